Context: an optimization exercise on an open-source flow, tuned for small area. The choices shown serve that exercise and are no tape-out recipe.
Where RTL was checked, it was by simulation tests only, not by an equivalence proof against the original.
The runs stand in the order in which they began. Some may have run side by side, so a run need not build on the results above it, and the first need not be the original design.
Some runs may be left out. An edit can pass the tests and still lose a function that they never use.
Function not checked in runs 2 and 3: the RTL went through the layout flow alone.
Power and IR drop assume default switching activity.

$ cat design.v
package frame_pkg;
	localparam int beat_bytes = 5;
	localparam int beat_bits = beat_bytes * 8;
	localparam int header_bytes = 14;
	localparam int payload_bytes = 80;
	localparam int frame_bytes = header_bytes + payload_bytes;
	localparam int frame_beats = (frame_bytes + beat_bytes - 1) / beat_bytes;
	typedef logic [beat_bits-1:0] beat_t;
	typedef logic [beat_bytes-1:0] keep_t;
	typedef logic [47:0] mac_t;
	typedef logic [15:0] ether_type_t;
endpackage
`timescale 1ns/1ps
module prbs_word_source #(
	parameter int lane = 0
) (
	input logic [4:0] beat,
	output logic [7:0] data
);
	function automatic logic [31:0] prbs_step(input logic [31:0] s);
		prbs_step = {s[0] ^ s[10] ^ s[30] ^ s[31], s[31:1]};
	endfunction
	function automatic logic [32*8-1:0] make_table(input int ln);
		logic [31:0] w;
		logic [32*8-1:0] t;
		int p;
		t = '0;
		w = 32'hffff_ffff;
		for (int n = 0; n < 80; n++) begin
			if (n % 4 == 0)
				w = prbs_step(w);
			p = n + 14 - ln;
			if (p % 5 == 0)
				t[8*(p/5) +: 8] = w[8*(n%4) +: 8];
		end
		make_table = t;
	endfunction
	localparam logic [32*8-1:0] table_bits = make_table(lane);
	assign data = table_bits[8*beat +: 8];
endmodule
`timescale 1ns/1ps
module frame_packer (
	input logic clock,
	input logic reset,
	input logic start,
	input frame_pkg::mac_t dest_mac,
	input frame_pkg::mac_t src_mac,
	input frame_pkg::ether_type_t ether_type,
	output logic tvalid,
	input logic tready,
	output frame_pkg::beat_t tdata,
	output frame_pkg::keep_t tkeep,
	output logic tlast,
	output logic busy
);
	logic [4:0] beat;
	logic [111:0] hdr_q;
	logic [39:0] pay_data;
	for (genvar k = 0; k < 5; k++) begin : g_lane
		prbs_word_source #(.lane(k)) pay_rom (
			.beat(beat),
			.data(pay_data[8*k +: 8])
		);
	end
	always_ff @(posedge clock) begin
		if (reset)
			tvalid <= 1'b0;
		else if (!tvalid)
			tvalid <= start;
		else if (tready && beat == 5'd18)
			tvalid <= 1'b0;
		if (!tvalid)
			beat <= '0;
		else if (tready)
			beat <= beat + 5'd1;
		if (!tvalid)
			hdr_q <= {dest_mac, src_mac, ether_type};
	end
	assign busy = tvalid;
	always_comb begin
		tdata = pay_data;
		for (int k = 0; k < 5; k++) begin
			case (beat)
				5'd0: tdata[8*k +: 8] = hdr_q[111 - 8*k -: 8];
				5'd1: tdata[8*k +: 8] = hdr_q[71 - 8*k -: 8];
				5'd2: if (k < 4) tdata[8*k +: 8] = hdr_q[31 - 8*k -: 8];
				default: ;
			endcase
		end
	end
	assign tlast = beat == 5'd18;
	assign tkeep = {!tlast, 4'b1111};
endmodule
`timescale 1ns/1ps
module header_capture (
	input logic clock,
	input logic reset,
	input logic rx_valid,
	input frame_pkg::beat_t rx_data,
	input frame_pkg::keep_t rx_keep,
	input logic rx_last,
	output frame_pkg::mac_t dest_mac,
	output frame_pkg::mac_t src_mac,
	output frame_pkg::ether_type_t ether_type,
	output logic header_valid,
	output logic [39:0] slot_data,
	output logic [4:0] slot_pay,
	output logic [24:0] slot_beat,
	output logic frame_end,
	output logic frame_len_ok
);
	logic [4:0] grp;
	logic [4:0] mod_oh;
	logic [2:0] below [0:4];
	logic [4:0] lane_slot [0:4];
	logic [4:0] slot_v;
	logic [4:0] slot_next;
	logic [2:0] n_kept;
	logic [4:0] mod_next;
	logic grp_carry;
	logic [7:0] hdr_work [0:12];
	logic [7:0] hdr_next [0:12];
	logic [12:0] hdr_we;
	logic hdr_done;
	logic grp_is0, grp_is1, grp_is2, grp_ge2, grp_ge3;
	function automatic logic [4:0] rotl5(input logic [4:0] v, input logic [2:0] n);
		case (n)
			3'd0: rotl5 = v;
			3'd1: rotl5 = {v[3:0], v[4]};
			3'd2: rotl5 = {v[2:0], v[4:3]};
			3'd3: rotl5 = {v[1:0], v[4:2]};
			3'd4: rotl5 = {v[0], v[4:1]};
			default: rotl5 = v;
		endcase
	endfunction
	always_comb begin
		below[0] = 3'd0;
		for (int i = 1; i < 5; i++)
			below[i] = below[i-1] + 3'(rx_keep[i-1]);
		n_kept = below[4] + 3'(rx_keep[4]);
		for (int i = 0; i < 5; i++)
			lane_slot[i] = rx_keep[i] ? rotl5(mod_oh, below[i]) : 5'b0;
		slot_data = '0;
		slot_v = '0;
		for (int k = 0; k < 5; k++) begin
			for (int i = 0; i < 5; i++) begin
				if (lane_slot[i][k]) begin
					slot_data[8*k +: 8] = slot_data[8*k +: 8] | rx_data[8*i +: 8];
					slot_v[k] = 1'b1;
				end
			end
		end
		for (int k = 0; k < 5; k++)
			slot_next[k] = |(mod_oh >> (k + 1));
		mod_next = rotl5(mod_oh, n_kept);
		grp_carry = 1'b0;
		for (int k = 0; k < 5; k++)
			if (mod_oh[k] && k + int'(n_kept) >= 5)
				grp_carry = 1'b1;
	end
	assign grp_is0 = grp == 5'd0;
	assign grp_is1 = grp == 5'd1;
	assign grp_is2 = grp == 5'd2;
	assign grp_ge2 = grp >= 5'd2;
	assign grp_ge3 = grp >= 5'd3;
	for (genvar k = 0; k < 5; k++) begin : g_slot
		assign slot_beat[5*k +: 5] = grp + 5'(slot_next[k]);
		assign slot_pay[k] = rx_valid && slot_v[k] && (slot_next[k] ? grp_ge2 : grp_ge3 || k == 4 && grp_is2);
	end
	for (genvar j = 0; j < 13; j++) begin : g_hdr
		if (j < 5)
			assign hdr_we[j] = rx_valid && slot_v[j] && !slot_next[j] && grp_is0;
		else if (j < 10)
			assign hdr_we[j] = rx_valid && slot_v[j - 5] && (slot_next[j - 5] ? grp_is0 : grp_is1);
		else
			assign hdr_we[j] = rx_valid && slot_v[j - 10] && (slot_next[j - 10] ? grp_is1 : grp_is2);
		assign hdr_next[j] = hdr_we[j] ? slot_data[8*(j % 5) +: 8] : hdr_work[j];
	end
	assign hdr_done = rx_valid && slot_v[3] && (slot_next[3] ? grp_is1 : grp_is2);
	assign frame_len_ok = grp == 5'd18 && mod_oh[4];
	always_ff @(posedge clock) begin
		if (reset) begin
			grp <= '0;
			mod_oh <= 5'b00001;
			header_valid <= 1'b0;
			frame_end <= 1'b0;
		end else begin
			header_valid <= hdr_done;
			frame_end <= rx_valid && rx_last;
			if (frame_end) begin
				grp <= '0;
				mod_oh <= 5'b00001;
			end else if (rx_valid) begin
				grp <= grp + 5'(grp_carry);
				mod_oh <= mod_next;
			end
		end
	end
	always_ff @(posedge clock) begin
		for (int j = 0; j < 13; j++)
			hdr_work[j] <= hdr_next[j];
		if (hdr_done) begin
			for (int j = 0; j < 6; j++) begin
				dest_mac[47 - 8*j -: 8] <= hdr_next[j];
				src_mac[47 - 8*j -: 8] <= hdr_next[6 + j];
			end
			ether_type <= {hdr_next[12], slot_data[31:24]};
		end
	end
endmodule
`timescale 1ns/1ps
module payload_checker (
	input logic clock,
	input logic reset,
	input logic [39:0] slot_data,
	input logic [4:0] slot_pay,
	input logic [24:0] slot_beat,
	input logic frame_end,
	input logic frame_len_ok,
	output logic frame_done,
	output logic frame_error,
	output logic [15:0] error_count
);
	logic [39:0] expect_data;
	logic [4:0] bad;
	logic [2:0] n_bad;
	logic [2:0] n_bad_q;
	logic any_bad;
	logic [16:0] err_sum;
	for (genvar k = 0; k < 5; k++) begin : g_slot
		prbs_word_source #(.lane(k)) pay_rom (
			.beat(slot_beat[5*k +: 5]),
			.data(expect_data[8*k +: 8])
		);
		assign bad[k] = slot_pay[k] && slot_data[8*k +: 8] != expect_data[8*k +: 8];
	end
	assign n_bad = 3'(bad[0]) + 3'(bad[1]) + 3'(bad[2]) + 3'(bad[3]) + 3'(bad[4]);
	assign err_sum = {1'b0, error_count} + {14'b0, n_bad_q};
	always_ff @(posedge clock) begin
		if (reset) begin
			n_bad_q <= '0;
			any_bad <= 1'b0;
			frame_done <= 1'b0;
			frame_error <= 1'b0;
			error_count <= '0;
		end else begin
			n_bad_q <= n_bad;
			error_count <= err_sum[16] ? 16'hffff : err_sum[15:0];
			frame_done <= frame_end;
			if (frame_end) begin
				frame_error <= any_bad || !frame_len_ok;
				any_bad <= 1'b0;
			end else if (bad != '0) begin
				any_bad <= 1'b1;
			end
		end
	end
endmodule
`timescale 1ns/1ps
module eth_prbs_top (
	input logic clock,
	input logic reset,
	input logic start,
	input frame_pkg::mac_t dest_mac,
	input frame_pkg::mac_t src_mac,
	input frame_pkg::ether_type_t ether_type,
	output logic tvalid,
	input logic tready,
	output frame_pkg::beat_t tdata,
	output frame_pkg::keep_t tkeep,
	output logic tlast,
	output logic busy,
	input logic rx_valid,
	input frame_pkg::beat_t rx_data,
	input frame_pkg::keep_t rx_keep,
	input logic rx_last,
	output frame_pkg::mac_t rx_dest_mac,
	output frame_pkg::mac_t rx_src_mac,
	output frame_pkg::ether_type_t rx_ether_type,
	output logic header_valid,
	output logic frame_done,
	output logic frame_error,
	output logic [15:0] error_count
);
	logic [39:0] slot_data;
	logic [4:0] slot_pay;
	logic [24:0] slot_beat;
	logic frame_end;
	logic frame_len_ok;
	frame_packer packer (
		.clock(clock),
		.reset(reset),
		.start(start),
		.dest_mac(dest_mac),
		.src_mac(src_mac),
		.ether_type(ether_type),
		.tvalid(tvalid),
		.tready(tready),
		.tdata(tdata),
		.tkeep(tkeep),
		.tlast(tlast),
		.busy(busy)
	);
	header_capture capture (
		.clock(clock),
		.reset(reset),
		.rx_valid(rx_valid),
		.rx_data(rx_data),
		.rx_keep(rx_keep),
		.rx_last(rx_last),
		.dest_mac(rx_dest_mac),
		.src_mac(rx_src_mac),
		.ether_type(rx_ether_type),
		.header_valid(header_valid),
		.slot_data(slot_data),
		.slot_pay(slot_pay),
		.slot_beat(slot_beat),
		.frame_end(frame_end),
		.frame_len_ok(frame_len_ok)
	);
	payload_checker payload_check (
		.clock(clock),
		.reset(reset),
		.slot_data(slot_data),
		.slot_pay(slot_pay),
		.slot_beat(slot_beat),
		.frame_end(frame_end),
		.frame_len_ok(frame_len_ok),
		.frame_done(frame_done),
		.frame_error(frame_error),
		.error_count(error_count)
	);
endmodule
$ cat run.sh
#!/bin/bash
# synth_recipe.tcl (not shown) runs the flow's synth.tcl, then flattens the netlist and writes it again
# the make line also repeats each setting of config.mk as NAME=value (left out here)
make -C /OpenROAD-flow-scripts/flow DESIGN_CONFIG=/design/flow/config.mk WORK_HOME=/design/flow/orfs CLKGATE_MAP_FILE= SYNTH_SCRIPT=/design/flow/synth_recipe.tcl finish
$ cat config.mk
export PLATFORM = sky130hd
export DESIGN_NAME = eth_prbs_top
export DESIGN_NICKNAME = eth_prbs_top
export VERILOG_FILES = /design/flow/design.v
export SDC_FILE = /design/flow/constraint.sdc
export NUM_CORES = 4
export LEC_CHECK = 0
export CAP_MARGIN = 20
export CORE_MARGIN = 2
export CORE_UTILIZATION = 40
export SLEW_MARGIN = 20
$ cat constraint.sdc
create_clock -name core_clock -period 9.0 [get_ports {clock}]
set_input_delay 1.8000 -clock core_clock [delete_from_list [all_inputs] [get_ports {clock}]]
set_output_delay 1.8000 -clock core_clock [all_outputs]
set_load 0.01 [all_outputs]
==> results of run 1 <==
logic make-up (layout without fill, tap and decap cells):
family	after synthesis	in the layout	share of synthesized area
other cells	1	5	0.000216
simple gates	405	405	0.115
mux	93	93	0.0589
xor+xnor	52	52	0.0262
buf+inv	141	490	0.0360
compound gates	418	418	0.178
flops	368	368	0.553
fa+ha+maj	43	43	0.0331
worst min-delay path, stage by stage (launching register included):
cell	delay [ns]
dfxtp_1	0.31
nand2_1	0.04
o21ai_0	0.08
routing by layer:
layer,vias to the layer above,track usage,wire length (um)
li1,6523,-,-
met1,6935,0.330,24000
met2,696,0.387,26100
met3,148,0.0606,4930
met4,2,0.100,2300
met5,-,0,13
how the worst max path moves through the flow:
stage | start | end | slack, ns | cells after the start
after floorplan | rx_keep[0] | capture.dest_mac[0] | 0.91 | 14
after CTS | rx_keep[2] | payload_check.n_bad_q[1] | 1.20 | 21
after detailed placement | rx_keep[2] | payload_check.n_bad_q[1] | 0.59 | 21
after global placement | rx_keep[2] | payload_check.n_bad_q[1] | 0.67 | 21
final | rx_keep[2] | payload_check.n_bad_q[1] | 1.09 | 21
after global routing | rx_keep[2] | payload_check.n_bad_q[1] | 0.82 | 21
power by group:
part           internal, mW  switching, mW
combinational         0.603          0.881
clock                  1.02          0.682
sequential             2.15         0.0682
total                  3.77           1.63
cells in the mapped netlist (all sizes together), types with 5 or more instances:
master  number  area (sq um)
or3         12          80.1
nor2b       18           113
a31oi       30           188
inv         46           173
a221oi       8          70.1
a22o        14           123
and3        16           100
a221o       14           140
mux2i       18           180
a21oi      102           510
ha          38           475
dfxtp      144          2880
o21ai       56           284
a22oi       23           178
a21o         8          60.1
xnor2       32           280
a222oi      61           611
clkbuf      52           195
o311ai      10           113
a211oi      24           190
nor3        40           200
o22ai        6          43.8
o31ai        6          45.0
fa           5           100
and2        16           103
a211o        8          70.1
nand3       26           130
edfxtp     224          6730
nand3b       7          52.6
o211ai       9          72.6
nor4         7          43.8
nand2b      10          62.6
nand2      107           402
xor2        20           175
mux2        75           845
nand4       13          81.3
o221ai      10           113
nor2       108           410
buf         40           248
state kept, by name (all words and copies together), names as in the netlist, 3 cells and up:
| register | flops |
|---|---|
| capture.mod_oh | 5 |
| capture.src_mac | 48 |
| payload_check.n_bad_q | 3 |
| packer.beat | 5 |
| capture.grp | 5 |
| payload_check.error_count | 16 |
| capture.hdr_work | 104 |
| capture.ether_type | 16 |
| packer.hdr_q | 112 |
| capture.dest_mac | 48 |
cell type report:
class	count	area share
Tap cell	585	0.0322
Inverter	49	0.00820
Multi-Input combinational cell	1015	0.317
Timing Repair Buffer	367	0.158
Sequential cell	368	0.423
Antenna cell	1	0.000110
Clock inverter	13	0.00688
Clock buffer	61	0.0546
through the flow:
| stage | area [sq um] | std cells | setup slack (ns) | util | total power, mW |
|---|---|---|---|---|---|
| after floorplan | 17400 | 1524 | 0.905 | - | 3.19 |
| after global placement | 21300 | 2384 | 0.666 | 0.496 | 3.70 |
| after detailed placement | 21300 | 2384 | 0.589 | 0.496 | 3.72 |
| after CTS | 22700 | 2458 | 1.20 | 0.529 | 5.44 |
| after global routing | 22700 | 2458 | 0.816 | 0.529 | 5.66 |
| final | 22700 | 2459 | 1.09 | 0.529 | 5.41 |
==> metrics.cfg, run 1 <==
[status]
status=complete, no violations

[floorplan]
ios=342
initial_core_util=0.405
die-area_sq_um=45200
die_x_um=213
die_y_um=213
coreArea_sq_um=43000
num_rows=76

[worst_setup_path]
crit_slowest_cell=o311ai_0
cp.required_ns=9.45
r2r_cells=17
crit_type=in -> reg
crit_chain=clkdlybuf4s50_1, inv_1, fa_1, inv_1, ha_1, fa_1, buf_4, mux2_2, a22o_1, a222oi_1, nor2_1, a22oi_1, nand2_1, nor3_1, o22ai_1, o311ai_0, ha_1, fa_1, ha_1, fa_1, nor2b_1
cpPeakStageDelay_ns=0.66
timing.rr.start=capture.mod_oh[4]
crit_family=adder cells
rrSetupSlack_ns=3.31
critical_path_buf_inv_count=4
crit_top_cell=fa_1
cp_data_arrival_time_ns=8.36
worst-path-max-fanout=15
critPathCaptureType=flip-flop
timing.rr.end=payload_check.n_bad_q[1]
critPathLaunchType=input port

[sta]
clock.fmax_mhz=126
setup_viol=0
layout_min_cycle_time_ns=7.91
period_share=0.879
worst_pin_slew_ns=1.11
grt_setup_unrepaired=no
relSlewSlack=0.261
whs_ns=0.460
skew_ns=0.0266
tns_ns=0
drv_slew=0
final_hold_viol_count=0

[placement]
globalplace.congestion=0.951
port_buffers=337
hpwlAfterDp_um=42500

[synth]
ys_async_sr_fraction=0
syn_area_sq_um=17400
yosys_warnings=7
syn_area_per_cell_sq_um=11.4
synth-seq-cells=368
synth_cell_types=90
synth_edf_count=224
synthCells=1521
seq_area_frac_synth=0.553
synth_flop_cell=edfxtp_1

[min_path]
min_path_cells=2
hold_path_end=capture.hdr_work[8][5]
hold_path_class=reg -> reg
worstHoldStart=capture.hdr_work[8][5]

[finish]
ff_latch_area_sq_um=9610
nFillCells=3766
final_common_cell=clkdlybuf4s50_1
finalNetCount=2047
layout_common_cells=337 x clkdlybuf4s50_1, 224 x edfxtp_1, 144 x dfxtp_1
area_delta_synth_final_pct=30.7
multiInputGateArea_sq_um=7210
drive_above_1_share=0.111

[power]
ir_drop_mv=0.170
leakagePower_nw=8.46
power_density_nw_per_um2=238

[cts]
cts-root-buf=clkbuf_16
postCtsSetupRepairBufs=0
cts_hold_buf=0
cts.sinks=368
clock_latency_ns=0.57
path_clk_slew_ns=0.06
clk_path_buf_depth=3
cts_buffers=40
h-tree-depth=2
cts.repair.resized=0
tritoncts=done

[drt]
totalWireLength_um=57400
wl_per_cell_um=23.3
via_count=14300
drc_errors=0
antenna_left=0
drt_iter0_drc=1828
dr.pass1.iters=9
vias_per_cell=5.82

[flow_run]
maxCapViolCount=0

[grt]
grt_pass1_vias=13600
overflow=0
grt_max_degree=78
antenna_found_initial=2
grt_use_total=0.248
grt_pass1_wl_um=84700

==> inputs of run 2 (changes only) <==
--- a/design.v
+++ b/design.v
@@ -11,32 +11,195 @@
 	typedef logic [15:0] ether_type_t;
 endpackage
 `timescale 1ns/1ps
-module prbs_word_source #(
-	parameter int lane = 0
-) (
+module tx_payload_table (
+	input logic [4:0] beat,
+	output logic [39:0] data
+);
+	localparam logic [31:0] col_0 = 32'hfffffdff;
+	localparam logic [31:0] col_1 = 32'hffffdfff;
+	localparam logic [31:0] col_2 = 32'hccccffff;
+	localparam logic [31:0] col_3 = 32'hfffffdff;
+	localparam logic [31:0] col_4 = 32'hffffcfff;
+	localparam logic [31:0] col_5 = 32'hccccffdf;
+	localparam logic [31:0] col_6 = 32'hfffffdff;
+	localparam logic [31:0] col_7 = 32'hffffcfff;
+	localparam logic [31:0] col_8 = 32'heeee7fff;
+	localparam logic [31:0] col_9 = 32'hfffffeff;
+	localparam logic [31:0] col_10 = 32'hffffefff;
+	localparam logic [31:0] col_11 = 32'heeee7fff;
+	localparam logic [31:0] col_12 = 32'h3333feff;
+	localparam logic [31:0] col_13 = 32'hffffe7ff;
+	localparam logic [31:0] col_14 = 32'heeee7fef;
+	localparam logic [31:0] col_15 = 32'h3333feff;
+	localparam logic [31:0] col_16 = 32'hfffff7ff;
+	localparam logic [31:0] col_17 = 32'hffff3fff;
+	localparam logic [31:0] col_18 = 32'h3333ff7f;
+	localparam logic [31:0] col_19 = 32'hfffff7ff;
+	localparam logic [31:0] col_20 = 32'hffff3fff;
+	localparam logic [31:0] col_21 = 32'h1111ff7f;
+	localparam logic [31:0] col_22 = 32'hfffff3ff;
+	localparam logic [31:0] col_23 = 32'hffff3ff0;
+	localparam logic [31:0] col_24 = 32'h1111ffff;
+	localparam logic [31:0] col_25 = 32'hfffffbff;
+	localparam logic [31:0] col_26 = 32'hffff9fff;
+	localparam logic [31:0] col_27 = 32'h1111ffbf;
+	localparam logic [31:0] col_28 = 32'hfffffbff;
+	localparam logic [31:0] col_29 = 32'hffff9fff;
+	localparam logic [31:0] col_30 = 32'h0000ffbf;
+	localparam logic [31:0] col_31 = 32'hfffff9ff;
+	localparam logic [31:0] col_32 = 32'h3333dfff;
+	localparam logic [31:0] col_33 = 32'h0000ffff;
+	localparam logic [31:0] col_34 = 32'h3333fdff;
+	localparam logic [31:0] col_35 = 32'h3333cfff;
+	localparam logic [31:0] col_36 = 32'h0000ffdf;
+	localparam logic [31:0] col_37 = 32'h3333fdff;
+	localparam logic [31:0] col_38 = 32'h3333cfff;
+	localparam logic [31:0] col_39 = 32'h00007fdf;
+	assign data[0] = col_0[beat];
+	assign data[1] = col_1[beat];
+	assign data[2] = col_2[beat];
+	assign data[3] = col_3[beat];
+	assign data[4] = col_4[beat];
+	assign data[5] = col_5[beat];
+	assign data[6] = col_6[beat];
+	assign data[7] = col_7[beat];
+	assign data[8] = col_8[beat];
+	assign data[9] = col_9[beat];
+	assign data[10] = col_10[beat];
+	assign data[11] = col_11[beat];
+	assign data[12] = col_12[beat];
+	assign data[13] = col_13[beat];
+	assign data[14] = col_14[beat];
+	assign data[15] = col_15[beat];
+	assign data[16] = col_16[beat];
+	assign data[17] = col_17[beat];
+	assign data[18] = col_18[beat];
+	assign data[19] = col_19[beat];
+	assign data[20] = col_20[beat];
+	assign data[21] = col_21[beat];
+	assign data[22] = col_22[beat];
+	assign data[23] = col_23[beat];
+	assign data[24] = col_24[beat];
+	assign data[25] = col_25[beat];
+	assign data[26] = col_26[beat];
+	assign data[27] = col_27[beat];
+	assign data[28] = col_28[beat];
+	assign data[29] = col_29[beat];
+	assign data[30] = col_30[beat];
+	assign data[31] = col_31[beat];
+	assign data[32] = col_32[beat];
+	assign data[33] = col_33[beat];
+	assign data[34] = col_34[beat];
+	assign data[35] = col_35[beat];
+	assign data[36] = col_36[beat];
+	assign data[37] = col_37[beat];
+	assign data[38] = col_38[beat];
+	assign data[39] = col_39[beat];
+endmodule
+module rx_payload_table_0 (
 	input logic [4:0] beat,
 	output logic [7:0] data
 );
-	function automatic logic [31:0] prbs_step(input logic [31:0] s);
-		prbs_step = {s[0] ^ s[10] ^ s[30] ^ s[31], s[31:1]};
-	endfunction
-	function automatic logic [32*8-1:0] make_table(input int ln);
-		logic [31:0] w;
-		logic [32*8-1:0] t;
-		int p;
-		t = '0;
-		w = 32'hffff_ffff;
-		for (int n = 0; n < 80; n++) begin
-			if (n % 4 == 0)
-				w = prbs_step(w);
-			p = n + 14 - ln;
-			if (p % 5 == 0)
-				t[8*(p/5) +: 8] = w[8*(n%4) +: 8];
-		end
-		make_table = t;
-	endfunction
-	localparam logic [32*8-1:0] table_bits = make_table(lane);
-	assign data = table_bits[8*beat +: 8];
+	localparam logic [31:0] col_0 = 32'hfffffdff;
+	localparam logic [31:0] col_1 = 32'hffffdfff;
+	localparam logic [31:0] col_2 = 32'hccccffff;
+	localparam logic [31:0] col_3 = 32'hfffffdff;
+	localparam logic [31:0] col_4 = 32'hffffcfff;
+	localparam logic [31:0] col_5 = 32'hccccffdf;
+	localparam logic [31:0] col_6 = 32'hfffffdff;
+	localparam logic [31:0] col_7 = 32'hffffcfff;
+	assign data[0] = col_0[beat];
+	assign data[1] = col_1[beat];
+	assign data[2] = col_2[beat];
+	assign data[3] = col_3[beat];
+	assign data[4] = col_4[beat];
+	assign data[5] = col_5[beat];
+	assign data[6] = col_6[beat];
+	assign data[7] = col_7[beat];
+endmodule
+module rx_payload_table_1 (
+	input logic [4:0] beat,
+	output logic [7:0] data
+);
+	localparam logic [31:0] col_0 = 32'heeee7fff;
+	localparam logic [31:0] col_1 = 32'hfffffeff;
+	localparam logic [31:0] col_2 = 32'hffffefff;
+	localparam logic [31:0] col_3 = 32'heeee7fff;
+	localparam logic [31:0] col_4 = 32'h3333feff;
+	localparam logic [31:0] col_5 = 32'hffffe7ff;
+	localparam logic [31:0] col_6 = 32'heeee7fef;
+	localparam logic [31:0] col_7 = 32'h3333feff;
+	assign data[0] = col_0[beat];
+	assign data[1] = col_1[beat];
+	assign data[2] = col_2[beat];
+	assign data[3] = col_3[beat];
+	assign data[4] = col_4[beat];
+	assign data[5] = col_5[beat];
+	assign data[6] = col_6[beat];
+	assign data[7] = col_7[beat];
+endmodule
+module rx_payload_table_2 (
+	input logic [4:0] beat,
+	output logic [7:0] data
+);
+	localparam logic [31:0] col_0 = 32'hfffff7ff;
+	localparam logic [31:0] col_1 = 32'hffff3fff;
+	localparam logic [31:0] col_2 = 32'h3333ff7f;
+	localparam logic [31:0] col_3 = 32'hfffff7ff;
+	localparam logic [31:0] col_4 = 32'hffff3fff;
+	localparam logic [31:0] col_5 = 32'h1111ff7f;
+	localparam logic [31:0] col_6 = 32'hfffff3ff;
+	localparam logic [31:0] col_7 = 32'hffff3ff0;
+	assign data[0] = col_0[beat];
+	assign data[1] = col_1[beat];
+	assign data[2] = col_2[beat];
+	assign data[3] = col_3[beat];
+	assign data[4] = col_4[beat];
+	assign data[5] = col_5[beat];
+	assign data[6] = col_6[beat];
+	assign data[7] = col_7[beat];
+endmodule
+module rx_payload_table_3 (
+	input logic [4:0] beat,
+	output logic [7:0] data
+);
+	localparam logic [31:0] col_0 = 32'h1111ffff;
+	localparam logic [31:0] col_1 = 32'hfffffbff;
+	localparam logic [31:0] col_2 = 32'hffff9fff;
+	localparam logic [31:0] col_3 = 32'h1111ffbf;
+	localparam logic [31:0] col_4 = 32'hfffffbff;
+	localparam logic [31:0] col_5 = 32'hffff9fff;
+	localparam logic [31:0] col_6 = 32'h0000ffbf;
+	localparam logic [31:0] col_7 = 32'hfffff9ff;
+	assign data[0] = col_0[beat];
+	assign data[1] = col_1[beat];
+	assign data[2] = col_2[beat];
+	assign data[3] = col_3[beat];
+	assign data[4] = col_4[beat];
+	assign data[5] = col_5[beat];
+	assign data[6] = col_6[beat];
+	assign data[7] = col_7[beat];
+endmodule
+module rx_payload_table_4 (
+	input logic [4:0] beat,
+	output logic [7:0] data
+);
+	localparam logic [31:0] col_0 = 32'hffffdfff;
+	localparam logic [31:0] col_1 = 32'h0000ffff;
+	localparam logic [31:0] col_2 = 32'hfffffdff;
+	localparam logic [31:0] col_3 = 32'hffffcfff;
+	localparam logic [31:0] col_4 = 32'h0000ffdf;
+	localparam logic [31:0] col_5 = 32'hfffffdff;
+	localparam logic [31:0] col_6 = 32'hffffcfff;
+	localparam logic [31:0] col_7 = 32'h00007fdf;
+	assign data[0] = col_0[beat];
+	assign data[1] = col_1[beat];
+	assign data[2] = col_2[beat];
+	assign data[3] = col_3[beat];
+	assign data[4] = col_4[beat];
+	assign data[5] = col_5[beat];
+	assign data[6] = col_6[beat];
+	assign data[7] = col_7[beat];
 endmodule
 `timescale 1ns/1ps
 module frame_packer (
@@ -56,12 +219,10 @@
 	logic [4:0] beat;
 	logic [111:0] hdr_q;
 	logic [39:0] pay_data;
-	for (genvar k = 0; k < 5; k++) begin : g_lane
-		prbs_word_source #(.lane(k)) pay_rom (
-			.beat(beat),
-			.data(pay_data[8*k +: 8])
-		);
-	end
+	tx_payload_table pay_rom (
+		.beat(beat),
+		.data(pay_data)
+	);
 	always_ff @(posedge clock) begin
 		if (reset)
 			tvalid <= 1'b0;
@@ -111,52 +272,29 @@
 );
 	logic [4:0] grp;
 	logic [4:0] mod_oh;
-	logic [2:0] below [0:4];
-	logic [4:0] lane_slot [0:4];
+	logic [4:0] ptr [0:5];
 	logic [4:0] slot_v;
 	logic [4:0] slot_next;
-	logic [2:0] n_kept;
-	logic [4:0] mod_next;
-	logic grp_carry;
 	logic [7:0] hdr_work [0:12];
 	logic [7:0] hdr_next [0:12];
 	logic [12:0] hdr_we;
 	logic hdr_done;
 	logic grp_is0, grp_is1, grp_is2, grp_ge2, grp_ge3;
-	function automatic logic [4:0] rotl5(input logic [4:0] v, input logic [2:0] n);
-		case (n)
-			3'd0: rotl5 = v;
-			3'd1: rotl5 = {v[3:0], v[4]};
-			3'd2: rotl5 = {v[2:0], v[4:3]};
-			3'd3: rotl5 = {v[1:0], v[4:2]};
-			3'd4: rotl5 = {v[0], v[4:1]};
-			default: rotl5 = v;
-		endcase
-	endfunction
 	always_comb begin
-		below[0] = 3'd0;
-		for (int i = 1; i < 5; i++)
-			below[i] = below[i-1] + 3'(rx_keep[i-1]);
-		n_kept = below[4] + 3'(rx_keep[4]);
+		ptr[0] = mod_oh;
 		for (int i = 0; i < 5; i++)
-			lane_slot[i] = rx_keep[i] ? rotl5(mod_oh, below[i]) : 5'b0;
+			ptr[i+1] = rx_keep[i] ? {ptr[i][3:0], ptr[i][4]} : ptr[i];
 		slot_data = '0;
 		slot_v = '0;
 		for (int k = 0; k < 5; k++) begin
 			for (int i = 0; i < 5; i++) begin
-				if (lane_slot[i][k]) begin
-					slot_data[8*k +: 8] = slot_data[8*k +: 8] | rx_data[8*i +: 8];
-					slot_v[k] = 1'b1;
-				end
+				slot_data[8*k +: 8] = slot_data[8*k +: 8]
+					| ({8{rx_keep[i] && ptr[i][k]}} & rx_data[8*i +: 8]);
+				slot_v[k] = slot_v[k] | (rx_keep[i] && ptr[i][k]);
 			end
 		end
 		for (int k = 0; k < 5; k++)
 			slot_next[k] = |(mod_oh >> (k + 1));
-		mod_next = rotl5(mod_oh, n_kept);
-		grp_carry = 1'b0;
-		for (int k = 0; k < 5; k++)
-			if (mod_oh[k] && k + int'(n_kept) >= 5)
-				grp_carry = 1'b1;
 	end
 	assign grp_is0 = grp == 5'd0;
 	assign grp_is1 = grp == 5'd1;
@@ -191,8 +329,8 @@
 				grp <= '0;
 				mod_oh <= 5'b00001;
 			end else if (rx_valid) begin
-				grp <= grp + 5'(grp_carry);
-				mod_oh <= mod_next;
+				grp <= grp + 5'(slot_v[4]);
+				mod_oh <= ptr[5];
 			end
 		end
 	end
@@ -228,10 +366,17 @@
 	logic any_bad;
 	logic [16:0] err_sum;
 	for (genvar k = 0; k < 5; k++) begin : g_slot
-		prbs_word_source #(.lane(k)) pay_rom (
-			.beat(slot_beat[5*k +: 5]),
-			.data(expect_data[8*k +: 8])
-		);
+		if (k == 0) begin : g_rom
+			rx_payload_table_0 pay_rom (.beat(slot_beat[5*k +: 5]), .data(expect_data[8*k +: 8]));
+		end else if (k == 1) begin : g_rom
+			rx_payload_table_1 pay_rom (.beat(slot_beat[5*k +: 5]), .data(expect_data[8*k +: 8]));
+		end else if (k == 2) begin : g_rom
+			rx_payload_table_2 pay_rom (.beat(slot_beat[5*k +: 5]), .data(expect_data[8*k +: 8]));
+		end else if (k == 3) begin : g_rom
+			rx_payload_table_3 pay_rom (.beat(slot_beat[5*k +: 5]), .data(expect_data[8*k +: 8]));
+		end else begin : g_rom
+			rx_payload_table_4 pay_rom (.beat(slot_beat[5*k +: 5]), .data(expect_data[8*k +: 8]));
+		end
 		assign bad[k] = slot_pay[k] && slot_data[8*k +: 8] != expect_data[8*k +: 8];
 	end
 	assign n_bad = 3'(bad[0]) + 3'(bad[1]) + 3'(bad[2]) + 3'(bad[3]) + 3'(bad[4]);
==> flow/run.sh (new file) <==
#!/bin/bash
# Standard layout, with the port buffers made from the smallest buffer cell.
set -euo pipefail
bash standard.sh BUFFER_PORTS_ARGS="-buffer_cell sky130_fd_sc_hd__buf_1" finish > standard_make.log 2>&1
==> standard.sh (new file) <==
#!/bin/bash
# synth_recipe.tcl (not shown) runs the flow's synth.tcl, then flattens the netlist and writes it again
# the make line also repeats each setting of config.mk as NAME=value (left out here)
make -C /OpenROAD-flow-scripts/flow DESIGN_CONFIG=/design/flow/config.mk WORK_HOME=/design/flow/orfs CLKGATE_MAP_FILE= SYNTH_SCRIPT=/design/flow/synth_recipe.tcl "${@:-finish}"
removed: run.sh
==> run 2 against run 1 <==
Net effect:
- still clean
- clock skew decreased by 0.0044 ns
- combinational power decreased by 44%
- non-clock buffer count decreased by 5
- utilization decreased by 5.0 points
- die area decreased by 4.5%
- critical endpoint unchanged
- largest cell class unchanged
- largest power group unchanged
==> metrics.cfg, run 2 <==
[worst_setup_path]
cp_num_cells=14  ; -33%
cp.required_ns=9.44  ; about the same
cp_data_arrival_time_ns=7.07  ; -1.29 ns
worst-path-max-fanout=16  ; +1
crit_chain=buf_1, xor2_1, a221o_1, a21o_1, mux2_2, and2_1, a221oi_1, a31oi_1, o31a_1, ha_1, fa_1, ha_1, fa_1, nor2b_1
crit_slowest_cell=a221oi_1
crit_type=in -> reg
critPathLaunchType=input port
r2r_cells=17  ; unchanged
timing.rr.end=payload_check.n_bad_q[1]
rrSetupSlack_ns=3.41  ; +0.10 ns
crit_family=compound AO/OA/AOI/OAI gates
cpPeakStageDelay_ns=0.82  ; +0.16 ns
critical_path_buf_inv_count=1  ; -3
endpoint=payload_check.n_bad_q[1]
cp-startpoint=rx_keep[1]
timing.rr.start=capture.mod_oh[2]
critPathCaptureType=flip-flop

[finish]
nFillCells=3866  ; +2.7%
largestRegisters=packer.hdr_q: 112 flops, capture.hdr_work: 104 flops
largest_reg_flops=112  ; unchanged
ff_latch_area_sq_um=9610  ; unchanged
drive_above_1_share=0.0985  ; -0.0120
multiInputGateArea_sq_um=6430  ; -11%
final_common_cell=buf_1
area_delta_synth_final_pct=18.2
largest_register=packer.hdr_q
n_antenna_cell=0  ; -1
finalNetCount=1956  ; -4.4%
layout_common_cells=336 x buf_1, 224 x edfxtp_1, 144 x dfxtp_1

[power]
p_comb_frac=0.177  ; -0.098
ir_drop_mv=0.172  ; +1.0%
p_clk_frac=0.351  ; +0.037
seq_power_share=0.472  ; +0.061
p_sw_frac=0.273  ; -0.0285
leakagePower_nw=7.03  ; -17%
power_density_nw_per_um2=239  ; +0.52%
switchingPower_mw=1.28  ; -21%
power.internal_mw=3.41  ; -9.8%

[grt]
overflow=0  ; unchanged
met1_usage=0.336  ; +0.00678
grt_max_degree=73  ; -6.4%
grt.busiest_layer=met2
grt_pass1_wl_um=82500  ; -2.6%
grt_use_total=0.251  ; +0.00353
use_met2=0.404  ; +0.0168
use_met3=0.0555  ; -0.00504
antenna_found_initial=0  ; -2
grt_pass1_vias=12800  ; -5.9%

[synth]
yosys-top-cells-count=224 x edfxtp_1, 144 x dfxtp_1, 139 x nand2_1, 107 x a21oi_1, 100 x nor2_1
synthMuxAreaShare=0.0553  ; -0.00365
synth_cell_types=87  ; -3.3%
synth_top_area_cell=edfxtp_1
yosys_warnings=6  ; -1
synth-seq-cells=368  ; unchanged
ys_top_cells_by_area=edfxtp_1 41%, dfxtp_1 17%, a21oi_1 3.2%, nand2_1 3.1%, mux2_2 2.7%
syn_area_sq_um=16600  ; -4.6%
synth_top_area_frac=0.405  ; +0.0186
synth-xor-area-share=0.0227  ; -0.00349
synth_most_common_cell=edfxtp_1
seq_area_frac_synth=0.579  ; +0.0265
synth_simple_gate_area_share=0.128  ; +0.0135
yosys.area_share.adder=0.0217  ; -0.0114
synthCells=1459  ; -4.1%
synth_compound_area_frac=0.158  ; -0.0205
ys_async_sr_fraction=0  ; unchanged
syn_area_per_cell_sq_um=11.4  ; -0.53%
synth_flop_cell=edfxtp_1
synth_edf_count=224  ; unchanged
synth_comb_area_leader=compound AO/OA/AOI/OAI gates

[cts]
postCtsSetupRepairBufs=0  ; unchanged
path_clk_slew_ns=0.06  ; about the same
h-tree-depth=2  ; unchanged
cts.repair.resized=0  ; unchanged
clk_path_buf_depth=3  ; unchanged
cts_buffers=40  ; unchanged
cts_hold_buf=0  ; unchanged
clock_latency_ns=0.57  ; about the same
tritoncts=done
cts-root-buf=clkbuf_16
cts.sinks=368  ; unchanged

[floorplan]
die_x_um=208  ; -2.3%
ios=342  ; unchanged
num_rows=74  ; -2.6%
die-area_sq_um=43100  ; -4.5%
initial_core_util=0.405  ; +0.000861
die_y_um=208  ; -2.3%
coreArea_sq_um=40900  ; -4.8%

[flow_run]
maxCapViolCount=0  ; unchanged

[placement]
port_buffers=337  ; unchanged
globalplace.congestion=0.937  ; -1.5%
hpwlAfterDp_um=39800  ; -6.4%

[sta]
clock.fmax_mhz=151  ; +19%
final_hold_viol_count=0  ; unchanged
period_share=0.737  ; -0.141
worst_pin_slew_ns=0.990  ; -0.119 ns
grt_setup_unrepaired=no
skew_ns=0.0222  ; -0.00436 ns
tns_ns=0  ; unchanged
layout_min_cycle_time_ns=6.63  ; -1.27 ns
relSlewSlack=0.340  ; +0.0796
whs_ns=0.462  ; +0.00125 ns
drv_slew=0  ; unchanged
setup_viol=0  ; unchanged

[drt]
drc_errors=0  ; unchanged
via_count=13200  ; -7.5%
antenna_left=0  ; unchanged
drt_iter0_drc=1167  ; -36%
dr.pass1.iters=7  ; -2
vias_per_cell=5.68  ; -2.3%
totalWireLength_um=55500  ; -3.4%
wl_per_cell_um=23.8  ; +2.0%

[status]
status=complete, no violations

[min_path]
hold_path_class=reg -> reg

## run 2: cell type report
cell class              instances  area share
clock buffers                  54      0.0558
clock inverters                19      0.0110
inverters                      34     0.00664
multi-input cells             960       0.328
flip-flops and latches        368       0.490
well taps                     532      0.0339
repair buffers                362      0.0748
## run 2: worst min-delay path by stage
stage / endpoint / startpoint / depth (start not counted)
finish: capture.hdr_work[1][0] / capture.hdr_work[1][0] / 2
detailed placement: capture.hdr_work[1][7] / capture.hdr_work[1][7] / 2
floorplan: capture.hdr_work[12][0] / capture.hdr_work[12][0] / 2
CTS: capture.hdr_work[1][0] / capture.hdr_work[1][0] / 2
global route: capture.hdr_work[3][6] / capture.hdr_work[3][6] / 1
global placement: capture.hdr_work[12][3] / capture.hdr_work[12][3] / 2
## run 2: stage by stage
| step | total power [mW] | setup WS, ns | cell area (sq um) | cells | utilization |
|---|---|---|---|---|---|
| 6_report | 4.69 | 2.37 | 19600 | 2329 | 0.479 |
| 5_1_grt | 4.90 | 2.13 | 19600 | 2329 | 0.479 |
| 4_1_cts | 4.72 | 2.46 | 19600 | 2329 | 0.479 |
| 3_5_place_dp | 3.07 | 1.87 | 18300 | 2256 | 0.447 |
| 2_1_floorplan | 2.78 | 0.992 | 16600 | 1462 | - |
| 3_3_place_gp | 3.06 | 2.04 | 18300 | 2256 | 0.447 |
## run 2: layer usage
layer / wire length (um) / part of all wire / vias to the layer above
li1: - / - / 6078
met1: 23300 / 0.42 / 6411
met2: 25900 / 0.47 / 619
met3: 4320 / 0.078 / 125
met4: 1880 / 0.034 / 0
met5: 0 / 0 / -
## run 2: logic make-up after synthesis
family / Yosys count
AND/OR/NAND/NOR: 437
AO/OA/AOI/OAI: 371
flip-flops: 368
buffers and inverters: 134
multiplexers: 78
XOR/XNOR: 43
adder cells (fa/ha/maj): 27
other: 1
## run 2: worst min-delay path, cell delays in order (launching register included)
cell     delay [ns]
dfxtp_1        0.31
nand2_1        0.04
o21ai_0        0.08
## run 2: power by group through the flow
stage                     clock network, mW  logic [mW]  registers, mW
final                                  1.64       0.829           2.21
after global routing                   1.75       0.912           2.24
after CTS                              1.68       0.828           2.22
after detailed placement                  0       0.821           2.25
after global placement                    0       0.813           2.24
after floorplan                           0       0.551           2.23
==> inputs of run 3 (changes only) <==
--- a/config.mk
+++ b/config.mk
@@ -7,5 +7,5 @@
 export LEC_CHECK = 0
 export CAP_MARGIN = 20
 export CORE_MARGIN = 2
-export CORE_UTILIZATION = 40
+export CORE_UTILIZATION = 65
 export SLEW_MARGIN = 20
==> run 3 against run 2 <==
Net effect:
- still clean on timing, DRC and antenna
- non-clock buffer count shrank 7
- global-route usage is 13 points higher
- die area shrank 38%
- clock skew barely moved
- critical endpoint unchanged
- highest routed layer unchanged
==> metrics.cfg, run 3 <==
[worst_setup_path]
cp.required_ns=9.40  ; -0.04 ns
critical_path_buf_inv_count=3  ; +2
crit_slowest_cell=a221oi_1
critPathCaptureType=flip-flop
r2r_cells=17  ; unchanged
rrSetupSlack_ns=3.41  ; about the same
critPathLaunchType=input port
cpPeakStageDelay_ns=0.80  ; -0.02 ns
crit_chain=clkbuf_2, buf_4, and2_1, a221o_1, a21o_1, and2_1, a221oi_1, inv_1, mux2i_1, nand3_1, o31a_1, ha_1, fa_1, ha_1, fa_1, nor2b_1
crit_type=in -> reg
timing.rr.end=payload_check.n_bad_q[1]
timing.rr.start=capture.mod_oh[4]
crit_family=compound AO/OA/AOI/OAI gates
cp_data_arrival_time_ns=7.04  ; -0.03 ns
worst-path-max-fanout=29  ; +13

[sta]
layout_min_cycle_time_ns=6.64  ; +0.00747 ns
drv_slew=0  ; unchanged
skew_ns=0.0218  ; -0.000355 ns
setup_viol=0  ; unchanged
relSlewSlack=0.313  ; -0.0276
period_share=0.738  ; +0.000830
grt_setup_unrepaired=no
whs_ns=0.471  ; +0.00927 ns
worst_pin_slew_ns=1.03  ; +0.0357 ns
tns_ns=0  ; unchanged
final_hold_viol_count=0  ; unchanged
worst_slack_ns=2.36  ; -0.00747 ns
clock.fmax_mhz=151  ; -0.11%

[synth]
synth_flop_cell=edfxtp_1
synth_cell_types=87  ; unchanged
ys_async_sr_fraction=0  ; unchanged
synth_edf_count=224  ; unchanged
synthCells=1459  ; unchanged
synth_top_area_cell=edfxtp_1
yosys_warnings=6  ; unchanged
syn_area_sq_um=16600  ; unchanged
ys_top_cells_by_area=edfxtp_1 41%, dfxtp_1 17%, a21oi_1 3.2%, nand2_1 3.1%, mux2_2 2.7%
synth_most_common_cell=edfxtp_1
synth-seq-cells=368  ; unchanged
syn_area_per_cell_sq_um=11.4  ; unchanged
seq_area_frac_synth=0.579  ; unchanged
synth_top_area_frac=0.405  ; unchanged
yosys-top-cells-count=224 x edfxtp_1, 144 x dfxtp_1, 139 x nand2_1, 107 x a21oi_1, 100 x nor2_1

[power]
power.internal_mw=3.37  ; -0.90%
p_sw_frac=0.271  ; -0.00269
leakagePower_nw=6.97  ; -0.84%
p_comb_frac=0.179  ; +0.002
ir_drop_mv=0.238  ; +39%
switchingPower_mw=1.25  ; -2.2%
p_clk_frac=0.338  ; -0.013
power_density_nw_per_um2=241  ; +0.70%
seq_power_share=0.483  ; +0.011

[cts]
cts.sinks=368  ; unchanged
h-tree-depth=2  ; unchanged
cts.repair.resized=0  ; unchanged
cts_hold_buf=0  ; unchanged
postCtsSetupRepairBufs=0  ; unchanged
clk_path_buf_depth=3  ; unchanged
cts_buffers=37  ; -7.5%
tritoncts=done
clock_latency_ns=0.53  ; -0.04 ns
cts-root-buf=clkbuf_16
path_clk_slew_ns=0.06  ; about the same

[drt]
via_count=13900  ; +4.9%
vias_per_cell=6.57  ; +16%
totalWireLength_um=53200  ; -4.2%
drt_iter0_drc=2026  ; +74%
dr.pass1.iters=7  ; unchanged
drc_errors=0  ; unchanged
antenna_left=0  ; unchanged
wl_per_cell_um=25.1  ; +5.6%

[min_path]
hold_path_end=capture.hdr_work[8][6]
min_path_cells=1  ; -1
worstHoldStart=capture.hdr_work[8][6]
hold_path_class=reg -> reg

[placement]
placed_cells=2047  ; -9.3%
hpwlAfterDp_um=36700  ; -7.7%
pre_cts_ws_ns=1.98  ; +0.113 ns
globalplace.congestion=1.06  ; +13%
port_buffers=337  ; unchanged

[grt]
grt_pass1_vias=13300  ; +4.5%
antenna_found_initial=0  ; unchanged
overflow=0  ; unchanged
grt_max_degree=78  ; +6.8%
grt_use_total=0.384  ; +0.133
grt_pass1_wl_um=77300  ; -6.3%

[flow_run]
maxCapViolCount=0  ; unchanged

[floorplan]
coreArea_sq_um=25100  ; -39%
die-area_sq_um=26800  ; -38%
initial_core_util=0.661  ; +0.255
die_y_um=164  ; -21%
die_x_um=164  ; -21%
num_rows=58  ; -22%
ios=342  ; unchanged

[finish]
largest_reg_flops=112  ; unchanged
layout_common_cells=336 x buf_1, 224 x edfxtp_1, 144 x dfxtp_1
largest_register=packer.hdr_q
ff_latch_area_sq_um=9610  ; unchanged
post-route-util=0.766  ; +0.287
final_common_cell=buf_1
drive_above_1_share=0.0925  ; -0.00601
n_antenna_cell=0  ; unchanged
finalNetCount=1946  ; -0.51%
area_delta_synth_final_pct=15.9
nFillCells=1560  ; -60%
multiInputGateArea_sq_um=6430  ; unchanged
largestRegisters=packer.hdr_q: 112 flops, capture.hdr_work: 104 flops
fin_cells=2114  ; -9.2%

[status]
status=complete, no violations

-- run 3: cell counts after synthesis --
Identical to the previous run, type by type.
-- run 3: power groups by stage --
stage / Combinational, mW / Sequential, mW / Clock, mW
2_1_floorplan: 0.551 / 2.23 / 0
3_3_place_gp: 0.772 / 2.25 / 0
3_5_place_dp: 0.801 / 2.26 / 0
4_1_cts: 0.814 / 2.23 / 1.57
5_1_grt: 0.889 / 2.26 / 1.63
6_report: 0.828 / 2.24 / 1.56
-- run 3: final cells by class --
type | count | area share
Sequential cell | 368 | 0.500
Multi-Input combinational cell | 960 | 0.334
Timing Repair Buffer | 355 | 0.0729
Clock buffer | 50 | 0.0555
Tap cell | 330 | 0.0215
Clock inverter | 17 | 0.00931
Inverter | 34 | 0.00677
-- run 3: worst max-delay path by stage --
| stage | slack [ns] | depth (start not counted) | endpoint | from |
|---|---|---|---|---|
| detailed placement | 1.98 | 16 | payload_check.n_bad_q[1] | rx_keep[0] |
| global placement | 2.15 | 16 | payload_check.n_bad_q[1] | rx_keep[0] |
| floorplan | 0.99 | 9 | capture.dest_mac[0] | rx_keep[1] |
| finish | 2.36 | 16 | payload_check.n_bad_q[1] | rx_keep[0] |
| CTS | 2.51 | 16 | payload_check.n_bad_q[1] | rx_keep[0] |
| global route | 2.23 | 16 | payload_check.n_bad_q[1] | rx_keep[0] |
-- run 3: metrics by stage --
step | total power [mW] | cell area (sq um)
3_5_place_dp | 3.06 | 18000
4_1_cts | 4.62 | 19200
6_report | 4.63 | 19200
3_3_place_gp | 3.02 | 18000
5_1_grt | 4.78 | 19200
2_1_floorplan | 2.78 | 16600
-- run 3: worst reg2reg max path, cell delays in order, from the launching register on --
cell,delay (ns)
dfxtp_1,0.57
or3_1,0.64
or2_2,0.41
ha_1,0.26
ha_1,0.29
a21o_1,0.20
a21oi_1,0.14
a21oi_1,0.08
nor3_1,0.39
a21oi_1,0.12
or3_1,0.33
nor4_2,0.33
a211oi_1,0.10
ha_1,0.36
fa_1,0.48
ha_1,0.22
fa_1,0.42
nor2b_1,0.14
-- run 3: routing by layer --
layer | GRT usage | share of wire | wire, um
met5 | 0 | 0 | 0
met1 | 0.460 | 0.35 | 18400
met3 | 0.119 | 0.13 | 6800
met4 | 0.179 | 0.052 | 2780
met2 | 0.638 | 0.47 | 25200
-- run 3: cell families (layout without fill, tap and decap cells) --
family / Yosys count / after routing / synth area share
flops: 368 / 368 / 0.579
fa+ha+maj: 27 / 27 / 0.0217
mux: 78 / 78 / 0.0553
buf+inv: 134 / 456 / 0.0350
simple gates: 437 / 437 / 0.128
other cells: 1 / 4 / 0.000226
xor+xnor: 43 / 43 / 0.0227
compound gates: 371 / 371 / 0.158
==> inputs of run 4 (changes only) <==
--- a/design.v
+++ b/design.v
@@ -98,108 +98,113 @@
 endmodule
 module rx_payload_table_0 (
 	input logic [4:0] beat,
+	input logic next,
 	output logic [7:0] data
 );
-	localparam logic [31:0] col_0 = 32'hfffffdff;
-	localparam logic [31:0] col_1 = 32'hffffdfff;
-	localparam logic [31:0] col_2 = 32'hccccffff;
-	localparam logic [31:0] col_3 = 32'hfffffdff;
-	localparam logic [31:0] col_4 = 32'hffffcfff;
-	localparam logic [31:0] col_5 = 32'hccccffdf;
-	localparam logic [31:0] col_6 = 32'hfffffdff;
-	localparam logic [31:0] col_7 = 32'hffffcfff;
-	assign data[0] = col_0[beat];
-	assign data[1] = col_1[beat];
-	assign data[2] = col_2[beat];
-	assign data[3] = col_3[beat];
-	assign data[4] = col_4[beat];
-	assign data[5] = col_5[beat];
-	assign data[6] = col_6[beat];
-	assign data[7] = col_7[beat];
+	localparam logic [63:0] col_0 = 64'hfffffefffffffdff;
+	localparam logic [63:0] col_1 = 64'hffffefffffffdfff;
+	localparam logic [63:0] col_2 = 64'haaaa7fffccccffff;
+	localparam logic [63:0] col_3 = 64'hfffffefffffffdff;
+	localparam logic [63:0] col_4 = 64'hffffe7ffffffcfff;
+	localparam logic [63:0] col_5 = 64'haaaa7fefccccffdf;
+	localparam logic [63:0] col_6 = 64'hfffffefffffffdff;
+	localparam logic [63:0] col_7 = 64'hffffe7ffffffcfff;
+	assign data[0] = col_0[{next, beat}];
+	assign data[1] = col_1[{next, beat}];
+	assign data[2] = col_2[{next, beat}];
+	assign data[3] = col_3[{next, beat}];
+	assign data[4] = col_4[{next, beat}];
+	assign data[5] = col_5[{next, beat}];
+	assign data[6] = col_6[{next, beat}];
+	assign data[7] = col_7[{next, beat}];
 endmodule
 module rx_payload_table_1 (
 	input logic [4:0] beat,
+	input logic next,
 	output logic [7:0] data
 );
-	localparam logic [31:0] col_0 = 32'heeee7fff;
-	localparam logic [31:0] col_1 = 32'hfffffeff;
-	localparam logic [31:0] col_2 = 32'hffffefff;
-	localparam logic [31:0] col_3 = 32'heeee7fff;
-	localparam logic [31:0] col_4 = 32'h3333feff;
-	localparam logic [31:0] col_5 = 32'hffffe7ff;
-	localparam logic [31:0] col_6 = 32'heeee7fef;
-	localparam logic [31:0] col_7 = 32'h3333feff;
-	assign data[0] = col_0[beat];
-	assign data[1] = col_1[beat];
-	assign data[2] = col_2[beat];
-	assign data[3] = col_3[beat];
-	assign data[4] = col_4[beat];
-	assign data[5] = col_5[beat];
-	assign data[6] = col_6[beat];
-	assign data[7] = col_7[beat];
+	localparam logic [63:0] col_0 = 64'hffff3fffeeee7fff;
+	localparam logic [63:0] col_1 = 64'hffffff7ffffffeff;
+	localparam logic [63:0] col_2 = 64'hfffff7ffffffefff;
+	localparam logic [63:0] col_3 = 64'hffff3fffeeee7fff;
+	localparam logic [63:0] col_4 = 64'h5555ff7f3333feff;
+	localparam logic [63:0] col_5 = 64'hfffff3ffffffe7ff;
+	localparam logic [63:0] col_6 = 64'hffff3ff5eeee7fef;
+	localparam logic [63:0] col_7 = 64'h5555ff7f3333feff;
+	assign data[0] = col_0[{next, beat}];
+	assign data[1] = col_1[{next, beat}];
+	assign data[2] = col_2[{next, beat}];
+	assign data[3] = col_3[{next, beat}];
+	assign data[4] = col_4[{next, beat}];
+	assign data[5] = col_5[{next, beat}];
+	assign data[6] = col_6[{next, beat}];
+	assign data[7] = col_7[{next, beat}];
 endmodule
 module rx_payload_table_2 (
 	input logic [4:0] beat,
+	input logic next,
 	output logic [7:0] data
 );
-	localparam logic [31:0] col_0 = 32'hfffff7ff;
-	localparam logic [31:0] col_1 = 32'hffff3fff;
-	localparam logic [31:0] col_2 = 32'h3333ff7f;
-	localparam logic [31:0] col_3 = 32'hfffff7ff;
-	localparam logic [31:0] col_4 = 32'hffff3fff;
-	localparam logic [31:0] col_5 = 32'h1111ff7f;
-	localparam logic [31:0] col_6 = 32'hfffff3ff;
-	localparam logic [31:0] col_7 = 32'hffff3ff0;
-	assign data[0] = col_0[beat];
-	assign data[1] = col_1[beat];
-	assign data[2] = col_2[beat];
-	assign data[3] = col_3[beat];
-	assign data[4] = col_4[beat];
-	assign data[5] = col_5[beat];
-	assign data[6] = col_6[beat];
-	assign data[7] = col_7[beat];
+	localparam logic [63:0] col_0 = 64'hfffffbfffffff7ff;
+	localparam logic [63:0] col_1 = 64'hffff9fffffff3fff;
+	localparam logic [63:0] col_2 = 64'h5555ffbf3333ff7f;
+	localparam logic [63:0] col_3 = 64'hfffffbfffffff7ff;
+	localparam logic [63:0] col_4 = 64'hffff9fffffff3fff;
+	localparam logic [63:0] col_5 = 64'h0000ffbf1111ff7f;
+	localparam logic [63:0] col_6 = 64'hfffff9fffffff3ff;
+	localparam logic [63:0] col_7 = 64'hffff9ffaffff3ff0;
+	assign data[0] = col_0[{next, beat}];
+	assign data[1] = col_1[{next, beat}];
+	assign data[2] = col_2[{next, beat}];
+	assign data[3] = col_3[{next, beat}];
+	assign data[4] = col_4[{next, beat}];
+	assign data[5] = col_5[{next, beat}];
+	assign data[6] = col_6[{next, beat}];
+	assign data[7] = col_7[{next, beat}];
 endmodule
 module rx_payload_table_3 (
 	input logic [4:0] beat,
+	input logic next,
 	output logic [7:0] data
 );
-	localparam logic [31:0] col_0 = 32'h1111ffff;
-	localparam logic [31:0] col_1 = 32'hfffffbff;
-	localparam logic [31:0] col_2 = 32'hffff9fff;
-	localparam logic [31:0] col_3 = 32'h1111ffbf;
-	localparam logic [31:0] col_4 = 32'hfffffbff;
-	localparam logic [31:0] col_5 = 32'hffff9fff;
-	localparam logic [31:0] col_6 = 32'h0000ffbf;
-	localparam logic [31:0] col_7 = 32'hfffff9ff;
-	assign data[0] = col_0[beat];
-	assign data[1] = col_1[beat];
-	assign data[2] = col_2[beat];
-	assign data[3] = col_3[beat];
-	assign data[4] = col_4[beat];
-	assign data[5] = col_5[beat];
-	assign data[6] = col_6[beat];
-	assign data[7] = col_7[beat];
+	localparam logic [63:0] col_0 = 64'h0000ffff1111ffff;
+	localparam logic [63:0] col_1 = 64'hfffffdfffffffbff;
+	localparam logic [63:0] col_2 = 64'hffffcfffffff9fff;
+	localparam logic [63:0] col_3 = 64'h0000ffdf1111ffbf;
+	localparam logic [63:0] col_4 = 64'hfffffdfffffffbff;
+	localparam logic [63:0] col_5 = 64'hffffcfffffff9fff;
+	localparam logic [63:0] col_6 = 64'h00007fdf0000ffbf;
+	localparam logic [63:0] col_7 = 64'hfffffcfffffff9ff;
+	assign data[0] = col_0[{next, beat}];
+	assign data[1] = col_1[{next, beat}];
+	assign data[2] = col_2[{next, beat}];
+	assign data[3] = col_3[{next, beat}];
+	assign data[4] = col_4[{next, beat}];
+	assign data[5] = col_5[{next, beat}];
+	assign data[6] = col_6[{next, beat}];
+	assign data[7] = col_7[{next, beat}];
 endmodule
 module rx_payload_table_4 (
 	input logic [4:0] beat,
+	input logic next,
 	output logic [7:0] data
 );
-	localparam logic [31:0] col_0 = 32'hffffdfff;
-	localparam logic [31:0] col_1 = 32'h0000ffff;
-	localparam logic [31:0] col_2 = 32'hfffffdff;
-	localparam logic [31:0] col_3 = 32'hffffcfff;
-	localparam logic [31:0] col_4 = 32'h0000ffdf;
-	localparam logic [31:0] col_5 = 32'hfffffdff;
-	localparam logic [31:0] col_6 = 32'hffffcfff;
-	localparam logic [31:0] col_7 = 32'h00007fdf;
-	assign data[0] = col_0[beat];
-	assign data[1] = col_1[beat];
-	assign data[2] = col_2[beat];
-	assign data[3] = col_3[beat];
-	assign data[4] = col_4[beat];
-	assign data[5] = col_5[beat];
-	assign data[6] = col_6[beat];
-	assign data[7] = col_7[beat];
+	localparam logic [63:0] col_0 = 64'hffffdfffffffdfff;
+	localparam logic [63:0] col_1 = 64'h0000ffff0000ffff;
+	localparam logic [63:0] col_2 = 64'hfffffdfffffffdff;
+	localparam logic [63:0] col_3 = 64'hffffcfffffffcfff;
+	localparam logic [63:0] col_4 = 64'h0000ffdf0000ffdf;
+	localparam logic [63:0] col_5 = 64'hfffffdfffffffdff;
+	localparam logic [63:0] col_6 = 64'hffffcfffffffcfff;
+	localparam logic [63:0] col_7 = 64'h00007fdf00007fdf;
+	assign data[0] = col_0[{next, beat}];
+	assign data[1] = col_1[{next, beat}];
+	assign data[2] = col_2[{next, beat}];
+	assign data[3] = col_3[{next, beat}];
+	assign data[4] = col_4[{next, beat}];
+	assign data[5] = col_5[{next, beat}];
+	assign data[6] = col_6[{next, beat}];
+	assign data[7] = col_7[{next, beat}];
 endmodule
 `timescale 1ns/1ps
 module frame_packer (
@@ -266,15 +271,14 @@
 	output logic header_valid,
 	output logic [39:0] slot_data,
 	output logic [4:0] slot_pay,
-	output logic [24:0] slot_beat,
+	output logic [4:0] grp,
+	output logic [4:0] slot_next,
 	output logic frame_end,
 	output logic frame_len_ok
 );
-	logic [4:0] grp;
 	logic [4:0] mod_oh;
 	logic [4:0] ptr [0:5];
 	logic [4:0] slot_v;
-	logic [4:0] slot_next;
 	logic [7:0] hdr_work [0:12];
 	logic [7:0] hdr_next [0:12];
 	logic [12:0] hdr_we;
@@ -302,7 +306,6 @@
 	assign grp_ge2 = grp >= 5'd2;
 	assign grp_ge3 = grp >= 5'd3;
 	for (genvar k = 0; k < 5; k++) begin : g_slot
-		assign slot_beat[5*k +: 5] = grp + 5'(slot_next[k]);
 		assign slot_pay[k] = rx_valid && slot_v[k] && (slot_next[k] ? grp_ge2 : grp_ge3 || k == 4 && grp_is2);
 	end
 	for (genvar j = 0; j < 13; j++) begin : g_hdr
@@ -352,7 +355,8 @@
 	input logic reset,
 	input logic [39:0] slot_data,
 	input logic [4:0] slot_pay,
-	input logic [24:0] slot_beat,
+	input logic [4:0] grp,
+	input logic [4:0] slot_next,
 	input logic frame_end,
 	input logic frame_len_ok,
 	output logic frame_done,
@@ -367,15 +371,15 @@
 	logic [16:0] err_sum;
 	for (genvar k = 0; k < 5; k++) begin : g_slot
 		if (k == 0) begin : g_rom
-			rx_payload_table_0 pay_rom (.beat(slot_beat[5*k +: 5]), .data(expect_data[8*k +: 8]));
+			rx_payload_table_0 pay_rom (.beat(grp), .next(slot_next[k]), .data(expect_data[8*k +: 8]));
 		end else if (k == 1) begin : g_rom
-			rx_payload_table_1 pay_rom (.beat(slot_beat[5*k +: 5]), .data(expect_data[8*k +: 8]));
+			rx_payload_table_1 pay_rom (.beat(grp), .next(slot_next[k]), .data(expect_data[8*k +: 8]));
 		end else if (k == 2) begin : g_rom
-			rx_payload_table_2 pay_rom (.beat(slot_beat[5*k +: 5]), .data(expect_data[8*k +: 8]));
+			rx_payload_table_2 pay_rom (.beat(grp), .next(slot_next[k]), .data(expect_data[8*k +: 8]));
 		end else if (k == 3) begin : g_rom
-			rx_payload_table_3 pay_rom (.beat(slot_beat[5*k +: 5]), .data(expect_data[8*k +: 8]));
+			rx_payload_table_3 pay_rom (.beat(grp), .next(slot_next[k]), .data(expect_data[8*k +: 8]));
 		end else begin : g_rom
-			rx_payload_table_4 pay_rom (.beat(slot_beat[5*k +: 5]), .data(expect_data[8*k +: 8]));
+			rx_payload_table_4 pay_rom (.beat(grp), .next(slot_next[k]), .data(expect_data[8*k +: 8]));
 		end
 		assign bad[k] = slot_pay[k] && slot_data[8*k +: 8] != expect_data[8*k +: 8];
 	end
@@ -429,7 +433,8 @@
 );
 	logic [39:0] slot_data;
 	logic [4:0] slot_pay;
-	logic [24:0] slot_beat;
+	logic [4:0] grp;
+	logic [4:0] slot_next;
 	logic frame_end;
 	logic frame_len_ok;
 	frame_packer packer (
@@ -459,7 +464,8 @@
 		.header_valid(header_valid),
 		.slot_data(slot_data),
 		.slot_pay(slot_pay),
-		.slot_beat(slot_beat),
+		.grp(grp),
+		.slot_next(slot_next),
 		.frame_end(frame_end),
 		.frame_len_ok(frame_len_ok)
 	);
@@ -468,7 +474,8 @@
 		.reset(reset),
 		.slot_data(slot_data),
 		.slot_pay(slot_pay),
-		.slot_beat(slot_beat),
+		.grp(grp),
+		.slot_next(slot_next),
 		.frame_end(frame_end),
 		.frame_len_ok(frame_len_ok),
 		.frame_done(frame_done),
==> flow/run.sh (replaced) <==
#!/bin/bash
# Standard layout with three changes:
#  - synthesis maps logic with an area-oriented ABC script (flow/area.abc) instead of ORFS's
#    speed script; everything else in the synthesis is the standard script, so the
#    registers are the same;
#  - port buffers use the smallest buffer cell;
#  - the clock tree uses smaller buffers and no dummy loads.
set -euo pipefail
W=$PWD
# ORFS's synth.tcl with the ABC script swapped after the preamble sets it
sed "s|^source \$::env(SCRIPTS_DIR)/synth_preamble.tcl\$|&\nset abc_args [lreplace \$abc_args 1 1 $W/flow/area.abc]|" \
  "$FLOW_HOME/scripts/synth.tcl" > "$W/synth_orfs_area.tcl"
grep -q "area.abc" "$W/synth_orfs_area.tcl"
# The standard flow's synthesis wrapper, sourcing that copy
sed "s|\$::env(SCRIPTS_DIR)/synth.tcl|$W/synth_orfs_area.tcl|" "$W/synth_recipe.tcl" > "$W/synth_area.tcl"
grep -q "synth_orfs_area.tcl" "$W/synth_area.tcl"
bash standard.sh \
  SYNTH_SCRIPT="$W/synth_area.tcl" \
  BUFFER_PORTS_ARGS="-buffer_cell sky130_fd_sc_hd__buf_1" \
  CTS_ARGS="-sink_clustering_enable -repair_clock_nets -dont_use_dummy_load -buf_list {sky130_fd_sc_hd__clkbuf_4 sky130_fd_sc_hd__clkbuf_8} -sink_clustering_size 18 -sink_clustering_max_diameter 50" \
  finish > standard_make.log 2>&1
==> flow/area.abc (new file) <==
strash
dc2
dch -f
map -a
amap
topo
--- a/config.mk
+++ b/config.mk
@@ -6,6 +6,8 @@
 export NUM_CORES = 4
 export LEC_CHECK = 0
 export CAP_MARGIN = 20
+export CELL_PAD_IN_SITES_DETAIL_PLACEMENT = 1
+export CELL_PAD_IN_SITES_GLOBAL_PLACEMENT = 1
 export CORE_MARGIN = 2
-export CORE_UTILIZATION = 65
+export CORE_UTILIZATION = 45
 export SLEW_MARGIN = 20
==> run 4 against run 3 <==
Net effect:
- critical path depth up 6
- critical path type unchanged
- sequential share of layout area grew 6.2 points
- maximum frequency decreased by 13%
- still clean on timing, DRC and antenna
- largest power group unchanged
- area after synthesis is 12% lower
- combinational power down 13%
- setup slack lost 0.98 ns
- cell count down 3.4%
- via count decreased by 12%
- utilization down 24 points
==> metrics.cfg, run 4 <==
[cts]
tritoncts=done
cts-root-buf=clkbuf_8
path_clk_slew_ns=0.10  ; +0.04 ns
cts_hold_buf=0  ; unchanged
cts_buffers=35  ; -5.4%
cts.repair.resized=0  ; unchanged
clk_path_buf_depth=3  ; unchanged
h-tree-depth=2  ; unchanged
cts.sinks=368  ; unchanged
clock_latency_ns=0.55  ; +0.02 ns
postCtsSetupRepairBufs=0  ; unchanged

[drt]
drc_errors=0  ; unchanged
antenna_left=0  ; unchanged
drt_iter0_drc=1470  ; -27%
top_layer=met5
wl_met1_um=20000  ; +8.6%
met2_wirelength_um=24500  ; -2.8%
via_count=12200  ; -12%
vias_per_cell=5.98  ; -9.0%
wl_per_cell_um=24.9  ; -0.91%
dr.pass1.iters=8  ; +1
wl_met3_um=4860  ; -28%
totalWireLength_um=50900  ; -4.3%

[power]
switchingPower_mw=1.08  ; -14%
power.internal_mw=2.71  ; -20%
finalPower_mw=3.79  ; -18%
power_density_nw_per_um2=222  ; -8.0%
ir_drop_mv=0.148  ; -38%
p_sw_frac=0.285  ; +0.0139
seq_power_share=0.583  ; +0.100
p_clk_frac=0.227  ; -0.111
leakagePower_nw=5.74  ; -18%
p_comb_frac=0.190  ; +0.011

[grt]
grt_pass1_wl_um=73300  ; -5.1%
grt_use_total=0.288  ; -0.0964
overflow=0  ; unchanged
grt_pass1_vias=12200  ; -8.6%
grt_max_degree=71  ; -9.0%
antenna_found_initial=1  ; +1

[finish]
finalNetCount=1785  ; -8.3%
largest_register=packer.hdr_q
post-route-util=0.530  ; -0.236
n_antenna_cell=0  ; unchanged
postLayoutCellArea_sq_um=17100  ; -11%
largestRegisters=packer.hdr_q: 112 flops, capture.hdr_work: 104 flops
largest_reg_flops=112  ; unchanged
area_delta_synth_final_pct=16.8
final_common_cell=buf_1
multiInputGateArea_sq_um=4650  ; -28%
drive_above_1_share=0.0369  ; -0.0556
nFillCells=3565  ; +130%
layout_common_cells=337 x buf_1, 224 x edfxtp_1, 144 x dfxtp_1
ff_latch_area_sq_um=9610  ; unchanged
fin_cells=2042  ; -3.4%

[sta]
layout_min_cycle_time_ns=7.62  ; +0.981 ns
skew_ns=0.0862  ; +0.0644 ns
worst_pin_slew_ns=1.04  ; +0.0167 ns
worst_slack_ns=1.38  ; -0.981 ns
setup_viol=0  ; unchanged
clock.fmax_mhz=131  ; -13%
relSlewSlack=0.305  ; -0.00743
grt_setup_unrepaired=no
drv_slew=0  ; unchanged
period_share=0.847  ; +0.109
final_hold_viol_count=0  ; unchanged
tns_ns=0  ; unchanged
whs_ns=0.470  ; -0.000733 ns

[placement]
globalplace.congestion=0.924  ; -13%
hpwlAfterDp_um=37800  ; +2.9%
port_buffers=337  ; unchanged
placed_cells=2007  ; -2.0%
pre_cts_ws_ns=0.951  ; -1.03 ns
dpl-instance-area_sq_um=16600  ; -7.6%

[synth]
synth_cell_types=48  ; -45%
synth_top_area_frac=0.459  ; +0.0538
seq_area_frac_synth=0.656  ; +0.0769
synth_most_common_cell=edfxtp_1
ys_top_cells_by_area=edfxtp_1 46%, dfxtp_1 20%, a222oi_1 4.9%, nor2_1 3.6%, o21ai_0 3.4%
synth-seq-cells=368  ; unchanged
synth_flop_cell=edfxtp_1
ys_async_sr_fraction=0  ; unchanged
yosys_warnings=6  ; unchanged
synthCells=1212  ; -17%
yosys-top-cells-count=224 x edfxtp_1, 144 x dfxtp_1, 142 x nor2_1, 103 x clkinv_1, 99 x o21ai_0
synth_edf_count=224  ; unchanged
syn_area_sq_um=14600  ; -12%
syn_area_per_cell_sq_um=12.1  ; +6.3%
synth_top_area_cell=edfxtp_1

[worst_setup_path]
crit_type=in -> reg
worst-path-max-fanout=10  ; -66%
critPathLaunchType=input port
cp.required_ns=9.42  ; +0.02 ns
cp_data_arrival_time_ns=8.04  ; +1.00 ns
critPathCaptureType=flip-flop

[flow_run]
maxCapViolCount=0  ; unchanged

[floorplan]
ios=342  ; unchanged
coreArea_sq_um=32300  ; +29%
die_x_um=184  ; +13%
die-area_sq_um=34000  ; +27%
die_y_um=184  ; +13%
num_rows=66  ; +14%
initial_core_util=0.454  ; -0.207

[status]
status=complete, no violations

[min_path]
hold_path_class=reg -> reg

run 4: cell count changes in the layout (fill, tap and decap cells not counted), moves of 40 or more:
| cell | before | now |
|---|---|---|
| a22o_1 | 4 | 54 |
| mux2_2 | 40 | 0 |
| nand2_1 | 139 | 65 |
| a21oi_1 | 107 | 64 |
| clkinv_1 | 8 | 102 |
| a222oi_1 | 22 | 72 |
run 4: worst max-delay path: stages:
cell,delay [ns]
buf_1,0.09
clkinv_1,0.28
nor2_1,0.60
a21oi_1,0.12
nor2_1,0.57
nor2_1,0.14
nor2_1,0.55
nor2_1,0.18
nor2_1,0.22
nor2_1,0.10
nor2_1,0.18
clkinv_1,0.23
o221ai_1,0.55
nor2_1,0.09
a21oi_1,0.14
nor4_1,0.08
nor3_1,0.46
ha_1,0.36
fa_1,0.48
ha_1,0.22
fa_1,0.42
nor2b_1,0.14
run 4: power by group through the flow:
stage	Sequential, mW	Clock (mW)	Combinational [mW]
after floorplan	2.23	0	0.421
after global routing	2.23	0.942	0.790
final	2.21	0.862	0.719
after CTS	2.21	0.889	0.719
after global placement	2.23	0	0.693
after detailed placement	2.24	0	0.715
run 4: routing by layer:
layer  track usage  up-vias
li1              -     5519
met5             0        -
met4        0.0912        2
met2         0.485      594
met3        0.0701      109
met1         0.366     5985
run 4: cells by family after synthesis:
kind of cell,share of synthesized area
buffers and inverters,0.0290
AOI/OAI and AO/OA,0.203
DFF,0.656
and+or+nand+nor,0.0909
adders and majority gates,0.0186
other,0.000256
xor gates and xnor gates,0.00179
run 4: layout make-up:
cell class	instances	area share
Timing Repair Buffer	355	0.0833
Inverter	103	0.0228
Clock buffer	35	0.0282
Sequential cell	368	0.562
Multi-Input combinational cell	739	0.272
Tap cell	442	0.0323
run 4: worst paths after layout:
kind	startpoint	end	slack, ns	depth (start not counted)
hold / removal	capture.hdr_work[12][4]	capture.hdr_work[12][4]	0.47	2
setup / recovery	rx_keep[0]	payload_check.n_bad_q[1]	1.38	22
hold reg to reg	capture.hdr_work[12][4]	capture.hdr_work[12][4]	0.47	2
setup reg to reg	capture.mod_oh[4]	payload_check.n_bad_q[1]	1.96	19
==> inputs of run 5 (changes only) <==
--- a/config.mk
+++ b/config.mk
@@ -6,8 +6,6 @@
 export NUM_CORES = 4
 export LEC_CHECK = 0
 export CAP_MARGIN = 20
-export CELL_PAD_IN_SITES_DETAIL_PLACEMENT = 1
-export CELL_PAD_IN_SITES_GLOBAL_PLACEMENT = 1
 export CORE_MARGIN = 2
-export CORE_UTILIZATION = 45
+export CORE_UTILIZATION = 50
 export SLEW_MARGIN = 20
==> run 5 against run 4 <==
Net effect:
- die area decreased by 9.8%
- wire length shrank 7.9%
- area after synthesis unchanged
- largest power group unchanged
- via count shrank 0.27%
- non-clock buffer count is the same
- sequential power about the same
- synthesized cell count unchanged
==> metrics.cfg, run 5 <==
[drt]
drt_iter0_drc=1699  ; +16%
dr.pass1.iters=9  ; +1
wl_per_cell_um=23.6  ; -5.2%
vias_per_cell=6.14  ; +2.6%
antenna_left=0  ; unchanged
totalWireLength_um=46800  ; -7.9%
via_count=12200  ; -0.27%
drc_errors=0  ; unchanged

[sta]
layout_min_cycle_time_ns=7.54  ; -0.0850 ns
worst_pin_slew_ns=1.02  ; -0.0224 ns
setup_viol=0  ; unchanged
tns_ns=0  ; unchanged
drv_slew=0  ; unchanged
skew_ns=0.0984  ; +0.0122 ns
final_hold_viol_count=0  ; unchanged
relSlewSlack=0.313  ; +0.00774
period_share=0.838  ; -0.00944
grt_setup_unrepaired=no
clock.fmax_mhz=133  ; +1.1%

[power]
p_comb_frac=0.188  ; -0.002
p_clk_frac=0.224  ; -0.003
finalPower_mw=3.74  ; -1.3%
power.internal_mw=2.70  ; -0.40%
ir_drop_mv=0.170  ; +15%
seq_power_share=0.588  ; +0.005
p_sw_frac=0.278  ; -0.00660
switchingPower_mw=1.04  ; -3.6%
power_density_nw_per_um2=220  ; -0.73%
leakagePower_nw=5.73  ; -0.22%

[grt]
overflow=0  ; unchanged
antenna_found_initial=2  ; +1
grt_use_total=0.294  ; +0.00575
grt_max_degree=63  ; -11%
grt_pass1_vias=11300  ; -6.9%
grt_pass1_wl_um=68600  ; -6.5%

[worst_setup_path]
critPathCaptureType=flip-flop
cp.required_ns=9.40  ; -0.02 ns
worst-path-max-fanout=10  ; unchanged
rrSetupSlack_ns=2.26  ; +0.30 ns
crit_type=in -> reg
timing.rr.end=payload_check.n_bad_q[1]
cp_data_arrival_time_ns=7.94  ; -0.10 ns
r2r_cells=18  ; -1
critPathLaunchType=input port
timing.rr.start=capture.mod_oh[4]

[placement]
hpwlAfterDp_um=33900  ; -10%
globalplace.congestion=1.04  ; +13%
port_buffers=337  ; unchanged

[synth]
synth_top_area_frac=0.459  ; unchanged
synth_edf_count=224  ; unchanged
ys_async_sr_fraction=0  ; unchanged
seq_area_frac_synth=0.656  ; unchanged
synthMuxAreaShare=0  ; unchanged
syn_area_sq_um=14600  ; unchanged
synth-seq-cells=368  ; unchanged
yosys.area_share.adder=0.0186  ; unchanged
synth_top_area_cell=edfxtp_1
synth_cell_types=48  ; unchanged
synth-xor-area-share=0.00179  ; unchanged
yosys_warnings=6  ; unchanged
synth_compound_area_frac=0.203  ; unchanged
synth_comb_area_leader=compound AO/OA/AOI/OAI gates
synth_most_common_cell=edfxtp_1
synthCells=1212  ; unchanged
ys_top_cells_by_area=edfxtp_1 46%, dfxtp_1 20%, a222oi_1 4.9%, nor2_1 3.6%, o21ai_0 3.4%
syn_area_per_cell_sq_um=12.1  ; unchanged
synth_flop_cell=edfxtp_1
yosys-top-cells-count=224 x edfxtp_1, 144 x dfxtp_1, 142 x nor2_1, 103 x clkinv_1, 99 x o21ai_0
synth_simple_gate_area_share=0.0909  ; unchanged

[floorplan]
num_rows=62  ; -6.1%
die_y_um=175  ; -5.0%
initial_core_util=0.509  ; +0.0553
die-area_sq_um=30700  ; -9.8%
ios=342  ; unchanged
coreArea_sq_um=28800  ; -11%
die_x_um=175  ; -5.0%

[status]
status=complete, no violations

[cts]
h-tree-depth=2  ; unchanged
cts.repair.resized=0  ; unchanged
path_clk_slew_ns=0.08  ; -0.02 ns
cts-root-buf=clkbuf_8
cts_buffers=34  ; -2.9%
cts_hold_buf=0  ; unchanged
tritoncts=done
cts.sinks=368  ; unchanged
clk_path_buf_depth=3  ; unchanged
clock_latency_ns=0.57  ; +0.02 ns
postCtsSetupRepairBufs=0  ; unchanged

[finish]
area_delta_synth_final_pct=16.1
largest_reg_flops=112  ; unchanged
final_common_cell=buf_1
largestRegisters=packer.hdr_q: 112 flops, capture.hdr_work: 104 flops
drive_above_1_share=0.0356  ; -0.00123
layout_common_cells=337 x buf_1, 224 x edfxtp_1, 144 x dfxtp_1
largest_register=packer.hdr_q
finalNetCount=1784  ; -0.056%

[min_path]
min_path_cells=2  ; unchanged
hold_path_class=reg -> reg
worstHoldStart=capture.hdr_work[11][4]
hold_path_end=capture.hdr_work[11][4]

[flow_run]
maxCapViolCount=0  ; unchanged

## run 5: cells by family after synthesis
kind of cell / Yosys count
compound gates: 412
fa+ha+maj: 20
other cells: 1
xor+xnor: 3
simple gates: 300
buf+inv: 108
flops: 368
## run 5: worst max-delay path, stage by stage
cell and delay (ns):
buf_1 0.07, clkinv_1 0.06, buf_4 0.18, nor2_1 0.50, a21oi_1 0.14, nor2_1 0.51, nor2_1 0.15, nor2_1 0.55
nor2_1 0.16, nor2_1 0.25, nor2_1 0.11, nor2_1 0.17, clkinv_1 0.24, o221ai_1 0.52, and4_1 0.27, o221ai_1 0.10
nor4_1 0.32, nor3_1 0.19, ha_1 0.36, fa_1 0.49, ha_1 0.23, fa_1 0.42, nor2b_1 0.13
## run 5: how the worst max path moves through the flow
stage                    start                       end  cells past startpoint
floorplan           rx_keep[0]       capture.dest_mac[0]                     12
global placement    rx_keep[0]  payload_check.n_bad_q[1]                     23
detailed placement  rx_keep[0]  payload_check.n_bad_q[1]                     23
CTS                 rx_keep[0]  payload_check.n_bad_q[1]                     23
global route        rx_keep[0]  payload_check.n_bad_q[1]                     23
finish              rx_keep[0]  payload_check.n_bad_q[1]                     23
## run 5: cell type report
type                            count  area (sq um)
Clock buffer                       34           468
Antenna cell                        1          2.50
Timing Repair Buffer              355          1410
Fill cell                        2470         11800
Sequential cell                   368          9610
Inverter                          103           389
Multi-Input combinational cell    739          4640
Tap cell                          384           480
## run 5: per-stage QoR
| step | setup slack, ns | utilization | area, sq um | hold slack, ns | instances |
|---|---|---|---|---|---|
| after global placement | 1.24 | 0.574 | 16500 | 0.443 | 1949 |
| after global routing | 1.00 | 0.591 | 17000 | 0.486 | 1984 |
| after CTS | 1.67 | 0.591 | 17000 | 0.470 | 1983 |
| final | 1.46 | 0.591 | 17000 | 0.463 | 1984 |
| after floorplan | 1.33 | - | 14700 | 0.427 | 1215 |
| after detailed placement | 1.12 | 0.574 | 16500 | 0.451 | 1949 |
## run 5: power groups by stage
stage	clock network [mW]	registers [mW]	logic [mW]
global route	0.913	2.22	0.775
finish	0.838	2.20	0.703
global placement	0	2.23	0.688
CTS	0.859	2.20	0.698
detailed placement	0	2.24	0.691
floorplan	0	2.23	0.421
## run 5: metal layers
| metal | global-route usage | routed length [um] | vias to the layer above |
|---|---|---|---|
| met3 | 0.0670 | 4600 | 137 |
| li1 | - | - | 5521 |
| met5 | 0 | 11 | - |
| met4 | 0.131 | 2020 | 2 |
| met2 | 0.442 | 20900 | 708 |
| met1 | 0.408 | 19300 | 5808 |
==> inputs of run 6 (changes only) <==
--- a/flow/run.sh
+++ b/flow/run.sh
@@ -17,5 +17,5 @@
 bash standard.sh \
   SYNTH_SCRIPT="$W/synth_area.tcl" \
   BUFFER_PORTS_ARGS="-buffer_cell sky130_fd_sc_hd__buf_1" \
-  CTS_ARGS="-sink_clustering_enable -repair_clock_nets -dont_use_dummy_load -buf_list {sky130_fd_sc_hd__clkbuf_4 sky130_fd_sc_hd__clkbuf_8} -sink_clustering_size 18 -sink_clustering_max_diameter 50" \
+  CTS_ARGS="-sink_clustering_enable -repair_clock_nets -dont_use_dummy_load -buf_list {sky130_fd_sc_hd__clkbuf_4 sky130_fd_sc_hd__clkbuf_8} -sink_clustering_buffer sky130_fd_sc_hd__clkbuf_4 -sink_clustering_size 10 -sink_clustering_max_diameter 35" \
   finish > standard_make.log 2>&1
--- a/config.mk
+++ b/config.mk
@@ -6,6 +6,8 @@
 export NUM_CORES = 4
 export LEC_CHECK = 0
 export CAP_MARGIN = 20
+export CELL_PAD_IN_SITES_DETAIL_PLACEMENT = 1
+export CELL_PAD_IN_SITES_GLOBAL_PLACEMENT = 1
 export CORE_MARGIN = 2
-export CORE_UTILIZATION = 50
+export CORE_UTILIZATION = 45
 export SLEW_MARGIN = 20
==> run 6 against run 5 <==
Net effect:
- critical path depth decreased by 1
- first-iteration DRC count decreased by 17%
- via count increased by 1.2%
- clock power increased by 3.2%
- clock-buffer cell count increased by 26
- combinational power increased by 2%
- non-clock buffer count unchanged
- cell count increased by 4.2%
- power increased by 1.4%
- die area increased by 11%
- highest routed layer is now met4
==> metrics.cfg, run 6 <==
[synth]
synth_flop_cell=edfxtp_1
synth_cell_types=48  ; unchanged
synth-seq-cells=368  ; unchanged
syn_area_per_cell_sq_um=12.1  ; unchanged
synth_top_area_frac=0.459  ; unchanged
synthCells=1212  ; unchanged
synth_top_area_cell=edfxtp_1
seq_area_frac_synth=0.656  ; unchanged
yosys-top-cells-count=224 x edfxtp_1, 144 x dfxtp_1, 142 x nor2_1, 103 x clkinv_1, 99 x o21ai_0
syn_area_sq_um=14600  ; unchanged
ys_async_sr_fraction=0  ; unchanged
yosys_warnings=6  ; unchanged
synth_most_common_cell=edfxtp_1
ys_top_cells_by_area=edfxtp_1 46%, dfxtp_1 20%, a222oi_1 4.9%, nor2_1 3.6%, o21ai_0 3.4%
synth_edf_count=224  ; unchanged

[cts]
cts-root-buf=clkbuf_8
tritoncts=done
clk_path_buf_depth=3  ; unchanged
clock_latency_ns=0.63  ; +0.06 ns
postCtsSetupRepairBufs=0  ; unchanged
cts_buffers=60  ; +76%
cts_hold_buf=0  ; unchanged
path_clk_slew_ns=0.10  ; +0.02 ns
h-tree-depth=2  ; unchanged
cts.repair.resized=0  ; unchanged
cts.sinks=368  ; unchanged

[grt]
met1_usage=0.361  ; -0.0473
antenna_found_initial=0  ; -2
use_met2=0.478  ; +0.0353
use_met3=0.0834  ; +0.0164
overflow=0  ; unchanged
grt_use_total=0.290  ; -0.00388
grt_max_degree=71  ; +13%
grt_pass1_vias=12400  ; +9.2%
grt.busiest_layer=met2
grt_pass1_wl_um=73500  ; +7.1%

[finish]
area_delta_synth_final_pct=16.8
drive_above_1_share=0.0517  ; +0.0160
finalNetCount=1810  ; +1.5%
final_common_cell=buf_1
largest_register=packer.hdr_q
largest_reg_flops=112  ; unchanged
layout_common_cells=337 x buf_1, 224 x edfxtp_1, 144 x dfxtp_1
n_antenna_cell=0  ; -1
largestRegisters=packer.hdr_q: 112 flops, capture.hdr_work: 104 flops

[sta]
setup_viol=0  ; unchanged
final_hold_viol_count=0  ; unchanged
drv_slew=0  ; unchanged
tns_ns=0  ; unchanged
layout_min_cycle_time_ns=7.56  ; +0.0267 ns
grt_setup_unrepaired=no
relSlewSlack=0.304  ; -0.00924
worst_pin_slew_ns=1.04  ; +0.0246 ns
skew_ns=0.0734  ; -0.0250 ns
period_share=0.840  ; +0.00296
whs_ns=0.470  ; +0.00682 ns
clock.fmax_mhz=132  ; -0.35%

[floorplan]
die_y_um=184  ; +5.3%
num_rows=66  ; +6.5%
die_x_um=184  ; +5.3%
initial_core_util=0.454  ; -0.0553
coreArea_sq_um=32300  ; +12%
ios=342  ; unchanged
die-area_sq_um=34000  ; +11%

[worst_setup_path]
crit_slowest_cell=nor2_1
timing.rr.start=capture.mod_oh[4]
crit_chain=buf_1, clkinv_1, nor2_1, a21oi_1, nor2_1, nor2_1, nor2_1, nor2_1, nor2_1, nor2_1, nor2_1, clkinv_1, o221ai_1, nor2_1, a21oi_1, nor4_1, nor3_1, ha_1, fa_1, ha_1, fa_1, nor2b_1
cp.required_ns=9.51  ; +0.11 ns
rrSetupSlack_ns=1.92  ; -0.34 ns
critPathLaunchType=input port
worst-path-max-fanout=10  ; unchanged
timing.rr.end=payload_check.n_bad_q[1]
cp_data_arrival_time_ns=8.08  ; +0.14 ns
cpPeakStageDelay_ns=0.60  ; +0.05 ns
r2r_cells=19  ; +1
critPathCaptureType=flip-flop
crit_type=in -> reg
crit_top_cell=nor2_1

[placement]
port_buffers=337  ; unchanged
globalplace.congestion=0.924  ; -11%
hpwlAfterDp_um=37800  ; +12%

[power]
power_density_nw_per_um2=222  ; +0.81%
leakagePower_nw=5.78  ; +0.87%
ir_drop_mv=0.173  ; +1.9%

[drt]
wl_per_cell_um=24.7  ; +4.5%
drt_iter0_drc=1410  ; -17%
vias_per_cell=5.96  ; -2.9%
dr.pass1.iters=10  ; +1
totalWireLength_um=51000  ; +8.8%
via_count=12300  ; +1.2%
drc_errors=0  ; unchanged
antenna_left=0  ; unchanged

[status]
status=complete, no violations

[min_path]
hold_path_end=capture.hdr_work[12][4]
min_path_cells=2  ; unchanged
hold_path_class=reg -> reg
worstHoldStart=capture.hdr_work[12][4]

[flow_run]
maxCapViolCount=0  ; unchanged

-- run 6: cell counts after synthesis --
Identical to the previous run, type by type.
-- run 6: how the worst max path moves through the flow --
| stage | endpoint | slack [ns] | start | cells past startpoint |
|---|---|---|---|---|
| after detailed placement | payload_check.n_bad_q[1] | 0.95 | rx_keep[0] | 22 |
| after global routing | payload_check.n_bad_q[1] | 1.05 | rx_keep[0] | 22 |
| after global placement | payload_check.n_bad_q[1] | 1.22 | rx_keep[0] | 22 |
| after floorplan | capture.dest_mac[0] | 1.33 | rx_keep[0] | 12 |
| after CTS | payload_check.n_bad_q[1] | 1.65 | rx_keep[0] | 22 |
| final | payload_check.n_bad_q[1] | 1.44 | rx_keep[0] | 22 |
-- run 6: cell families after synthesis --
group           Yosys count  synth area share
compound gates          412             0.203
flops                   368             0.656
simple gates            300            0.0909
buf+inv                 108            0.0290
fa+ha+maj                20            0.0186
xor+xnor                  3           0.00179
other cells               1          0.000256
-- run 6: power breakdown --
group	internal, mW	switching (mW)	total, mW
Sequential	2.12	0.0863	2.21
Clock	0.331	0.533	0.865
Combinational	0.241	0.478	0.719
-- run 6: area by class of cell --
| type | count | area (sq um) |
|---|---|---|
| Tap cell | 442 | 553 |
| Inverter | 103 | 389 |
| Multi-Input combinational cell | 739 | 4650 |
| Clock buffer | 60 | 482 |
| Timing Repair Buffer | 355 | 1430 |
| Sequential cell | 368 | 9610 |
| Fill cell | 3603 | 15200 |
-- run 6: metal layers --
| metal | vias up | wire length (um) |
|---|---|---|
| met5 | - | 0 |
| met4 | 0 | 1770 |
| met3 | 119 | 4960 |
| met2 | 598 | 24200 |
| met1 | 6023 | 20000 |
| li1 | 5581 | - |
-- run 6: worst max-delay path: cells and delay by family --
family / cells / cell delay (ns)
and+or+nand+nor: 12 / 3.35
adders and majority gates: 4 / 1.49
AOI/OAI and AO/OA: 3 / 0.81
buffers and inverters: 3 / 0.62
-- run 6: stage by stage --
stage           util  total power, mW  area [sq um]  instances  worst slack (ns)
6_report       0.530             3.79         17100       2067              1.44
5_1_grt        0.530             3.97         17100       2067              1.05
4_1_cts        0.530             3.82         17100       2067              1.65
3_5_place_dp   0.515             2.96         16600       2007             0.951
3_3_place_gp   0.515             2.92         16600       2007              1.22
2_1_floorplan      -             2.65         14700       1215              1.33
==> inputs of run 7 (changes only) <==
--- a/config.mk
+++ b/config.mk
@@ -9,5 +9,6 @@
 export CELL_PAD_IN_SITES_DETAIL_PLACEMENT = 1
 export CELL_PAD_IN_SITES_GLOBAL_PLACEMENT = 1
 export CORE_MARGIN = 2
-export CORE_UTILIZATION = 45
+export CORE_UTILIZATION = 50
+export PLACE_DENSITY = 0.72
 export SLEW_MARGIN = 20
==> run 7 against run 6 <==
Net effect:
- area after synthesis unchanged
- utilization rose by 6.0 points
- synthesized cell count is the same
- final area shrank 0.82%
- first-iteration DRC count up 21%
- sequential power about the same
- critical endpoint unchanged
- via count up 3.7%
- combinational power rose by 4.9%
==> metrics.cfg, run 7 <==
[power]
power_density_nw_per_um2=224  ; +0.84%
leakagePower_nw=5.75  ; -0.50%
ir_drop_mv=0.149  ; -14%

[finish]
drive_above_1_share=0.0481  ; -0.00354
nFillCells=3191  ; -11%
largest_register=packer.hdr_q
layout_common_cells=337 x buf_1, 224 x edfxtp_1, 144 x dfxtp_1
area_delta_synth_final_pct=15.8
largestRegisters=packer.hdr_q: 112 flops, capture.hdr_work: 104 flops
post-route-util=0.589  ; +0.0597
finalNetCount=1805  ; -0.28%
final_common_cell=buf_1
n_antenna_cell=0  ; unchanged
largest_reg_flops=112  ; unchanged
fin_cells=2004  ; -3.0%

[synth]
synth_compound_area_frac=0.203  ; unchanged
synthMuxAreaShare=0  ; unchanged
yosys_warnings=6  ; unchanged
synth-seq-cells=368  ; unchanged
synth_comb_area_leader=compound AO/OA/AOI/OAI gates
ys_top_cells_by_area=edfxtp_1 46%, dfxtp_1 20%, a222oi_1 4.9%, nor2_1 3.6%, o21ai_0 3.4%
synth_edf_count=224  ; unchanged
yosys.area_share.adder=0.0186  ; unchanged
synth_simple_gate_area_share=0.0909  ; unchanged
synth_flop_cell=edfxtp_1
synth_most_common_cell=edfxtp_1
synth_top_area_cell=edfxtp_1
synth_cell_types=48  ; unchanged
seq_area_frac_synth=0.656  ; unchanged
syn_area_per_cell_sq_um=12.1  ; unchanged
synth_top_area_frac=0.459  ; unchanged
ys_async_sr_fraction=0  ; unchanged
synth-xor-area-share=0.00179  ; unchanged
syn_area_sq_um=14600  ; unchanged
synthCells=1212  ; unchanged
yosys-top-cells-count=224 x edfxtp_1, 144 x dfxtp_1, 142 x nor2_1, 103 x clkinv_1, 99 x o21ai_0

[placement]
placed_cells=1951  ; -2.8%
port_buffers=337  ; unchanged
globalplace.congestion=0.995  ; +7.7%
hpwlAfterDp_um=40600  ; +7.5%

[cts]
cts.sinks=368  ; unchanged
clock_latency_ns=0.59  ; -0.04 ns
h-tree-depth=2  ; unchanged
tritoncts=done
path_clk_slew_ns=0.10  ; about the same
postCtsSetupRepairBufs=0  ; unchanged
cts.repair.resized=0  ; unchanged
clk_path_buf_depth=3  ; unchanged
cts-root-buf=clkbuf_8
cts_hold_buf=0  ; unchanged
cts_buffers=53  ; -12%

[sta]
clock.fmax_mhz=130  ; -1.5%
worst_pin_slew_ns=1.08  ; +0.0375 ns
skew_ns=0.0853  ; +0.0120 ns
layout_min_cycle_time_ns=7.68  ; +0.116 ns
tns_ns=0  ; unchanged
drv_slew=0  ; unchanged
setup_viol=0  ; unchanged
grt_setup_unrepaired=no
final_hold_viol_count=0  ; unchanged
whs_ns=0.477  ; +0.00771 ns
relSlewSlack=0.279  ; -0.0250
period_share=0.853  ; +0.0129

[worst_setup_path]
cpPeakStageDelay_ns=0.61  ; about the same
crit_family=simple AND/OR/NAND/NOR gates
crit_type=in -> reg
crit_top_cell=nor2_1
critical_path_buf_inv_count=3  ; unchanged
critPathLaunchType=input port
cp_data_arrival_time_ns=8.20  ; +0.12 ns
cp_num_cells=22  ; unchanged
critPathCaptureType=flip-flop
crit_chain=buf_1, clkinv_1, nor2_1, a21oi_1, nor2_1, nor2_1, nor2_1, nor2_1, nor2_1, nor2_1, nor2_1, clkinv_1, o221ai_1, nor4_1, o221ai_1, nor4_1, nor3_1, ha_1, fa_1, ha_1, fa_1, nor2b_1
r2r_cells=21  ; +2
cp.required_ns=9.52  ; about the same
worst-path-max-fanout=10  ; unchanged
crit_slowest_cell=nor2_1

[status]
status=complete, no violations

[floorplan]
num_rows=62  ; -6.1%
die-area_sq_um=30700  ; -9.8%
ios=342  ; unchanged
die_x_um=175  ; -5.0%
coreArea_sq_um=28800  ; -11%
die_y_um=175  ; -5.0%
initial_core_util=0.509  ; +0.0553

[grt]
grt_max_degree=68  ; -4.2%
grt_pass1_vias=13400  ; +7.9%
overflow=0  ; unchanged
antenna_found_initial=0  ; unchanged
grt_use_total=0.348  ; +0.0582
grt_pass1_wl_um=80800  ; +9.9%

[drt]
wl_per_cell_um=27.3  ; +11%
antenna_left=0  ; unchanged
vias_per_cell=6.38  ; +7.0%
drt_iter0_drc=1713  ; +21%
dr.pass1.iters=8  ; -2
via_count=12800  ; +3.7%
drc_errors=0  ; unchanged
totalWireLength_um=54700  ; +7.2%

[min_path]
hold_path_class=reg -> reg
min_path_cells=2  ; unchanged

[flow_run]
maxCapViolCount=0  ; unchanged

[run 7: cell counts after synthesis]
Identical to the previous run, type by type.
[run 7: area by class of cell]
type	count	area [sq um]	area share
Clock buffer	53	429	0.0253
Inverter	103	389	0.0229
Multi-Input combinational cell	739	4640	0.274
Sequential cell	368	9610	0.566
Tap cell	384	480	0.0283
Timing Repair Buffer	357	1420	0.0834
[run 7: per-layer routing]
metal  vias to the layer above  routed length [um]  track usage
met1                      6273               20700        0.430
met3                       176                4450       0.0685
met5                         -                   0            0
met2                       746               27200        0.594
li1                       5587                   -            -
met4                         0                2310        0.154
[run 7: worst paths after layout]
path                              end  slack (ns)              startpoint
min            capture.hdr_work[3][4]        0.48  capture.hdr_work[3][4]
max          payload_check.n_bad_q[1]        1.32              rx_keep[0]
min reg2reg    capture.hdr_work[3][4]        0.48  capture.hdr_work[3][4]
max reg2reg  payload_check.n_bad_q[1]        2.19       capture.mod_oh[1]
[run 7: worst reg2reg max path: cells and delay by family (launching register included)]
kind            cells  cell delay [ns]
buf+inv             2             0.50
compound gates      3             0.86
flops               1             0.49
simple gates       12             3.38
fa+ha+maj           4             1.54
[run 7: where the power goes]
group          internal, mW  total [mW]  switching (mW)
Sequential             2.12        2.22          0.0943
Combinational         0.242       0.754           0.512
Clock                 0.298       0.822           0.524
[run 7: kinds of logic (layout without fill, tap and decap cells)]
| family | after synthesis | after routing |
|---|---|---|
| AOI/OAI and AO/OA | 412 | 412 |
| xor gates and xnor gates | 3 | 3 |
| adders and majority gates | 20 | 20 |
| buffers and inverters | 108 | 513 |
| DFF | 368 | 368 |
| other | 1 | 4 |
| and+or+nand+nor | 300 | 300 |
[run 7: through the flow]
stage | power, mW | cell area [sq um] | setup slack (ns)
2_1_floorplan | 2.65 | 14700 | 1.33
3_3_place_gp | 2.92 | 16500 | 1.16
3_5_place_dp | 2.98 | 16500 | 0.879
4_1_cts | 3.80 | 17000 | 1.50
5_1_grt | 3.95 | 17000 | 0.849
6_report | 3.79 | 17000 | 1.32
==> inputs of run 8 (changes only) <==
==> flow/area.abc (replaced) <==
strash
dc2
dch -f
map -a
amap
strash
dch -f
map -a
amap
topo
==> run 8 against run 7 <==
Net effect:
- non-clock buffer count down 5
- still clean
- cell count increased by 0.85%
- first-iteration DRC count rose by 0.41%
- area after synthesis hardly changed
- maximum frequency up 0.88%
- register-to-register slack improved by 0.05 ns
- clock skew increased by 0.020 ns
- final area decreased by 0.16%
- setup slack gained 0.067 ns
==> metrics.cfg, run 8 <==
[finish]
final_common_cell=buf_1
finalNetCount=1820  ; +0.83%
nFillCells=3208  ; +0.53%
largest_register=packer.hdr_q
drive_above_1_share=0.0446  ; -0.00350
largestRegisters=packer.hdr_q: 112 flops, capture.hdr_work: 104 flops
post-route-util=0.589  ; -0.000913
largest_reg_flops=112  ; unchanged
layout_common_cells=337 x buf_1, 224 x edfxtp_1, 149 x nor2_1
area_delta_synth_final_pct=15.6

[status]
status=complete, no violations

[grt]
overflow=0  ; unchanged
grt_pass1_wl_um=75100  ; -7.0%
grt_pass1_vias=13000  ; -2.8%
grt_max_degree=85  ; +25%
grt_use_total=0.318  ; -0.0299
antenna_found_initial=0  ; unchanged

[drt]
drc_errors=0  ; unchanged
via_count=12600  ; -1.8%
wl_per_cell_um=24.9  ; -8.8%
vias_per_cell=6.21  ; -2.6%
totalWireLength_um=50300  ; -8.0%
dr.pass1.iters=12  ; +4
antenna_left=0  ; unchanged
drt_iter0_drc=1720  ; +0.41%

[placement]
hpwlAfterDp_um=37800  ; -6.9%
globalplace.congestion=0.966  ; -2.9%
port_buffers=337  ; unchanged

[synth]
syn_area_sq_um=14700  ; about the same
synthCells=1232  ; +1.7%
seq_area_frac_synth=0.656  ; about the same
synth_cell_types=45  ; -6.3%
ys_top_cells_by_area=edfxtp_1 46%, dfxtp_1 20%, a222oi_1 4.8%, nor2_1 3.9%, o21ai_0 3.8%
synth-seq-cells=368  ; unchanged
synth_top_area_frac=0.459  ; about the same
synth_top_area_cell=edfxtp_1
syn_area_per_cell_sq_um=11.9  ; -1.6%
synth_edf_count=224  ; unchanged
synth_flop_cell=edfxtp_1
synth_most_common_cell=edfxtp_1
yosys_warnings=6  ; unchanged
ys_async_sr_fraction=0  ; unchanged
yosys-top-cells-count=224 x edfxtp_1, 153 x nor2_1, 144 x dfxtp_1, 112 x o21ai_0, 106 x clkinv_1

[power]
power.internal_mw=2.66  ; about the same
p_sw_frac=0.291  ; -0.00750
leakagePower_nw=5.69  ; -1.1%
seq_power_share=0.590  ; +0.005
p_comb_frac=0.195  ; -0.004
power_density_nw_per_um2=222  ; -0.87%
switchingPower_mw=1.09  ; -3.5%
ir_drop_mv=0.137  ; -8.4%
p_clk_frac=0.215  ; -0.002

[sta]
drv_slew=0  ; unchanged
period_share=0.846  ; -0.00743
final_hold_viol_count=0  ; unchanged
worst_pin_slew_ns=1.09  ; +0.00493 ns
relSlewSlack=0.276  ; -0.00329
layout_min_cycle_time_ns=7.61  ; -0.0668 ns
clock.fmax_mhz=131  ; +0.88%
grt_setup_unrepaired=no
setup_viol=0  ; unchanged
tns_ns=0  ; unchanged
skew_ns=0.105  ; +0.0197 ns

[floorplan]
die-area_sq_um=30700  ; about the same
initial_core_util=0.509  ; about the same
coreArea_sq_um=28800  ; unchanged
ios=342  ; unchanged
die_x_um=175  ; about the same
num_rows=62  ; unchanged
die_y_um=175  ; about the same

[cts]
clock_latency_ns=0.59  ; about the same
cts_hold_buf=0  ; unchanged
path_clk_slew_ns=0.09  ; about the same
cts_buffers=53  ; unchanged
tritoncts=done
postCtsSetupRepairBufs=0  ; unchanged
clk_path_buf_depth=3  ; unchanged
cts.repair.resized=0  ; unchanged
cts.sinks=368  ; unchanged
cts-root-buf=clkbuf_8
h-tree-depth=2  ; unchanged

[worst_setup_path]
endpoint=payload_check.n_bad_q[1]
r2r_cells=21  ; unchanged
cp_data_arrival_time_ns=8.05  ; -0.15 ns
timing.rr.end=payload_check.n_bad_q[1]
cp-startpoint=rx_keep[0]
worst-path-max-fanout=10  ; unchanged
critPathLaunchType=input port
rrSetupSlack_ns=2.24  ; +0.05 ns
timing.rr.start=capture.mod_oh[4]
crit_type=in -> reg
critPathCaptureType=flip-flop
cp.required_ns=9.43  ; -0.09 ns

[min_path]
min_path_cells=2  ; unchanged
hold_path_class=reg -> reg
worstHoldStart=capture.hdr_work[6][0]

[flow_run]
maxCapViolCount=0  ; unchanged

run 8: cell count changes in the layout (fill, tap and decap cells not counted), moves of 4 or more:
cell     previous run  this run
nor4_1             11         7
nand3_1             4         9
nand2_1            65        83
a22o_1             54        45
nor3_1             31        23
buf_4              20        15
nor2_1            138       149
o21ai_0            98       112
a21oi_1            64        58
run 8: cell families (layout without fill, tap and decap cells):
kind of cell / count (synthesis) / in the layout / share of synthesized area
xor gates and xnor gates: 1 / 1 / 0.000598
DFF: 368 / 368 / 0.656
AOI/OAI and AO/OA: 413 / 413 / 0.202
buffers and inverters: 111 / 511 / 0.0297
adders and majority gates: 20 / 20 / 0.0186
and+or+nand+nor: 318 / 318 / 0.0936
other: 1 / 6 / 0.000256
run 8: per-layer routing:
layer	vias up	part of all wire	GRT usage
met5	-	0	0
met4	0	0.039	0.125
met3	145	0.090	0.0779
met2	700	0.48	0.531
met1	6108	0.39	0.399
li1	5601	-	-
run 8: cell type report:
class	instances	area (sq um)	share of cell area
diodes	2	5.00	0.000295
multi-input cells	756	4640	0.274
repair buffers	352	1380	0.0813
flip-flops and latches	368	9610	0.567
clock buffers	53	429	0.0253
inverters	106	400	0.0236
well taps	384	480	0.0284
run 8: how the worst min path moves through the flow:
stage,end,slack [ns]
global route,capture.hdr_work[9][2],0.50
CTS,capture.hdr_work[6][0],0.48
finish,capture.hdr_work[6][0],0.47
floorplan,capture.hdr_work[0][2],0.43
global placement,capture.hdr_work[3][0],0.44
detailed placement,capture.hdr_work[5][3],0.45
run 8: critical path, stage by stage:
cell and delay [ns]:
buf_1 0.09, clkinv_1 0.26, nor2b_1 0.59, a21oi_1 0.13, nor2_1 0.54, nor2_1 0.17
nor2_1 0.52, a21oi_1 0.13, nor2_1 0.30, clkinv_1 0.27, o21ai_0 0.22, a21oi_1 0.14
nor2_1 0.14, a21oi_1 0.07, or4_1 0.55, nor4_1 0.34, nor3_1 0.12, ha_1 0.37
fa_1 0.50, ha_1 0.23, fa_1 0.43, nor2b_1 0.14
run 8: power by group through the flow:
stage               clock network [mW]  logic, mW  registers [mW]
finish                           0.806      0.732            2.22
detailed placement                   0      0.717            2.25
global route                     0.888      0.803            2.24
floorplan                            0      0.426            2.23
CTS                              0.826      0.724            2.22
global placement                     0      0.683            2.23
run 8: metrics by stage:
step                      area, sq um  hold WS, ns  setup WS [ns]  total power, mW  std cells
final                           16900        0.474           1.39             3.75       2021
after global routing            16900        0.500          0.857             3.93       2019
after CTS                       16900        0.477           1.58             3.77       2019
after detailed placement        16500        0.451           1.01             2.97       1966
after global placement          16500        0.439           1.17             2.92       1966
after floorplan                 14700        0.427           1.44             2.66       1235
==> inputs of run 9 (changes only) <==
--- a/config.mk
+++ b/config.mk
@@ -5,10 +5,10 @@
 export SDC_FILE = /design/flow/constraint.sdc
 export NUM_CORES = 4
 export LEC_CHECK = 0
-export CAP_MARGIN = 20
+export CAP_MARGIN = 10
 export CELL_PAD_IN_SITES_DETAIL_PLACEMENT = 1
 export CELL_PAD_IN_SITES_GLOBAL_PLACEMENT = 1
 export CORE_MARGIN = 2
 export CORE_UTILIZATION = 50
 export PLACE_DENSITY = 0.72
-export SLEW_MARGIN = 20
+export SLEW_MARGIN = 10
==> run 9 against run 8 <==
Net effect:
- synthesized cell count unchanged
- setup slack unchanged
- cell count unchanged
- final area unchanged
- critical path depth did not move
- clock skew is the same
- largest cell class unchanged
- critical path type unchanged
==> metrics.cfg, run 9 <==
[worst_setup_path]
cp_data_arrival_time_ns=8.05  ; about the same
critPathLaunchType=input port
critPathCaptureType=flip-flop
cp.required_ns=9.43  ; about the same
crit_type=in -> reg
worst-path-max-fanout=10  ; unchanged

[synth]
yosys_warnings=6  ; unchanged
syn_area_sq_um=14700  ; unchanged
ys_async_sr_fraction=0  ; unchanged
synth_compound_area_frac=0.202  ; unchanged
synth_top_area_frac=0.459  ; unchanged
synthMuxAreaShare=0  ; unchanged
synth_top_area_cell=edfxtp_1
synth_edf_count=224  ; unchanged
synth_comb_area_leader=compound AO/OA/AOI/OAI gates
syn_area_per_cell_sq_um=11.9  ; unchanged
synth_cell_types=45  ; unchanged
synth-xor-area-share=0.000598  ; unchanged
ys_top_cells_by_area=edfxtp_1 46%, dfxtp_1 20%, a222oi_1 4.8%, nor2_1 3.9%, o21ai_0 3.8%
synth_simple_gate_area_share=0.0936  ; unchanged
synth-seq-cells=368  ; unchanged
yosys-top-cells-count=224 x edfxtp_1, 153 x nor2_1, 144 x dfxtp_1, 112 x o21ai_0, 106 x clkinv_1
yosys.area_share.adder=0.0186  ; unchanged
synth_most_common_cell=edfxtp_1
synth_flop_cell=edfxtp_1
seq_area_frac_synth=0.656  ; unchanged
synthCells=1232  ; unchanged

[cts]
clock_latency_ns=0.59  ; about the same
h-tree-depth=2  ; unchanged
cts_buffers=53  ; unchanged
cts.repair.resized=0  ; unchanged
cts-root-buf=clkbuf_8
clk_path_buf_depth=3  ; unchanged
postCtsSetupRepairBufs=0  ; unchanged
path_clk_slew_ns=0.09  ; about the same
cts.sinks=368  ; unchanged
tritoncts=done
cts_hold_buf=0  ; unchanged

[sta]
clock.fmax_mhz=131  ; unchanged
layout_min_cycle_time_ns=7.61  ; unchanged
final_hold_viol_count=0  ; unchanged
skew_ns=0.105  ; unchanged
worst_pin_slew_ns=1.09  ; unchanged
tns_ns=0  ; unchanged
period_share=0.846  ; unchanged
relSlewSlack=0.276  ; unchanged
drv_slew=0  ; unchanged
grt_setup_unrepaired=no
setup_viol=0  ; unchanged

[floorplan]
die-area_sq_um=30700  ; unchanged
initial_core_util=0.509  ; unchanged
die_y_um=175  ; unchanged
num_rows=62  ; unchanged
coreArea_sq_um=28800  ; unchanged
die_x_um=175  ; unchanged
ios=342  ; unchanged

[drt]
dr.pass1.iters=12  ; unchanged
wl_per_cell_um=24.9  ; unchanged
totalWireLength_um=50300  ; unchanged
drc_errors=0  ; unchanged
via_count=12600  ; unchanged
wl_met1_um=19600  ; unchanged
antenna_left=0  ; unchanged
top_layer=met4
met2_wirelength_um=24100  ; unchanged
vias_per_cell=6.21  ; unchanged
wl_met3_um=4530  ; unchanged
drt_iter0_drc=1720  ; unchanged

[status]
status=complete, no violations

[grt]
overflow=0  ; unchanged
grt_pass1_vias=13000  ; unchanged
grt_max_degree=85  ; unchanged
antenna_found_initial=0  ; unchanged
grt_use_total=0.318  ; unchanged
grt_pass1_wl_um=75100  ; unchanged

[finish]
largest_reg_flops=112  ; unchanged
finalNetCount=1820  ; unchanged
largest_register=packer.hdr_q
drive_above_1_share=0.0446  ; unchanged
nFillCells=3208  ; unchanged
largestRegisters=packer.hdr_q: 112 flops, capture.hdr_work: 104 flops
ff_latch_area_sq_um=9610  ; unchanged
area_delta_synth_final_pct=15.6  ; unchanged
layout_common_cells=337 x buf_1, 224 x edfxtp_1, 149 x nor2_1
multiInputGateArea_sq_um=4640  ; unchanged
final_common_cell=buf_1

[placement]
hpwlAfterDp_um=37800  ; unchanged
port_buffers=337  ; unchanged
globalplace.congestion=0.966  ; unchanged

[power]
finalPower_mw=3.75  ; unchanged
leakagePower_nw=5.69  ; unchanged
ir_drop_mv=0.137  ; unchanged
power_density_nw_per_um2=222  ; unchanged

[flow_run]
maxCapViolCount=0  ; unchanged

[min_path]
hold_path_class=reg -> reg

run 9: cell counts after synthesis:
Identical to the previous run, type by type.
run 9: final timing paths:
check | start | end | slack (ns) | cells after the start
worst min-delay path | capture.hdr_work[6][0] | capture.hdr_work[6][0] | 0.47 | 2
worst max register to register | capture.mod_oh[4] | payload_check.n_bad_q[1] | 2.24 | 21
worst min register to register | capture.hdr_work[6][0] | capture.hdr_work[6][0] | 0.47 | 2
worst max-delay path | rx_keep[0] | payload_check.n_bad_q[1] | 1.39 | 22
run 9: power breakdown:
part / switching [mW] / internal (mW) / leakage (nW)
Sequential: 0.0896 / 2.13 / 3.35
Combinational: 0.492 / 0.240 / 2.09
Clock: 0.509 / 0.297 / 0.257
Total: 1.09 / 2.66 / 5.69
run 9: through the flow:
step / util / cells / hold slack (ns) / setup slack, ns / cell area (sq um)
floorplan: - / 1235 / 0.427 / 1.44 / 14700
global placement: 0.573 / 1966 / 0.439 / 1.17 / 16500
detailed placement: 0.573 / 1966 / 0.451 / 1.01 / 16500
CTS: 0.588 / 2019 / 0.477 / 1.58 / 16900
global route: 0.588 / 2019 / 0.500 / 0.857 / 16900
finish: 0.589 / 2021 / 0.474 / 1.39 / 16900
run 9: layer usage:
metal / vias up / global-route usage
met5: - / 0
met4: 0 / 0.125
met1: 6108 / 0.399
met2: 700 / 0.531
met3: 145 / 0.0779
li1: 5601 / -
run 9: final cells by class:
class                   instances  share of cell area
flip-flops and latches        368               0.567
multi-input cells             756               0.274
repair buffers                352              0.0813
well taps                     384              0.0284
clock buffers                  53              0.0253
inverters                     106              0.0236
diodes                          2            0.000295
run 9: worst max-delay path, stage by stage:
cell and delay [ns]:
buf_1 0.09, clkinv_1 0.26, nor2b_1 0.59, a21oi_1 0.13, nor2_1 0.54, nor2_1 0.17
nor2_1 0.52, a21oi_1 0.13, nor2_1 0.30, clkinv_1 0.27, o21ai_0 0.22, a21oi_1 0.14
nor2_1 0.14, a21oi_1 0.07, or4_1 0.55, nor4_1 0.34, nor3_1 0.12, ha_1 0.37
fa_1 0.50, ha_1 0.23, fa_1 0.43, nor2b_1 0.14
run 9: kinds of logic after synthesis:
group                      Yosys count
AOI/OAI and AO/OA                  413
other                                1
and+or+nand+nor                    318
DFF                                368
buffers and inverters              111
adders and majority gates           20
xor gates and xnor gates             1
==> inputs of run 10 (changes only) <==
--- a/flow/run.sh
+++ b/flow/run.sh
@@ -17,5 +17,5 @@
 bash standard.sh \
   SYNTH_SCRIPT="$W/synth_area.tcl" \
   BUFFER_PORTS_ARGS="-buffer_cell sky130_fd_sc_hd__buf_1" \
-  CTS_ARGS="-sink_clustering_enable -repair_clock_nets -dont_use_dummy_load -buf_list {sky130_fd_sc_hd__clkbuf_4 sky130_fd_sc_hd__clkbuf_8} -sink_clustering_buffer sky130_fd_sc_hd__clkbuf_4 -sink_clustering_size 10 -sink_clustering_max_diameter 35" \
+  CTS_ARGS="-sink_clustering_enable -repair_clock_nets -dont_use_dummy_load -buf_list {sky130_fd_sc_hd__clkbuf_4 sky130_fd_sc_hd__clkbuf_8} -sink_clustering_buffer sky130_fd_sc_hd__clkbuf_4 -sink_clustering_size 12 -sink_clustering_max_diameter 40" \
   finish > standard_make.log 2>&1
--- a/config.mk
+++ b/config.mk
@@ -5,10 +5,10 @@
 export SDC_FILE = /design/flow/constraint.sdc
 export NUM_CORES = 4
 export LEC_CHECK = 0
-export CAP_MARGIN = 10
+export CAP_MARGIN = 20
 export CELL_PAD_IN_SITES_DETAIL_PLACEMENT = 1
 export CELL_PAD_IN_SITES_GLOBAL_PLACEMENT = 1
 export CORE_MARGIN = 2
 export CORE_UTILIZATION = 50
 export PLACE_DENSITY = 0.72
-export SLEW_MARGIN = 10
+export SLEW_MARGIN = 20
==> run 10 against run 9 <==
Net effect:
- register-to-register slack about the same
- utilization down 0.23 points
- final area decreased by 0.40%
- cell count decreased by 0.45%
- clock-buffer cell count shrank 9
- wire length fell by 0.45%
- maximum frequency increased by 0.35%
- sequential share of layout area is 0.23 points higher
- sequential cell count is the same
- critical path depth unchanged
- combinational power is essentially flat
- setup slack better by 0.026 ns
- highest routed layer unchanged
==> metrics.cfg, run 10 <==
[status]
status=complete, no violations

[floorplan]
coreArea_sq_um=28800  ; unchanged
die-area_sq_um=30700  ; unchanged
initial_core_util=0.509  ; unchanged
num_rows=62  ; unchanged
die_y_um=175  ; unchanged
ios=342  ; unchanged
die_x_um=175  ; unchanged

[finish]
largest_reg_flops=112  ; unchanged
layout_common_cells=337 x buf_1, 224 x edfxtp_1, 149 x nor2_1
largestRegisters=packer.hdr_q: 112 flops, capture.hdr_work: 104 flops
final_common_cell=buf_1
fin_cells=2012  ; -0.45%
post-route-util=0.586  ; -0.00235
largest_register=packer.hdr_q
finalNetCount=1811  ; -0.49%
drive_above_1_share=0.0394  ; -0.00529
area_delta_synth_final_pct=15.1
nFillCells=3204  ; -0.12%

[synth]
seq_area_frac_synth=0.656  ; unchanged
synth_flop_cell=edfxtp_1
yosys-top-cells-count=224 x edfxtp_1, 153 x nor2_1, 144 x dfxtp_1, 112 x o21ai_0, 106 x clkinv_1
synth_edf_count=224  ; unchanged
yosys_warnings=6  ; unchanged
synthCells=1232  ; unchanged
syn_area_per_cell_sq_um=11.9  ; unchanged
syn_area_sq_um=14700  ; unchanged
synth_top_area_cell=edfxtp_1
ys_top_cells_by_area=edfxtp_1 46%, dfxtp_1 20%, a222oi_1 4.8%, nor2_1 3.9%, o21ai_0 3.8%
synth-seq-cells=368  ; unchanged
synth_top_area_frac=0.459  ; unchanged
ys_async_sr_fraction=0  ; unchanged
synth_most_common_cell=edfxtp_1
synth_cell_types=45  ; unchanged

[drt]
wl_per_cell_um=24.9  ; about the same
vias_per_cell=6.24  ; +0.48%
dr.pass1.iters=11  ; -1
via_count=12600  ; +0.032%
totalWireLength_um=50000  ; -0.45%
drt_iter0_drc=1647  ; -4.2%
antenna_left=0  ; unchanged
drc_errors=0  ; unchanged

[sta]
clock.fmax_mhz=132  ; +0.35%
final_hold_viol_count=0  ; unchanged
tns_ns=0  ; unchanged
period_share=0.843  ; -0.00292
grt_setup_unrepaired=no
whs_ns=0.473  ; -0.000760 ns
relSlewSlack=0.289  ; +0.0137
skew_ns=0.0740  ; -0.0310 ns
drv_slew=0  ; unchanged
layout_min_cycle_time_ns=7.59  ; -0.0263 ns
worst_pin_slew_ns=1.07  ; -0.0206 ns
setup_viol=0  ; unchanged

[worst_setup_path]
worst-path-max-fanout=10  ; unchanged
cp_data_arrival_time_ns=8.00  ; -0.05 ns
critPathLaunchType=input port
cp.required_ns=9.41  ; -0.02 ns
critPathCaptureType=flip-flop
crit_type=in -> reg

[grt]
grt_pass1_vias=12900  ; -0.93%
grt_max_degree=85  ; unchanged
grt_use_total=0.317  ; -0.000792
overflow=0  ; unchanged
grt_pass1_wl_um=74900  ; -0.27%
antenna_found_initial=0  ; unchanged

[power]
ir_drop_mv=0.138  ; +1.1%
power_density_nw_per_um2=219  ; -1.0%
leakagePower_nw=5.65  ; -0.73%

[cts]
postCtsSetupRepairBufs=0  ; unchanged
h-tree-depth=2  ; unchanged
tritoncts=done
clock_latency_ns=0.59  ; about the same
cts.sinks=368  ; unchanged
path_clk_slew_ns=0.08  ; about the same
cts-root-buf=clkbuf_8
clk_path_buf_depth=3  ; unchanged
cts_buffers=44  ; -17%
cts.repair.resized=0  ; unchanged
cts_hold_buf=0  ; unchanged

[placement]
port_buffers=337  ; unchanged
globalplace.congestion=0.966  ; unchanged
placed_cells=1966  ; unchanged
hpwlAfterDp_um=37800  ; unchanged

[min_path]
hold_path_class=reg -> reg

[flow_run]
maxCapViolCount=0  ; unchanged

run 10: cell count changes in the layout (fill, tap and decap cells not counted):
cell,previous run,this run
clkbuf_4,48,39
run 10: path summary, 6_finish.rpt:
check                                            start                       end  slack [ns]  cells past startpoint
worst min-delay path            capture.hdr_work[6][0]    capture.hdr_work[6][0]        0.47                      2
worst max-delay path                        rx_keep[0]  payload_check.n_bad_q[1]        1.41                     22
worst max register to register       capture.mod_oh[4]  payload_check.n_bad_q[1]        2.23                     18
worst min register to register  capture.hdr_work[6][0]    capture.hdr_work[6][0]        0.47                      2
run 10: cell families after synthesis:
kind of cell | Yosys count | synth area share
AO/OA/AOI/OAI | 413 | 0.202
flip-flops | 368 | 0.656
AND/OR/NAND/NOR | 318 | 0.0936
buffers and inverters | 111 | 0.0297
adder cells (fa/ha/maj) | 20 | 0.0186
XOR/XNOR | 1 | 0.000598
other | 1 | 0.000256
run 10: cell type report:
cell class              instances  area, sq um  share of cell area
flip-flops and latches        368         9610               0.570
multi-input cells             756         4640               0.275
repair buffers                352         1380              0.0817
well taps                     384          480              0.0285
inverters                     106          400              0.0237
clock buffers                  44          362              0.0214
diodes                          2         5.00            0.000297
run 10: critical path, stage by stage:
cell,delay (ns)
buf_1,0.09
clkinv_1,0.26
nor2b_1,0.57
a21oi_1,0.13
nor2_1,0.55
nor2_1,0.17
nor2_1,0.53
a21oi_1,0.14
nor2_1,0.29
clkinv_1,0.26
o21ai_0,0.22
a21oi_1,0.13
nor2_1,0.14
a21oi_1,0.07
or4_1,0.55
nor4_1,0.32
nor3_1,0.12
ha_1,0.37
fa_1,0.50
ha_1,0.23
fa_1,0.42
nor2b_1,0.14
run 10: report_power, final:
| part | internal, mW | total (mW) | switching, mW |
|---|---|---|---|
| sequential | 2.13 | 2.21 | 0.0889 |
| clock | 0.252 | 0.756 | 0.503 |
| combinational | 0.240 | 0.731 | 0.491 |
| total | 2.62 | 3.70 | 1.08 |
run 10: per-layer routing:
metal | track usage | wire length [um] | up-vias
met5 | 0 | 0 | -
met3 | 0.0755 | 4800 | 154
met1 | 0.402 | 19300 | 6085
li1 | - | - | 5571
met4 | 0.124 | 1980 | 0
met2 | 0.528 | 24000 | 748
run 10: per-stage QoR:
stage / area [sq um] / setup slack, ns / power (mW)
after floorplan: 14700 / 1.44 / 2.66
after global placement: 16500 / 1.17 / 2.92
after detailed placement: 16500 / 1.01 / 2.97
after CTS: 16900 / 1.55 / 3.71
after global routing: 16900 / 0.818 / 3.87
final: 16900 / 1.41 / 3.70

-- port drivers added, routing unchanged --
The flow's constraints put no driver on any port. The routed layouts listed below were extracted and timed again, unchanged, in two steps. Step 1 assumes that a clkbuf_16 drives the clock port and a buf_2 every other input. Step 2 adds t to the input delays and takes it off the output delays; t is the mean of the earliest and latest rising clock arrival at the registers after step 1. Input paths then give back, and output paths get back, about the clock's delay inside the block. a / b / c = no drivers / after step 1 / after step 2; a / b = the first two.
run | t, ns | slack for setup (ns) | worst hold slack (ns)
run 1 | 0.617 | 1.093 / 1.113 / 0.496 | 0.460 / 0.460 / 0.460
run 2 | 0.605 | 2.366 / 2.389 / 1.785 | 0.462 / 0.462 / 0.462
run 3 | 0.564 | 2.359 / 2.386 / 1.822 | 0.471 / 0.471 / 0.471
run 4 | 0.560 | 1.377 / 1.404 / 0.844 | 0.470 / 0.470 / 0.470
run 5 | 0.570 | 1.462 / 1.488 / 0.918 | 0.463 / 0.463 / 0.463
run 6 | 0.639 | 1.436 / 1.458 / 0.819 | 0.470 / 0.470 / 0.470
run 7 | 0.594 | 1.320 / 1.334 / 0.741 | 0.477 / 0.477 / 0.477
run 8 | 0.585 | 1.387 / 1.413 / 0.828 | 0.474 / 0.474 / 0.474
run 9 | 0.585 | 1.387 / 1.413 / 0.828 | 0.474 / 0.474 / 0.474
run 10 | 0.599 | 1.413 / 1.438 / 0.840 | 0.473 / 0.473 / 0.473
After both steps setup and hold are still met in every run listed. The setup slack of run 6, which loses most, moves by +0.022 ns with the drivers and by -0.617 ns with both steps.
